This is an optimization exercise on Yosys and OpenROAD, whose aim is small area, not a production implementation.
Function was checked by simulation only, so behaviour that the tests miss may differ from the original.
The runs stand in the order in which they began. Some may have run side by side, so a run need not build on the results above it, and the first need not be the original design.
Not every run is shown, and edits may drop behaviour that the tests do not exercise.
No activity file was given, so power comes from the tool's default toggle rates.

--- run.sh ---
#!/bin/bash
# synth_recipe.tcl (not shown) runs the flow's synth.tcl, then flattens the netlist and writes it again
# the make line also repeats each setting of config.mk as NAME=value (left out here)
make -C /OpenROAD-flow-scripts/flow DESIGN_CONFIG=/design/flow/config.mk WORK_HOME=/design/flow/orfs CLKGATE_MAP_FILE= SYNTH_SCRIPT=/design/flow/synth_recipe.tcl finish
--- constraint.sdc ---
create_clock -name core_clock -period 10.0 [get_ports {clk}]
set_input_delay 2.0000 -clock core_clock [delete_from_list [all_inputs] [get_ports {clk}]]
set_output_delay 2.0000 -clock core_clock [all_outputs]
set_load 0.01 [all_outputs]
--- design.v ---
module rf_multiport #(
  parameter int unsigned DW      = 32,
  parameter int unsigned AW      = 5,
  parameter bit          ZERO_R0 = 1'b1,
  parameter logic [31:0] DBG_OFS = 32'h20
) (
  input  logic          clk,
  input  logic          rst,
  input  logic [AW-1:0] ra1,
  input  logic [AW-1:0] ra2,
  output logic [DW-1:0] rd1,
  output logic [DW-1:0] rd2,
  input  logic [AW-1:0] wa,
  input  logic [DW-1:0] wd,
  input  logic          we,
  input  logic          clr,
  output logic          busy,
  input  logic [AW-1:0] dbg_sel,
  output logic [DW-1:0] dbg_q
);
  localparam int unsigned Depth = 2 ** AW;
  typedef enum logic {StIdle, StClear} state_e;
  state_e        state_q, state_d;
  logic [AW-1:0] cnt_q, cnt_d;
  logic [DW-1:0] mem_q [Depth];
  logic          wr_en;
  assign busy  = (state_q == StClear);
  assign wr_en = we && !busy && !rst && !(ZERO_R0 && (wa == '0));
  always_comb begin
    state_d = state_q;
    cnt_d   = cnt_q;
    case (state_q)
      StIdle: begin
        if (clr) begin
          state_d = StClear;
          cnt_d   = '0;
        end
      end
      StClear: begin
        cnt_d = cnt_q + 1'b1;
        if (&cnt_q) state_d = StIdle;
      end
    endcase
  end
  always_ff @(posedge clk) begin
    if (rst) begin
      state_q <= StIdle;
      cnt_q   <= '0;
      for (int unsigned i = 0; i < Depth; i++) mem_q[i] <= '0;
    end else begin
      state_q <= state_d;
      cnt_q   <= cnt_d;
      if (busy) begin
        mem_q[cnt_q] <= '0;
      end else if (wr_en) begin
        mem_q[wa] <= wd;
      end
    end
  end
  always_comb begin
    rd1 = mem_q[ra1];
    if (ZERO_R0 && (ra1 == '0)) begin
      rd1 = '0;
    end else if (wr_en && (ra1 == wa)) begin
      rd1 = wd;
    end
  end
  always_comb begin
    rd2 = mem_q[ra2];
    if (ZERO_R0 && (ra2 == '0)) begin
      rd2 = '0;
    end else if (wr_en && (ra2 == wa)) begin
      rd2 = wd;
    end
  end
  assign dbg_q = mem_q[dbg_sel] + DW'(DBG_OFS);
endmodule
--- config.mk ---
export PLATFORM = sky130hd
export DESIGN_NAME = rf_multiport
export DESIGN_NICKNAME = rf_multiport
export VERILOG_FILES = /design/flow/design.v
export SDC_FILE = /design/flow/constraint.sdc
export NUM_CORES = 4
export LEC_CHECK = 0
export CAP_MARGIN = 20
export CORE_MARGIN = 2
export CORE_UTILIZATION = 40
export SLEW_MARGIN = 20
==> summary.md, run 1 <==
| Metric | Value |
|---|---|
| Power, Total | `10.9 mW` |
| Simple-Gate Fraction of Synth Area | `9.35%` |
| DR vias | `45,000` |
| Synth area leaders | `edfxtp_1 49%, mux4_2 26%, mux2i_1 6.7%, nor2_1 6.6%, clkbuf_1 1.9%` |
| Slowest stage delay, CP | `1.09 ns` |
| Root buffer cell | `clkbuf_16` |
| Routed WL | `approximately 250 mm` |
| CP max FO | `21` |
| # DRC | `0` |
| CP Launch Point | `dbg_sel[3]` |
| Startpoint Class | `primary input` |
| Initial antenna violation count | `4` |
| GRT overflow | `0` |
| XOR/XNOR Fraction of Synth Area | `less than 1%` |
| Vias/cell | `6.90` |
| Die ar. | `0.159 mm^2` |
| Worst-Skew Late Latency | `0.75 ns` |
| Tmin final | `8.92 ns` |
| Mux contribution to synthesized area | `33.0%` |
| Register area share after synthesis | `49.6%` |
| DRT met1 WL | `approximately 91 mm` |
| TNS Setup | `0 ns` |
| Power per cell area | `158 mW/mm^2` |
| Main combinational cell family by area after synthesis | `multiplexers` |
| Core Region | `0.154 mm^2` |
| Largest net degree at the start of global routing | `84` |
| CTS max path bufs | `3` |
| Setup violators final | `0` |
| Synth unique cells | `59` |
| Vias in the first global route | `43,800` |
| Fin Clk Skew | `0.0217 ns` |
| Yosys top cell area share | `between 40 and 50%` |
| CP Cell Sequence | `clkdlybuf4s50_1 -> nor2_4 -> nand3_1 -> nand4_1 -> ha_1 -> nand3_1 -> nor4_4 -> and4bb_1 -> xnor2_1 -> clkdlybuf4s50_1` |
| CTS clk-pin slew, worst paths | `0.06 ns` |
| Yosys warnings | `1` |
| Number of flops mapped to enable cells by yosys | `1,024` |
| Psw | `2.93 mW` |
| Ys async rst share | `0%` |
| Post-DP HPWL | `127 mm` |
| RSZ-0062 raised after global routing | `no` |
| Total global-route track usage | `31.1%` |
| Peak supply drop | `0.138 mV` |
| Length of the first detailed-routing pass in iterations | `6` |
| Leak Pwr | `23.2 nW` |
| Min-delay worst type | `flip-flop to flip-flop` |
| Total length of routed met3 wires | `39.1 mm` |
| Worst r2r path cells | `9` |
| Final Hold Violating Endpoints | `0` |
| Crit path DAT | `slightly below 7 ns` |
| Die width | `398 um` |
| Internal | `between 7 and 8 mW` |
| Area delta synth->final | `11.3%` |
| Inst Count DP | `between 6,000 and 7,000` |
| Filler cells | `13,700` |
| Syn avg cell area | `13.9 um^2` |
| Worst Tran Pin Value | `1.27 ns` |
| Area leader, netlist | `edfxtp_1` |
| Antenna Nets Post-Route | `0` |
| Syn Inst Count | `4,464` |
| Worst Setup EP | `dbg_q[25]` |
| Worst R2R Start | `state_q$_SDFF_PP0_` |
| Initial core utilization | `around two fifths` |
| Die Y | `398 um` |
| First-pass GRT wire length | `around 340 mm` |
| Main synth FF type | `edfxtp_1` |
| Reg2reg setup slack | `4.69 ns` |
| Cts hold-fix bufs | `0` |
| Final critical-path share of the clock period | `89.2%` |
| WP buf/inv | `2` |
| Fin nets | `4,436` |
| Max transition margin | `between 15 and 20%` |
| Clock tree from TritonCTS | `built` |
| Crit path kind | `primary input to output port` |
| Syn Std Cell Area | `0.0622 mm^2` |
| CP required | `about 8.0 ns` |
| H-tree depth | `3` |
| Met2 WL | `105 mm` |
| CTS Buf Count | `between 100 and 150` |
| I/O Pins | `153` |
| Clock power frac | `38.0%` |
| Combinational share of power | `about 16%` |
| Post-CTS setup buffer count | `0` |
| Port Buffers | `about 150` |
| Worst r2r dst | `mem_q[14][24]$_SDFFCE_PN0P_` |
| Compound-gate portion of the synthesized area | `~3.9%` |
| Outcome | `timing/DRC/antenna clean` |
| Share of layout cells above drive strength 1 | `24.7%` |
| Top routing layer in use | `met5` |
| Clk sinks | `~1,000` |
| Final Slew Violations | `0` |
| CP endpoint kind | `output port` |
| Avg WL per Cell | `roughly 38 um` |
| Critical path's top delay family | `simple AND/OR/NAND/NOR gates` |
| FF+latch count, synth | `about 1,000` |
| Crit-path slowest cell | `nor2_4` |
| GPL Wtd Cong | `0.840` |
| Rows | `144` |
| Fmax | `0.112 GHz` |
| Sequential Power Share | `46.1%` |
| Sw frac | `26.9%` |
| Post-synthesis adder-cell area fraction | `0.0603%` |
| Post-route insts no fill | `between 6,000 and 7,000` |
| Post-CTS Resized | `0` |
| # Max-Cap Violations | `0` |
| Critical Path Stages | `10` |
| Initial drt markers | `7,586` |
[worst min-delay path by stage]
| stage | cells after the start | end | slack, ns | start |
|---|---|---|---|---|
| floorplan | 2 | cnt_q[2]$_SDFFE_PP0P_ | 0.50 | cnt_q[2]$_SDFFE_PP0P_ |
| global placement | 2 | cnt_q[2]$_SDFFE_PP0P_ | 0.55 | cnt_q[2]$_SDFFE_PP0P_ |
| detailed placement | 2 | cnt_q[2]$_SDFFE_PP0P_ | 0.57 | cnt_q[2]$_SDFFE_PP0P_ |
| CTS | 2 | cnt_q[2]$_SDFFE_PP0P_ | 0.58 | cnt_q[2]$_SDFFE_PP0P_ |
| global route | 2 | cnt_q[2]$_SDFFE_PP0P_ | 0.62 | cnt_q[2]$_SDFFE_PP0P_ |
| finish | 2 | cnt_q[2]$_SDFFE_PP0P_ | 0.57 | cnt_q[2]$_SDFFE_PP0P_ |
[worst register-to-register path, stage by stage, from the launching register on]
cell,delay (ns)
dfxtp_1,0.46
nor2_1,0.16
nand2_1,0.09
a21oi_4,0.79
buf_4,0.80
mux2i_1,0.44
nor2_1,0.19
nand2_2,0.10
buf_4,0.79
nand2b_4,0.81
[power by group through the flow]
| stage | Sequential [mW] | Combinational (mW) | Clock, mW |
|---|---|---|---|
| 6_report | 5.03 | 1.74 | 4.14 |
| 5_1_grt | 5.05 | 1.79 | 4.30 |
| 4_1_cts | 5.02 | 1.71 | 4.14 |
| 2_1_floorplan | 5.07 | 1.06 | 0 |
| 3_5_place_dp | 5.11 | 1.70 | 0 |
| 3_3_place_gp | 5.10 | 1.69 | 0 |
[kinds of logic (layout without fill, tap and decap cells)]
family / Yosys count / count (layout)
simple gates: 1415 / 1415
mux: 1144 / 1144
flops: 1030 / 1030
buf+inv: 501 / 475
compound gates: 336 / 336
xor+xnor: 34 / 34
fa+ha+maj: 3 / 3
other cells: 1 / 33
[sequential cells by signal (all words and copies together) (netlist names)]
signal / flops
state_q: 1
cnt_q: 5
mem_q: 1024
[layer usage]
metal,vias to the layer above,track usage (%)
li1,17300,-
met1,23200,43.1
met2,3805,44.5
met3,688,10.7
met4,6,13.4
met5,-,0
[layout make-up]
cell class	count	area, um^2	share of cell area (%)
antenna	1	2.50	0.00361
clock buffer	140	2970	4.29
clock inverter	66	569	0.822
inverter	7	26.3	0.0379
multi-input combinational	2964	29700	42.8
sequential	1030	30900	44.6
tap	2044	2560	3.69
timing repair buffer	262	2620	3.78
[Yosys cell counts (6+ instances only)]
master,instances
a22oi_1,148
buf_2,85
a21oi_1,39
xnor2_1,16
nand4_1,19
clkbuf_1,319
mux4_2,713
nand3_1,79
nor2_1,1097
edfxtp_1,1024
mux4_1,9
nor3_1,10
mux2i_1,414
a31oi_1,6
nand2b_1,38
a211oi_1,117
dfxtp_1,6
buf_1,39
buf_6,20
nor2b_1,37
xor2_1,18
nand2_1,105
mux2_2,8
buf_4,30
[through the flow]
step           hold slack, ns  worst slack [ns]  cell area (um^2)  utilization, %
6_report                0.573              1.08             69300            44.9
5_1_grt                 0.618              1.15             69300            44.9
4_1_cts                 0.581              1.21             69100            44.8
3_5_place_dp            0.573              1.23             65600            42.5
3_3_place_gp            0.546              1.31             65500            42.5
2_1_floorplan           0.501              3.65             62400               -
[layout by cell type (no fill, tap or decap), types with 4 or more instances in the layout]
cell,count
a31oi_1,6
nor2b_1,34
nand2b_4,31
bufinv_16,9
mux4_2,713
clkdlybuf4s50_1,138
nand2_2,44
mux2_2,8
clkbuf_1,25
xor2_1,18
a21oi_1,38
mux2i_1,414
clkinv_2,25
buf_8,12
nor2_4,5
conb_1,32
buf_6,5
a22oi_1,148
o21ai_0,4
clkinv_1,24
nand4_1,19
mux4_1,9
inv_1,5
and3_1,5
dfxtp_1,6
edfxtp_1,1024
nand2b_1,7
a211oi_1,116
clkinvlp_4,5
nor2_1,1092
nand2_1,61
nor3_1,10
nand3_1,79
xnor2_1,16
nor3b_1,5
clkbuf_16,115
buf_4,90
buf_12,13
==> inputs of run 2 (changes only) <==
==> design.v (replaced) <==
module rf_multiport #(
  parameter int unsigned DW      = 32,
  parameter int unsigned AW      = 5,
  parameter bit          ZERO_R0 = 1'b1,
  parameter logic [31:0] DBG_OFS = 32'h20
) (
  input  logic          clk,
  input  logic          rst,
  input  logic [AW-1:0] ra1,
  input  logic [AW-1:0] ra2,
  output logic [DW-1:0] rd1,
  output logic [DW-1:0] rd2,
  input  logic [AW-1:0] wa,
  input  logic [DW-1:0] wd,
  input  logic          we,
  input  logic          clr,
  output logic          busy,
  input  logic [AW-1:0] dbg_sel,
  output logic [DW-1:0] dbg_q
);
  localparam int unsigned Depth = 2 ** AW;    
  logic [AW:0] cnt_q;
  assign busy = cnt_q[AW];
  always_ff @(posedge clk) begin
    if (rst)       cnt_q <= '0;
    else if (busy) cnt_q <= cnt_q + 1'b1;
    else if (clr)  cnt_q <= {1'b1, {AW{1'b0}}};
  end
  logic          wr_en;
  logic [AW-1:0] waddr;
  logic          wgo;
  logic [DW-1:0] wdata;
  assign wr_en = we && !busy && !rst && (wa != '0);
  assign waddr = busy ? cnt_q[AW-1:0] : wa;
  assign wgo   = busy || (we && (wa != '0));
  assign wdata = (busy || rst) ? '0 : wd;
  logic [Depth-1:0] wsel;    
  logic [Depth-1:0] ld;      
  logic [Depth-1:0] ld_n;
  logic [DW-1:0]    mem_q [Depth];
  assign mem_q[0] = '0;
  assign wsel[0]  = 1'b0;
  assign ld[0]    = 1'b0;
  assign ld_n[0]  = 1'b1;
  for (genvar i = 1; i < Depth; i++) begin : g_ent
    assign wsel[i] = wr_en && (wa == AW'(i));
    assign ld[i]   = rst || (wgo && (waddr == AW'(i)));
    assign ld_n[i] = !ld[i];
    logic [DW-1:0] q, d;
    for (genvar b = 0; b < DW; b++) begin : g_bit
      rf_ao22 u_ld (.a1(ld[i]), .a2(wdata[b]), .b1(ld_n[i]), .b2(q[b]), .y(d[b]));
    end
    always_ff @(posedge clk) q <= d;
    assign mem_q[i] = q;
  end
  logic [Depth-1:0] s1, s2, sd;
  logic             b1, b2;
  for (genvar i = 0; i < Depth; i++) begin : g_sel
    assign s1[i] = (ra1 == AW'(i)) && !wsel[i];
    assign s2[i] = (ra2 == AW'(i)) && !wsel[i];
    assign sd[i] = (dbg_sel == AW'(i));
  end
  assign b1 = wr_en && (ra1 == wa);
  assign b2 = wr_en && (ra2 == wa);
  logic [DW-1:0] dr;
  for (genvar b = 0; b < DW; b++) begin : g_rd
    logic [Depth-1:0] m;
    for (genvar i = 0; i < Depth; i++) begin : g_m
      assign m[i] = mem_q[i][b];
    end
    rf_sel32 u_rd1 (.s(s1[Depth-1:1]), .m(m[Depth-1:1]), .sx(b1),   .mx(wd[b]), .y(rd1[b]));
    rf_sel32 u_rd2 (.s(s2[Depth-1:1]), .m(m[Depth-1:1]), .sx(b2),   .mx(wd[b]), .y(rd2[b]));
    rf_sel31 u_dbg (.s(sd[Depth-1:1]), .m(m[Depth-1:1]),                        .y(dr[b]));
  end
  assign dbg_q = dr + DW'(DBG_OFS);
endmodule
module rf_sel32 (
  input  logic [30:0] s,
  input  logic [30:0] m,
  input  logic        sx,
  input  logic        mx,
  output logic        y
);
  logic [11:0] g;
  for (genvar j = 0; j < 10; j++) begin : g_a
    rf_aoi222 u (.a1(s[3*j]), .a2(m[3*j]), .b1(s[3*j+1]), .b2(m[3*j+1]),
                 .c1(s[3*j+2]), .c2(m[3*j+2]), .y(g[j]));
  end
  rf_nand2 u_l (.a(s[30]), .b(m[30]), .y(g[10]));
  rf_nand2 u_x (.a(sx), .b(mx), .y(g[11]));
  rf_or12n u_o (.g(g), .y(y));
endmodule
module rf_sel31 (
  input  logic [30:0] s,
  input  logic [30:0] m,
  output logic        y
);
  logic [10:0] g;
  for (genvar j = 0; j < 10; j++) begin : g_a
    rf_aoi222 u (.a1(s[3*j]), .a2(m[3*j]), .b1(s[3*j+1]), .b2(m[3*j+1]),
                 .c1(s[3*j+2]), .c2(m[3*j+2]), .y(g[j]));
  end
  rf_nand2 u_l (.a(s[30]), .b(m[30]), .y(g[10]));
  rf_or11n u_o (.g(g), .y(y));
endmodule
module rf_or12n (
  input  logic [11:0] g,
  output logic        y
);
  logic [2:0] h;
  rf_nand4 u_0 (.a(g[0]), .b(g[1]), .c(g[2]),  .d(g[3]),  .y(h[0]));
  rf_nand4 u_1 (.a(g[4]), .b(g[5]), .c(g[6]),  .d(g[7]),  .y(h[1]));
  rf_nand4 u_2 (.a(g[8]), .b(g[9]), .c(g[10]), .d(g[11]), .y(h[2]));
  rf_or3   u_3 (.a(h[0]), .b(h[1]), .c(h[2]), .y(y));
endmodule
module rf_or11n (
  input  logic [10:0] g,
  output logic        y
);
  logic [2:0] h;
  rf_nand4 u_0 (.a(g[0]), .b(g[1]), .c(g[2]), .d(g[3]), .y(h[0]));
  rf_nand4 u_1 (.a(g[4]), .b(g[5]), .c(g[6]), .d(g[7]), .y(h[1]));
  rf_nand3 u_2 (.a(g[8]), .b(g[9]), .c(g[10]), .y(h[2]));
  rf_or3   u_3 (.a(h[0]), .b(h[1]), .c(h[2]), .y(y));
endmodule
module rf_ao22 (input logic a1, a2, b1, b2, output logic y);
  assign y = (a1 & a2) | (b1 & b2);
endmodule
module rf_aoi222 (input logic a1, a2, b1, b2, c1, c2, output logic y);
  assign y = !((a1 & a2) | (b1 & b2) | (c1 & c2));
endmodule
module rf_nand2 (input logic a, b, output logic y);
  assign y = !(a & b);
endmodule
module rf_nand3 (input logic a, b, c, output logic y);
  assign y = !(a & b & c);
endmodule
module rf_nand4 (input logic a, b, c, d, output logic y);
  assign y = !(a & b & c & d);
endmodule
module rf_or3 (input logic a, b, c, output logic y);
  assign y = a | b | c;
endmodule
--- a/config.mk
+++ b/config.mk
@@ -11 +11,2 @@
 export SLEW_MARGIN = 20
+export SYNTH_HIERARCHICAL = 1
==> run 2 against run 1 <==
Effect of this change:
- synthesized cell count is 11% lower
- clock power is 2% higher
- non-clock buffer count is 80 higher
- hold slack worse by 0.048 ns
- routed wire length is 5.0% higher
- still clean
- via count is 14% higher
- core utilization is 3.9 points higher
- critical path depth is 2 higher
- die area is 29% lower
- largest power group unchanged
==> summary.md, run 2 <==
| Metric | Value |
|---|---|
| Outcome | `timing/DRC/antenna clean` |
| DR vias | `51,200 (+14%)` |
| Worst-Skew Late Latency | `0.74 ns (about the same)` |
| Syn Inst Count | `3,964 (-11%)` |
| Syn avg cell area | `11.1 um^2 (-21%)` |
| CP required | `8.00 ns (about the same)` |
| Worst r2r dst | `g_ent[30].q[8]$_DFF_P_` |
| Largest net degree at the start of global routing | `42 (-50%)` |
| Rows | `121 (-16%)` |
| Final critical-path share of the clock period | `94.1% (+4.9 points)` |
| Cts hold-fix bufs | `0 (unchanged)` |
| Root buffer cell | `clkbuf_16` |
| Clock tree from TritonCTS | `built` |
| Vias/cell | `8.69 (+26%)` |
| Post-DP HPWL | `150 mm (+18%)` |
| WP buf/inv | `3 (+1)` |
| Die width | `335 um (-16%)` |
| Worst r2r path cells | `8 (-1)` |
| RSZ-0062 raised after global routing | `no` |
| Avg WL per Cell | `44.3 um (+16%)` |
| Fin Clk Skew | `0.0279 ns (+0.00615 ns)` |
| I/O Pins | `153 (unchanged)` |
| CTS max path bufs | `3 (unchanged)` |
| Max FFs per register | `992 (-3.1%)` |
| Yosys warnings | `8 (+7)` |
| Initial antenna violation count | `51 (+47)` |
| Antenna Nets Post-Route | `0 (unchanged)` |
| Syn Std Cell Area | `0.0439 mm^2 (-29%)` |
| Post-route insts no fill | `5,892 (-9.5%)` |
| Slowest stage delay, CP | `0.80 ns (-0.29 ns)` |
| Max transition margin | `19.6% (+4.5 points)` |
| Min-delay worst type | `flip-flop to flip-flop` |
| Yosys top cell area share | `45.5% (-3.9 points)` |
| CP endpoint kind | `output port` |
| Die ar. | `0.112 mm^2 (-29%)` |
| TNS Setup | `0 ns (unchanged)` |
| Initial core utilization | `40.4% (about the same)` |
| Power per cell area | `193 mW/mm^2 (+23%)` |
| Fmax | `0.106 GHz (-5.2%)` |
| Fin nets | `4,427 (-0.20%)` |
| Largest reg by FF count | `g_ent.q` |
| Synth cell count leaders | `998 x dfxtp_1, 992 x a22o_1, 960 x a222oi_1` |
| Most frequent CP cell | `nand4_1` |
| Crit-path slowest cell | `clkdlybuf4s50_1` |
| Startpoint Class | `primary input` |
| H-tree depth | `3 (unchanged)` |
| Final Slew Violations | `0 (unchanged)` |
| Top Registers | `g_ent.q x992, cnt_q x6` |
| Port Buffers | `152 (unchanged)` |
| Leak Pwr | `19.1 nW (-18%)` |
| Area delta synth->final | `21.0%` |
| Final Hold Violating Endpoints | `0 (unchanged)` |
| Register area share after synthesis | `45.5% (-4.1 points)` |
| Reg2reg setup slack | `6.56 ns (+1.87 ns)` |
| Die Y | `335 um (-16%)` |
| Commonest non-fill, non-tap cell in the layout | `dfxtp_1` |
| Tmin final | `9.41 ns (+0.494 ns)` |
| Post-CTS Resized | `0 (unchanged)` |
| First-pass GRT wire length | `359 mm (+4.7%)` |
| Most instantiated library cell after synthesis | `dfxtp_1` |
| Area leader, netlist | `dfxtp_1` |
| Core Region | `0.109 mm^2 (-29%)` |
| Worst Tran Pin Value | `1.20 ns (-0.0667 ns)` |
| Number of flops mapped to enable cells by yosys | `0 (-100%)` |
| Clk sinks | `998 (-3.1%)` |
| Hold Path End | `g_ent[26].q[9]$_DFF_P_` |
| Inst Count DP | `5,672 (-10%)` |
| Total global-route track usage | `43.9% (+13 points)` |
| # DRC | `0 (unchanged)` |
| CP max FO | `20 (-4.8%)` |
| Initial drt markers | `16,700 (+120%)` |
| CTS clk-pin slew, worst paths | `0.06 ns (about the same)` |
| Most frequent cells in the layout | `998 x dfxtp_1, 992 x a22o_1, 960 x a222oi_1, 267 x nand4_1, 187 x buf_4` |
| Share of layout cells above drive strength 1 | `11.8% (-13 points)` |
| FF+latch count, synth | `998 (-3.1%)` |
| GPL Wtd Cong | `0.978 (+16%)` |
| Peak supply drop | `0.135 mV (-2.2%)` |
| Synth area leaders | `dfxtp_1 45%, a222oi_1 22%, a22o_1 20%, nand4_1 3.8%, nand2_1 1.6%` |
| Synth unique cells | `43 (-27%)` |
| Setup violators final | `0 (unchanged)` |
| Hold Startpoint | `g_ent[26].q[9]$_DFF_P_` |
| Worst R2R Start | `cnt_q[5]$_SDFF_PP0_` |
| GRT overflow | `0 (unchanged)` |
| CP Cell Sequence | `clkdlybuf4s50_1 -> or3_1 -> nor2_4 -> buf_4 -> a222oi_1 -> nand4_1 -> or3_1 -> nand4_1 -> nor4_2 -> nand4_1 -> xnor2_1 -> clkdlybuf4s50_1` |
| Crit path kind | `primary input to output port` |
| Vias in the first global route | `45,800 (+4.6%)` |
| CTS Buf Count | `108 (-3.6%)` |
| Length of the first detailed-routing pass in iterations | `22 (+16)` |
| Crit path DAT | `7.41 ns (+0.49 ns)` |
| Post-CTS setup buffer count | `0 (unchanged)` |
| Routed WL | `261 mm (+5.0%)` |
| Main synth FF type | `dfxtp_1` |
| Ys async rst share | `0% (unchanged)` |
| # Max-Cap Violations | `0 (unchanged)` |
| Hold path depth | `1 (-1)` |
| Critical path's top delay family | `simple AND/OR/NAND/NOR gates` |
==> run 2: logic make-up after synthesis <==
| family | synth area share (%) |
|---|---|
| simple gates | 10.4 |
| compound gates | 42.7 |
| flops | 45.5 |
| fa+ha+maj | 0.0570 |
| buf+inv | 0.669 |
| mux | 0.0228 |
| xor+xnor | 0.698 |
==> run 2: worst max path at each step <==
stage                    start   endpoint  slack [ns]  cells past startpoint
global route        dbg_sel[0]  dbg_q[20]        0.68                     12
global placement    dbg_sel[0]  dbg_q[20]        0.91                     11
detailed placement  dbg_sel[0]  dbg_q[20]        0.89                     11
finish              dbg_sel[0]  dbg_q[20]        0.59                     12
floorplan           dbg_sel[4]  dbg_q[29]        2.12                     11
CTS                 dbg_sel[0]  dbg_q[20]        0.89                     11
==> run 2: per-module statistics from Yosys, one instance, submodules excluded, excerpt <==
module,times used,cells,flops+latches
rf_nand4,256,1,0
rf_ao22,992,1,0
rf_nand3,32,1,0
rf_nand2,160,1,0
rf_or3,96,1,0
rf_aoi222,960,1,0
==> run 2: stage by stage <==
| stage | worst slack, ns | instance area (um^2) | hold slack, ns | total power, mW | util (%) |
|---|---|---|---|---|---|
| floorplan | 2.12 | 43900 | 0.482 | 5.26 | - |
| global placement | 0.912 | 49400 | 0.496 | 5.98 | 45.4 |
| detailed placement | 0.894 | 49400 | 0.502 | 5.99 | 45.4 |
| CTS | 0.890 | 53100 | 0.520 | 10.1 | 48.8 |
| global route | 0.682 | 53100 | 0.539 | 10.4 | 48.8 |
| finish | 0.589 | 53200 | 0.525 | 10.3 | 48.8 |
==> run 2: cell type report <==
type / instances / area, um^2
diodes: 25 / 62.6
clock buffers: 155 / 3150
clock inverters: 39 / 533
fillers: 9893 / 55700
inverters: 13 / 48.8
multi-input cells: 2906 / 24600
flip-flops and latches: 998 / 20000
well taps: 1414 / 1770
repair buffers: 342 / 3000
==> run 2: metal layers <==
metal  global-route usage, %  up-vias  wire length [um]
met5                    3.04        -               310
met4                    32.0       32             25700
met3                    21.0     1614             48800
met2                    59.3     5808             98800
met1                    53.7    24200             87400
li1                        -    19600                 -
==> run 2: worst register-to-register path, cell delays in order (launching register included) <==
cell and delay [ns]:
dfxtp_1 0.30, buf_4 0.36, nand2_1 0.16, o21ai_2 0.08
buf_4 0.32, and2_1 0.67, a21o_1 0.81, buf_4 0.46
a22o_1 0.21
==> run 2: where the power goes <==
part | total, mW | internal [mW] | leakage, nW | switching (mW)
Combinational | 1.39 | 0.482 | 9.03 | 0.912
Sequential | 4.64 | 4.29 | 8.23 | 0.349
Clock | 4.24 | 2.47 | 1.81 | 1.78
==> inputs of run 3 (changes only) <==
--- a/design.v
+++ b/design.v
@@ -28,17 +28,11 @@
   end
-  logic          wr_en;
-  logic [AW-1:0] waddr;
-  logic          wgo;
-  logic [DW-1:0] wdata;
-  assign wr_en = we && !busy && !rst && (wa != '0);
-  assign waddr = busy ? cnt_q[AW-1:0] : wa;
-  assign wgo   = busy || (we && (wa != '0));
-  assign wdata = (busy || rst) ? '0 : wd;
+  logic             wr_en;
   logic [Depth-1:0] wsel;    
-  logic [Depth-1:0] ld;      
+  logic [Depth-1:0] zsel;    
   logic [Depth-1:0] ld_n;
   logic [DW-1:0]    mem_q [Depth];
+  assign wr_en = we && !busy && !rst;
   assign mem_q[0] = '0;
   assign wsel[0]  = 1'b0;
-  assign ld[0]    = 1'b0;
+  assign zsel[0]  = 1'b0;
   assign ld_n[0]  = 1'b1;
@@ -46,7 +40,7 @@
     assign wsel[i] = wr_en && (wa == AW'(i));
-    assign ld[i]   = rst || (wgo && (waddr == AW'(i)));
-    assign ld_n[i] = !ld[i];
+    assign zsel[i] = rst || (busy && (cnt_q[AW-1:0] == AW'(i)));
+    assign ld_n[i] = !(wsel[i] || zsel[i]);
     logic [DW-1:0] q, d;
     for (genvar b = 0; b < DW; b++) begin : g_bit
-      rf_ao22 u_ld (.a1(ld[i]), .a2(wdata[b]), .b1(ld_n[i]), .b2(q[b]), .y(d[b]));
+      rf_ao22 u_ld (.a1(wsel[i]), .a2(wd[b]), .b1(ld_n[i]), .b2(q[b]), .y(d[b]));
     end
@@ -62,4 +56,4 @@
   end
-  assign b1 = wr_en && (ra1 == wa);
-  assign b2 = wr_en && (ra2 == wa);
+  assign b1 = wr_en && (ra1 == wa) && (wa != '0);
+  assign b2 = wr_en && (ra2 == wa) && (wa != '0);
   logic [DW-1:0] dr;
==> flow/run.sh (new file) <==
#!/bin/bash
# The standard layout (standard synthesis included), with two changes:
# - the port buffers are the smallest buffer rather than the flow's default pick;
# - the clock tree uses small clock buffers in small sink clusters, without dummy loads.
# make's full output goes to flow_make.log here; each ORFS step logs under orfs/logs/.
set -euo pipefail
cd "$(dirname "$0")/.."
bash standard.sh \
  "BUFFER_PORTS_ARGS=-buffer_cell sky130_fd_sc_hd__buf_1" \
  "CTS_ARGS=-sink_clustering_enable -repair_clock_nets -dont_use_dummy_load -buf_list {sky130_fd_sc_hd__clkbuf_4 sky130_fd_sc_hd__clkbuf_8} -sink_clustering_size 16 -sink_clustering_max_diameter 50" \
  finish > flow_make.log 2>&1
==> standard.sh (new file) <==
#!/bin/bash
# synth_recipe.tcl (not shown) runs the flow's synth.tcl, then flattens the netlist and writes it again
# the make line also repeats each setting of config.mk as NAME=value (left out here)
make -C /OpenROAD-flow-scripts/flow DESIGN_CONFIG=/design/flow/config.mk WORK_HOME=/design/flow/orfs CLKGATE_MAP_FILE= SYNTH_SCRIPT=/design/flow/synth_recipe.tcl "${@:-finish}"
--- a/config.mk
+++ b/config.mk
@@ -8,2 +8,4 @@
 export CAP_MARGIN = 20
+export CELL_PAD_IN_SITES_DETAIL_PLACEMENT = 1
+export CELL_PAD_IN_SITES_GLOBAL_PLACEMENT = 1
 export CORE_MARGIN = 2
removed: run.sh
==> run 3 against run 2 <==
Effect of this change:
- highest routed layer unchanged
- still clean on timing, DRC and antenna
- clock skew is 0.080 ns higher
- routed wire length grew 5.8%
- core utilization is 2.4 points lower
==> summary.md, run 3 <==
| Metric | Value |
|---|---|
| Syn Inst Count | `3,882 (-2.1%)` |
| Area delta synth->final | `15.5%` |
| I/O Pins | `153 (unchanged)` |
| FF+latch count, synth | `998 (unchanged)` |
| H-tree depth | `4 (+1)` |
| Hold path depth | `1 (unchanged)` |
| Startpoint Class | `primary input` |
| CTS clk-pin slew, worst paths | `0.06 ns (about the same)` |
| CP required | `8.00 ns (about the same)` |
| Top Registers | `g_ent.q x992, cnt_q x6` |
| Synth unique cells | `39 (-9.3%)` |
| Most instantiated library cell after synthesis | `dfxtp_1` |
| Worst Tran Pin Value | `1.22 ns (+0.0178 ns)` |
| Cts hold-fix bufs | `0 (unchanged)` |
| Syn avg cell area | `11.2 um^2 (+1.3%)` |
| Main synth FF type | `dfxtp_1` |
| Tmin final | `8.97 ns (-0.440 ns)` |
| Max transition margin | `18.4% (-1.2 points)` |
| Synth cell count leaders | `998 x dfxtp_1, 992 x a22o_1, 960 x a222oi_1` |
| Die Y | `334 um (-0.40%)` |
| Leak Pwr | `17.1 nW (-10%)` |
| Fin Clk Skew | `0.108 ns (+0.0800 ns)` |
| Synth area leaders | `dfxtp_1 46%, a222oi_1 22%, a22o_1 20%, nand4_1 3.9%, nand2_1 1.6%` |
| TNS Setup | `0 ns (unchanged)` |
| Avg WL per Cell | `47.9 um (+8.1%)` |
| GRT overflow | `0 (unchanged)` |
| Critical path's top delay family | `simple AND/OR/NAND/NOR gates` |
| Hold Path End | `g_ent[31].q[14]$_DFF_P_` |
| Syn Std Cell Area | `0.0436 mm^2 (-0.81%)` |
| Vias/cell | `8.82 (+1.5%)` |
| CTS max path bufs | `3 (unchanged)` |
| CTS Buf Count | `133 (+23%)` |
| Fin nets | `4,403 (-0.54%)` |
| Most frequent cells in the layout | `998 x dfxtp_1, 992 x a22o_1, 960 x a222oi_1, 271 x nand4_1, 211 x buf_4` |
| Ys async rst share | `0% (unchanged)` |
| CP Cell Sequence | `buf_1 -> nand3_1 -> nor2_4 -> a222oi_1 -> nand4_1 -> or3_1 -> nand4_1 -> nor4_1 -> nand3_1 -> xnor2_1 -> buf_1` |
| Filler cells | `11,700 (+18%)` |
| Crit path kind | `primary input to output port` |
| Largest reg by FF count | `g_ent.q` |
| Core Region | `0.108 mm^2 (-0.42%)` |
| Worst hold-check slack | `0.526 ns (+0.00119 ns)` |
| Post-route insts no fill | `5,768 (-2.1%)` |
| Die ar. | `0.112 mm^2 (-0.80%)` |
| Commonest non-fill, non-tap cell in the layout | `dfxtp_1` |
| Largest net degree at the start of global routing | `40 (-4.8%)` |
| Vias in the first global route | `48,000 (+4.7%)` |
| Worst r2r dst | `g_ent[12].q[6]$_DFF_P_` |
| Fmax | `0.111 GHz (+4.9%)` |
| Dpl ws | `1.41 ns (+0.517 ns)` |
| Die width | `334 um (-0.40%)` |
| Clock tree from TritonCTS | `built` |
| Final worst setup slack | `1.03 ns (+0.440 ns)` |
| CP endpoint kind | `output port` |
| Post-DP HPWL | `160 mm (+6.4%)` |
| Slowest stage delay, CP | `1.02 ns (+0.22 ns)` |
| Root buffer cell | `clkbuf_8` |
| Min-delay worst type | `flip-flop to flip-flop` |
| Hold Startpoint | `g_ent[31].q[14]$_DFF_P_` |
| Area leader, netlist | `dfxtp_1` |
| Peak supply drop | `0.115 mV (-15%)` |
| Max FFs per register | `992 (unchanged)` |
| Routed WL | `276 mm (+5.8%)` |
| CP max FO | `22 (+10%)` |
| Port Buffers | `152 (unchanged)` |
| Post-CTS setup buffer count | `0 (unchanged)` |
| Total global-route track usage | `47.3% (+3.3 points)` |
| Post-CTS Resized | `0 (unchanged)` |
| First-pass GRT wire length | `379 mm (+5.5%)` |
| Setup violators final | `0 (unchanged)` |
| DR vias | `50,900 (-0.59%)` |
| Yosys warnings | `8 (unchanged)` |
| Share of layout cells above drive strength 1 | `12.5% (+0.70 points)` |
| Register area share after synthesis | `45.9% (+0.37 points)` |
| Final Hold Violating Endpoints | `0 (unchanged)` |
| Initial core utilization | `40.2% (-0.16 points)` |
| WP buf/inv | `2 (-1)` |
| GPL Wtd Cong | `0.934 (-4.5%)` |
| Initial drt markers | `13,200 (-21%)` |
| Clk sinks | `998 (unchanged)` |
| Crit path DAT | `6.97 ns (-0.44 ns)` |
| Outcome | `timing/DRC/antenna clean` |
| RSZ-0062 raised after global routing | `no` |
| Initial antenna violation count | `26 (-49%)` |
| Inst Count DP | `5,619 (-0.93%)` |
| Worst R2R Start | `cnt_q[5]$_SDFF_PP0_` |
| Worst r2r path cells | `7 (-1)` |
| Antenna Nets Post-Route | `0 (unchanged)` |
| Number of flops mapped to enable cells by yosys | `0 (unchanged)` |
| # DRC | `0 (unchanged)` |
| Worst-Skew Late Latency | `0.87 ns (+0.13 ns)` |
| Final Slew Violations | `0 (unchanged)` |
| Yosys top cell area share | `45.9% (+0.37 points)` |
| # Max-Cap Violations | `0 (unchanged)` |
| Length of the first detailed-routing pass in iterations | `15 (-32%)` |
| Power per cell area | `145 mW/mm^2 (-25%)` |
| Crit-path slowest cell | `nor2_4` |
| Reg2reg setup slack | `6.52 ns (-0.04 ns)` |
| Critical Path Stages | `11 (-1)` |
| Final critical-path share of the clock period | `89.7% (-4.4 points)` |
| Rows | `121 (unchanged)` |
run 3: cell types whose count changed after synthesis, moves of 10 or more:
cell and change:
and2_1 -32, a21oi_1 -24, a21o_1 -23, nor2_1 -23, a211oi_1 +18, nor3_1 +12, nor2_4 +10
run 3: layout make-up:
class,instances,area (um^2),share of cell area (%)
well taps,1414,1770,3.51
diodes,16,40.0,0.0795
clock buffers,133,1830,3.64
inverters,5,18.8,0.0373
repair buffers,363,2190,4.36
multi-input cells,2839,24500,48.7
flip-flops and latches,998,20000,39.7
run 3: power breakdown:
part           leakage [nW]  total [mW]  switching [mW]  internal [mW]
clock network         0.956        2.71            1.53           1.18
registers              8.04        4.02          0.0259           4.00
logic                  8.13       0.544           0.460         0.0838
total                  17.1        7.28            2.02           5.26
run 3: logic make-up after synthesis:
| family | Yosys count | share of synthesized area [%] |
|---|---|---|
| AOI/OAI and AO/OA | 1987 | 42.6 |
| xor gates and xnor gates | 35 | 0.704 |
| adders and majority gates | 7 | 0.201 |
| buffers and inverters | 45 | 0.471 |
| DFF | 998 | 45.9 |
| muxes | 1 | 0.0230 |
| and+or+nand+nor | 809 | 10.1 |
run 3: worst max path at each step:
stage	start	endpoint	slack, ns
2_1_floorplan	rst	rd1[0]	1.41
3_3_place_gp	dbg_sel[0]	dbg_q[29]	1.49
3_5_place_dp	dbg_sel[0]	dbg_q[29]	1.41
4_1_cts	dbg_sel[0]	dbg_q[29]	1.39
5_1_grt	dbg_sel[0]	dbg_q[27]	0.93
6_report	dbg_sel[0]	dbg_q[29]	1.03
run 3: worst reg2reg max path: cells and delay by family (launching register included):
| family | cells | cell delay, ns |
|---|---|---|
| compound gates | 1 | 0.25 |
| flops | 1 | 0.31 |
| simple gates | 4 | 2.01 |
| buf+inv | 2 | 0.81 |
run 3: routing by layer:
layer | routed length [um] | GRT usage, % | share of wire [%]
met1 | 101000 | 60.6 | 36
met2 | 107000 | 64.4 | 39
met3 | 43600 | 17.9 | 16
met4 | 24600 | 33.7 | 8.9
met5 | 214 | 0.391 | 0.077
run 3: per-module statistics from Yosys, one instance, submodules excluded, excerpt:
module        cells  area [um^2]  flip-flops and latches
rf_or3            1         6.26                       0
rf_aoi222         1         10.0                       0
rf_nand4          1         6.26                       0
rf_nand3          1         5.00                       0
rf_nand2          1         3.75                       0
rf_multiport   1386        22300                     998
rf_ao22           1         8.76                       0
run 3: stage by stage:
step | util [%] | power (mW) | instance area [um^2]
2_1_floorplan | - | 4.26 | 43600
3_3_place_gp | 44.7 | 4.61 | 48500
3_5_place_dp | 44.7 | 4.61 | 48500
4_1_cts | 46.4 | 7.23 | 50300
5_1_grt | 46.4 | 7.41 | 50300
6_report | 46.4 | 7.28 | 50300
==> inputs of run 4 (changes only) <==
--- a/design.v
+++ b/design.v
@@ -29,4 +29,7 @@
   logic             wr_en;
-  logic [Depth-1:0] wsel;    
-  logic [Depth-1:0] zsel;    
+  logic [3:0]       wpa;      
+  logic [7:0]       wpb;      
+  logic [Depth-1:0] wsel;     
+  logic [Depth-1:0] wsel_n;
+  logic [Depth-1:0] zsel_n;   
   logic [Depth-1:0] ld_n;
@@ -34,10 +37,16 @@
   assign wr_en = we && !busy && !rst;
+  for (genvar j = 0; j < 4; j++) begin : g_wpa
+    assign wpa[j] = (wa[1:0] == 2'(j));
+  end
+  for (genvar j = 0; j < 8; j++) begin : g_wpb
+    assign wpb[j] = wr_en && (wa[4:2] == 3'(j));
+  end
   assign mem_q[0] = '0;
   assign wsel[0]  = 1'b0;
-  assign zsel[0]  = 1'b0;
-  assign ld_n[0]  = 1'b1;
+  assign wsel_n[0] = 1'b1;
   for (genvar i = 1; i < Depth; i++) begin : g_ent
-    assign wsel[i] = wr_en && (wa == AW'(i));
-    assign zsel[i] = rst || (busy && (cnt_q[AW-1:0] == AW'(i)));
-    assign ld_n[i] = !(wsel[i] || zsel[i]);
+    assign wsel_n[i] = !(wpa[i%4] && wpb[i/4]);
+    assign zsel_n[i] = !(rst || (busy && (cnt_q[AW-1:0] == AW'(i))));
+    rf_and2 u_ld  (.a(wpa[i%4]),  .b(wpb[i/4]),  .y(wsel[i]));
+    rf_and2 u_ldn (.a(wsel_n[i]), .b(zsel_n[i]), .y(ld_n[i]));
     logic [DW-1:0] q, d;
@@ -49,11 +58,28 @@
   end
+  logic [3:0]       pa1, pa2, pad;
+  logic [7:0]       pb1, pb2, pbd;
   logic [Depth-1:0] s1, s2, sd;
   logic             b1, b2;
-  for (genvar i = 0; i < Depth; i++) begin : g_sel
-    assign s1[i] = (ra1 == AW'(i)) && !wsel[i];
-    assign s2[i] = (ra2 == AW'(i)) && !wsel[i];
-    assign sd[i] = (dbg_sel == AW'(i));
+  for (genvar j = 0; j < 4; j++) begin : g_pa
+    assign pa1[j] = (ra1[1:0] == 2'(j));
+    assign pa2[j] = (ra2[1:0] == 2'(j));
+    assign pad[j] = (dbg_sel[1:0] == 2'(j));
   end
-  assign b1 = wr_en && (ra1 == wa) && (wa != '0);
-  assign b2 = wr_en && (ra2 == wa) && (wa != '0);
+  for (genvar j = 0; j < 8; j++) begin : g_pb
+    assign pb1[j] = (ra1[4:2] == 3'(j));
+    assign pb2[j] = (ra2[4:2] == 3'(j));
+    assign pbd[j] = (dbg_sel[4:2] == 3'(j));
+  end
+  for (genvar i = 1; i < Depth; i++) begin : g_sel
+    rf_and3 u_s1 (.a(pa1[i%4]), .b(pb1[i/4]), .c(wsel_n[i]), .y(s1[i]));
+    rf_and3 u_s2 (.a(pa2[i%4]), .b(pb2[i/4]), .c(wsel_n[i]), .y(s2[i]));
+    rf_and2 u_sd (.a(pad[i%4]), .b(pbd[i/4]),                .y(sd[i]));
+  end
+  assign s1[0] = 1'b0;
+  assign s2[0] = 1'b0;
+  assign sd[0] = 1'b0;
+  logic wr_nz;
+  assign wr_nz = wr_en && (wa != '0);
+  rf_and2 u_b1 (.a(wr_nz), .b(ra1 == wa), .y(b1));
+  rf_and2 u_b2 (.a(wr_nz), .b(ra2 == wa), .y(b2));
   logic [DW-1:0] dr;
@@ -125,2 +151,8 @@
 endmodule
+module rf_and2 (input logic a, b, output logic y);
+  assign y = a & b;
+endmodule
+module rf_and3 (input logic a, b, c, output logic y);
+  assign y = a & b & c;
+endmodule
 module rf_nand2 (input logic a, b, output logic y);
==> run 4 against run 3 <==
Effect of this change:
- routed wire length up 3.7%
- register-to-register slack better by 0.15 ns
- worst setup slack better by 0.68 ns
- hold slack about the same
- fmax up 8.2%
- sequential power about the same
- clock power down 6%
- core utilization down 1.3 points
- largest power group unchanged
==> summary.md, run 4 <==
| Metric | Value |
|---|---|
| Die Y | `335 um (+0.33%)` |
| Post-CTS Resized | `0 (unchanged)` |
| Crit path DAT | `6.29 ns (-0.68 ns)` |
| Final critical-path share of the clock period | `82.9% (-6.8 points)` |
| Main synth FF type | `dfxtp_1` |
| Max FFs per register | `992 (unchanged)` |
| Synth unique cells | `39 (unchanged)` |
| Yosys warnings | `8 (unchanged)` |
| CP endpoint kind | `output port` |
| FF+latch count, synth | `998 (unchanged)` |
| TNS Setup | `0 ns (unchanged)` |
| CP max FO | `32 (+45%)` |
| CTS clk-pin slew, worst paths | `0.05 ns (about the same)` |
| Fin Clk Skew | `0.0690 ns (-0.0388 ns)` |
| Top Registers | `g_ent.q x992, cnt_q x6` |
| Cts hold-fix bufs | `0 (unchanged)` |
| Met2 WL | `110 mm (+2.7%)` |
| Area leader, netlist | `dfxtp_1` |
| # Max-Cap Violations | `0 (unchanged)` |
| Power per cell area | `145 mW/mm^2 (+0.23%)` |
| Die width | `335 um (+0.33%)` |
| Port Buffers | `152 (unchanged)` |
| Min-delay worst type | `flip-flop to flip-flop` |
| Final Slew Violations | `0 (unchanged)` |
| Syn Inst Count | `3,926 (+1.1%)` |
| Routed WL | `287 mm (+3.7%)` |
| First-pass GRT wire length | `386 mm (+2.0%)` |
| Initial core utilization | `40.3% (+0.099 points)` |
| Fin nets | `4,370 (-0.75%)` |
| DR vias | `51,100 (+0.48%)` |
| GRT overflow | `0 (unchanged)` |
| Share of layout cells above drive strength 1 | `10.4% (-2.1 points)` |
| Fmax | `0.121 GHz (+8.2%)` |
| Syn Std Cell Area | `0.0439 mm^2 (+0.67%)` |
| Syn avg cell area | `11.2 um^2 (-0.46%)` |
| Post-DP HPWL | `154 mm (-3.3%)` |
| Slowest stage delay, CP | `0.79 ns (-0.23 ns)` |
| DRT met1 WL | `103 mm (+2.0%)` |
| Largest net degree at the start of global routing | `38 (-5.0%)` |
| CTS max path bufs | `3 (unchanged)` |
| Tmin final | `8.29 ns (-0.683 ns)` |
| CP required | `8.00 ns (about the same)` |
| Core Region | `0.109 mm^2 (+0.42%)` |
| Die ar. | `0.112 mm^2 (+0.66%)` |
| Number of flops mapped to enable cells by yosys | `0 (unchanged)` |
| Clock tree from TritonCTS | `built` |
| Avg WL per Cell | `50.0 um (+4.3%)` |
| Post-route cell area | `0.0491 mm^2 (-2.5%)` |
| Total global-route track usage | `48.5% (+1.2 points)` |
| Ys async rst share | `0% (unchanged)` |
| Peak supply drop | `0.0872 mV (-24%)` |
| Area delta synth->final | `11.9%` |
| Most frequent cells in the layout | `998 x dfxtp_1, 992 x a22o_1, 960 x a222oi_1, 263 x nand4_1, 206 x nand2_1` |
| Top routing layer in use | `met5` |
| Largest reg by FF count | `g_ent.q` |
| # DRC | `0 (unchanged)` |
| Final Hold Violating Endpoints | `0 (unchanged)` |
| Crit-path slowest cell | `nand4_1` |
| Worst-Skew Late Latency | `0.88 ns (about the same)` |
| Antenna Nets Post-Route | `0 (unchanged)` |
| Rows | `121 (unchanged)` |
| CTS Buf Count | `121 (-9.0%)` |
| Most frequent CP cell | `buf_1` |
| Most instantiated library cell after synthesis | `dfxtp_1` |
| Initial drt markers | `11,600 (-12%)` |
| Commonest non-fill, non-tap cell in the layout | `dfxtp_1` |
| Total length of routed met3 wires | `46.8 mm (+7.4%)` |
| GPL Wtd Cong | `0.953 (+2.0%)` |
| Vias/cell | `8.91 (+1.0%)` |
| Outcome | `timing/DRC/antenna clean` |
| Synth cell count leaders | `998 x dfxtp_1, 992 x a22o_1, 960 x a222oi_1` |
| H-tree depth | `3 (-1)` |
| Worst Tran Pin Value | `1.33 ns (+0.107 ns)` |
| Startpoint Class | `primary input` |
| Length of the first detailed-routing pass in iterations | `13 (-2)` |
| Yosys top cell area share | `45.6% (-0.30 points)` |
| Post-CTS setup buffer count | `0 (unchanged)` |
| Root buffer cell | `clkbuf_8` |
| Cell Area, Placed | `0.0473 mm^2 (-2.4%)` |
| Crit path kind | `primary input to output port` |
| I/O Pins | `153 (unchanged)` |
| Vias in the first global route | `48,400 (+0.97%)` |
| Final worst setup slack | `1.71 ns (+0.683 ns)` |
| Filler cells | `11,800 (+1.5%)` |
| Synth area leaders | `dfxtp_1 46%, a222oi_1 22%, a22o_1 20%, nand4_1 3.8%, nand2_1 1.8%` |
| Leak Pwr | `17.2 nW (+0.14%)` |
| Clk sinks | `998 (unchanged)` |
| Initial antenna violation count | `29 (+12%)` |
| CP Cell Sequence | `buf_1 -> nor3b_1 -> nand2b_1 -> nor2_1 -> nand2_1 -> and3_2 -> a222oi_1 -> nand4_1 -> or3_1 -> buf_1` |
| Max transition margin | `11.5% (-7.0 points)` |
| RSZ-0062 raised after global routing | `no` |
| Register area share after synthesis | `45.6% (-0.30 points)` |
| Setup violators final | `0 (unchanged)` |
| Dpl ws | `2.12 ns (+0.708 ns)` |
[run 4: where the power goes]
group / switching [mW] / internal, mW / total, mW
registers: 0.0259 / 4.00 / 4.02
clock network: 1.50 / 1.06 / 2.56
logic: 0.453 / 0.0737 / 0.527
total: 1.98 / 5.13 / 7.11
[run 4: layer usage]
layer	vias to the layer above	track usage [%]
met5	-	1.09
met4	28	37.9
met3	1354	21.1
met2	5072	64.6
met1	25400	60.3
li1	19300	-
[run 4: critical path, delay by kind of cell]
kind | cells | cell delay [ns]
buf+inv | 2 | 0.23
compound gates | 1 | 0.48
simple gates | 7 | 3.56
[run 4: worst paths after layout]
kind	cells after the start	start	slack [ns]	endpoint
worst min register to register	1	g_ent[8].q[18]$_DFF_P_	0.53	g_ent[8].q[18]$_DFF_P_
worst max-delay path	10	rst	1.71	rd2[0]
worst min-delay path	1	g_ent[8].q[18]$_DFF_P_	0.53	g_ent[8].q[18]$_DFF_P_
worst max register to register	6	cnt_q[5]$_SDFF_PP0_	6.67	g_ent[29].q[28]$_DFF_P_
[run 4: cell type report]
| type | count | area, um^2 | area share (%) |
|---|---|---|---|
| Timing Repair Buffer | 286 | 1660 | 3.37 |
| Tap cell | 1414 | 1770 | 3.60 |
| Multi-Input combinational cell | 2895 | 23900 | 48.8 |
| Inverter | 5 | 18.8 | 0.0382 |
| Antenna cell | 18 | 45.0 | 0.0918 |
| Sequential cell | 998 | 20000 | 40.7 |
| Clock buffer | 121 | 1670 | 3.39 |
[run 4: cells by family after synthesis]
group,Yosys count,share of synthesized area (%)
compound gates,1989,42.2
xor+xnor,35,0.699
fa+ha+maj,7,0.200
buf+inv,33,0.328
flops,998,45.6
mux,1,0.0228
simple gates,863,11.0
[run 4: per-stage QoR]
| step | hold slack, ns | utilization [%] | total power [mW] | instances |
|---|---|---|---|---|
| finish | 0.526 | 45.1 | 7.11 | 5737 |
| global route | 0.543 | 45.1 | 7.24 | 5724 |
| CTS | 0.526 | 45.0 | 7.06 | 5717 |
| detailed placement | 0.508 | 43.5 | 4.59 | 5596 |
| global placement | 0.500 | 43.4 | 4.59 | 5595 |
| floorplan | 0.482 | - | 4.26 | 3926 |
[run 4: Yosys stat by module (local to each module, per instance), excerpt]
module / times used / cells / area [um^2]
rf_and2: 95 / 1 / 6.26
rf_ao22: 992 / 1 / 8.76
rf_nand3: 32 / 1 / 5.00
rf_aoi222: 960 / 1 / 10.0
rf_and3: 62 / 1 / 6.26
rf_multiport: 1 / 1273 / 21600
rf_nand4: 256 / 1 / 6.26
rf_nand2: 160 / 1 / 3.75
rf_or3: 96 / 1 / 6.26
==> inputs of run 5 (changes only) <==
--- a/config.mk
+++ b/config.mk
@@ -12,2 +12,3 @@
 export CORE_UTILIZATION = 40
+export PLACE_DENSITY = 0.7
 export SLEW_MARGIN = 20
==> run 5 against run 4 <==
Effect of this change:
- combinational power is 4.9% lower
- fmax is 2.0% lower
- critical path type unchanged
- sequential share of layout area is 0.30 points higher
- core utilization is 0.33 points lower
- synthesized cell count stayed put
- die area stayed put
- via count is 0.13% higher
- clock-buffer cell count is 8 lower
==> summary.md, run 5 <==
| Metric | Value |
|---|---|
| Min-delay worst type | `flip-flop to flip-flop` |
| Avg WL per Cell | `46.7 um (-6.5%)` |
| Length of the first detailed-routing pass in iterations | `17 (+4)` |
| Fin nets | `4,323 (-1.1%)` |
| Area delta synth->final | `11.1%` |
| H-tree depth | `3 (unchanged)` |
| Fin Clk Skew | `0.0497 ns (-0.0194 ns)` |
| Total global-route track usage | `44.9% (-3.6 points)` |
| Max transition margin | `8.59% (-2.9 points)` |
| CP required | `8.00 ns (about the same)` |
| Synth cell count leaders | `998 x dfxtp_1, 992 x a22o_1, 960 x a222oi_1` |
| Routed WL | `266 mm (-7.2%)` |
| TNS Setup | `0 ns (unchanged)` |
| Power, Total | `7.00 mW (-1.6%)` |
| Ys async rst share | `0% (unchanged)` |
| Synth area leaders | `dfxtp_1 46%, a222oi_1 22%, a22o_1 20%, nand4_1 3.8%, nand2_1 1.8%` |
| Startpoint Class | `primary input` |
| FF+latch count, synth | `998 (unchanged)` |
| Worst-Skew Late Latency | `0.87 ns (about the same)` |
| Internal | `5.06 mW (-1.4%)` |
| Cts hold-fix bufs | `0 (unchanged)` |
| Antenna Nets Post-Route | `0 (unchanged)` |
| Die ar. | `0.112 mm^2 (unchanged)` |
| Cell Area, Placed | `0.0470 mm^2 (-0.64%)` |
| Psw | `1.94 mW (-2.2%)` |
| Die width | `335 um (unchanged)` |
| Final critical-path share of the clock period | `84.6% (+1.7 points)` |
| First-pass GRT wire length | `364 mm (-5.6%)` |
| CTS Buf Count | `113 (-6.6%)` |
| Fmax | `0.118 GHz (-2.0%)` |
| Largest net degree at the start of global routing | `39 (+2.6%)` |
| Multi-input gate area | `0.0239 mm^2 (unchanged)` |
| Post-route cell area | `0.0487 mm^2 (-0.73%)` |
| Main synth FF type | `dfxtp_1` |
| Outcome | `timing/DRC/antenna clean` |
| CP endpoint kind | `output port` |
| Most frequent cells in the layout | `998 x dfxtp_1, 992 x a22o_1, 960 x a222oi_1, 263 x nand4_1, 206 x nand2_1` |
| Post-CTS Resized | `0 (unchanged)` |
| I/O Pins | `153 (unchanged)` |
| Register area share after synthesis | `45.6% (unchanged)` |
| Crit path DAT | `6.46 ns (+0.17 ns)` |
| # Max-Cap Violations | `0 (unchanged)` |
| Final core occ | `44.8% (-0.33 points)` |
| Rows | `121 (unchanged)` |
| Register area | `0.0200 mm^2 (unchanged)` |
| Clock power frac | `35.3% (-0.7 points)` |
| Root buffer cell | `clkbuf_8` |
| DR vias | `51,200 (+0.13%)` |
| Syn Inst Count | `3,926 (unchanged)` |
| Power per cell area | `144 mW/mm^2 (-0.91%)` |
| Share of layout cells above drive strength 1 | `9.37% (-1.0 points)` |
| Top Registers | `g_ent.q x992, cnt_q x6` |
| # DRC | `0 (unchanged)` |
| Yosys warnings | `8 (unchanged)` |
| Number of flops mapped to enable cells by yosys | `0 (unchanged)` |
| Yosys top cell area share | `45.6% (unchanged)` |
| Initial core utilization | `40.3% (unchanged)` |
| Core Region | `0.109 mm^2 (unchanged)` |
| Leak Pwr | `16.9 nW (-1.5%)` |
| Most instantiated library cell after synthesis | `dfxtp_1` |
| Sw frac | `27.7% (-0.18 points)` |
| Clk sinks | `998 (unchanged)` |
| GRT overflow | `0 (unchanged)` |
| GPL Wtd Cong | `0.924 (-3.1%)` |
| CP max FO | `32 (unchanged)` |
| Clock tree from TritonCTS | `built` |
| CTS max path bufs | `3 (unchanged)` |
| Inst Count DP | `5,555 (-0.73%)` |
| Final Slew Violations | `0 (unchanged)` |
| Tmin final | `8.46 ns (+0.172 ns)` |
| Vias/cell | `8.99 (+0.86%)` |
| Post-DP HPWL | `144 mm (-6.6%)` |
| Final Hold Violating Endpoints | `0 (unchanged)` |
| Syn Std Cell Area | `0.0439 mm^2 (unchanged)` |
| Initial drt markers | `13,400 (+15%)` |
| Post-route insts no fill | `5,696 (-0.71%)` |
| Die Y | `335 um (unchanged)` |
| Largest reg by FF count | `g_ent.q` |
| Max FFs per register | `992 (unchanged)` |
| Sequential Power Share | `57.5% (+0.9 points)` |
| Syn avg cell area | `11.2 um^2 (unchanged)` |
| Port Buffers | `152 (unchanged)` |
| Combinational share of power | `7.2% (-0.2 points)` |
| Crit path kind | `primary input to output port` |
| Vias in the first global route | `48,100 (-0.70%)` |
| RSZ-0062 raised after global routing | `no` |
| Worst Tran Pin Value | `1.37 ns (+0.0431 ns)` |
| Peak supply drop | `0.103 mV (+18%)` |
| Commonest non-fill, non-tap cell in the layout | `dfxtp_1` |
| CTS clk-pin slew, worst paths | `0.07 ns (+0.02 ns)` |
| Setup violators final | `0 (unchanged)` |
| Post-CTS setup buffer count | `0 (unchanged)` |
| Filler cells | `11,800 (-0.23%)` |
| Area leader, netlist | `dfxtp_1` |
| Synth unique cells | `39 (unchanged)` |
| Initial antenna violation count | `35 (+21%)` |
[run 5: cell counts after synthesis]
Identical to the previous run, type by type.
[run 5: cell families (layout without fill, tap and decap cells)]
kind of cell	Yosys count	after routing	share of synthesized area, %
mux	1	1	0.0228
other cells	0	24	0
simple gates	863	863	11.0
flops	998	998	45.6
fa+ha+maj	7	7	0.200
compound gates	1989	1989	42.2
xor+xnor	35	35	0.699
buf+inv	33	365	0.328
[run 5: final timing paths]
check / start / cells after the start / to / slack (ns)
worst max-delay path: dbg_sel[1] / 11 / dbg_q[30] / 1.54
worst min-delay path: g_ent[14].q[24]$_DFF_P_ / 1 / g_ent[14].q[24]$_DFF_P_ / 0.53
worst max register to register: cnt_q[5]$_SDFF_PP0_ / 6 / g_ent[29].q[6]$_DFF_P_ / 6.73
worst min register to register: g_ent[14].q[24]$_DFF_P_ / 1 / g_ent[14].q[24]$_DFF_P_ / 0.53
[run 5: stage by stage]
step / setup slack (ns) / hold slack (ns)
2_1_floorplan: 3.41 / 0.482
3_3_place_gp: 2.04 / 0.496
3_5_place_dp: 1.94 / 0.508
4_1_cts: 1.94 / 0.524
5_1_grt: 1.55 / 0.544
6_report: 1.54 / 0.529
[run 5: cell type report]
class | instances | share of cell area, %
antenna | 24 | 0.123
timing repair buffer | 247 | 2.86
multi-input combinational | 2895 | 49.2
sequential | 998 | 41.0
tap | 1414 | 3.63
clock buffer | 113 | 3.19
inverter | 5 | 0.0385
[run 5: power by group through the flow]
stage	Clock [mW]	Sequential (mW)	Combinational, mW
global route	2.61	4.02	0.480
floorplan	0	4.10	0.154
CTS	2.44	4.02	0.453
detailed placement	0	4.11	0.452
global placement	0	4.11	0.445
finish	2.47	4.02	0.501
[run 5: modules after synthesis, one instance, submodules excluded, excerpt]
module	cell area [um^2]	cells inside
rf_and3	6.26	1
rf_aoi222	10.0	1
rf_or3	6.26	1
rf_nand4	6.26	1
rf_nand2	3.75	1
rf_multiport	21600	1273
rf_ao22	8.76	1
rf_and2	6.26	1
rf_nand3	5.00	1
[run 5: per-layer routing]
metal  vias to the layer above  track usage (%)  share of wire (%)
met5                         -             2.39               0.15
met4                        22             35.6                9.9
met3                      1544             22.4                 18
met2                      5472             59.4                 38
met1                     25000             54.2                 34
li1                      19200                -                  -
[run 5: worst max-delay path: stages]
cell and delay [ns]:
buf_1 0.24, nor2b_1 0.47, and2_2 1.05, a222oi_1 0.25
nand4_1 0.42, or3_1 0.33, nand4_1 0.41, nor4_1 0.70
nand4_1 0.22, xnor2_1 0.18, buf_1 0.17
==> inputs of run 6 (changes only) <==
--- a/flow/run.sh
+++ b/flow/run.sh
@@ -9,3 +9,3 @@
   "BUFFER_PORTS_ARGS=-buffer_cell sky130_fd_sc_hd__buf_1" \
-  "CTS_ARGS=-sink_clustering_enable -repair_clock_nets -dont_use_dummy_load -buf_list {sky130_fd_sc_hd__clkbuf_4 sky130_fd_sc_hd__clkbuf_8} -sink_clustering_size 16 -sink_clustering_max_diameter 50" \
+  "CTS_ARGS=-sink_clustering_enable -repair_clock_nets -dont_use_dummy_load -buf_list sky130_fd_sc_hd__clkbuf_4 -sink_clustering_size 10 -sink_clustering_max_diameter 35" \
   finish > flow_make.log 2>&1
--- a/config.mk
+++ b/config.mk
@@ -11,3 +11,3 @@
 export CORE_MARGIN = 2
-export CORE_UTILIZATION = 40
+export CORE_UTILIZATION = 50
 export PLACE_DENSITY = 0.7
==> run 6 against run 5 <==
Effect of this change:
- sequential power about the same
- final cell count down 4.1%
- worst setup slack gained 0.017 ns
- largest power group unchanged
==> summary.md, run 6 <==
| Metric | Value |
|---|---|
| Hold Path End | `g_ent[16].q[10]$_DFF_P_` |
| Cts hold-fix bufs | `0 (unchanged)` |
| Synth unique cells | `39 (unchanged)` |
| First-pass GRT wire length | `355 mm (-2.6%)` |
| CP Cell Sequence | `buf_1 -> nor2b_1 -> and2_2 -> a222oi_1 -> nand4_1 -> or3_1 -> ha_1 -> nand3_2 -> nor4_4 -> nand3_1 -> xnor2_1 -> buf_1` |
| Total global-route track usage | `54.4% (+9.5 points)` |
| Syn avg cell area | `11.2 um^2 (unchanged)` |
| Synth area leaders | `dfxtp_1 46%, a222oi_1 22%, a22o_1 20%, nand4_1 3.8%, nand2_1 1.8%` |
| Hold path depth | `1 (unchanged)` |
| Leak Pwr | `16.7 nW (-1.3%)` |
| Tmin final | `8.44 ns (-0.0171 ns)` |
| Top Registers | `g_ent.q x992, cnt_q x6` |
| Ys async rst share | `0% (unchanged)` |
| TNS Setup | `0 ns (unchanged)` |
| Register area | `0.0200 mm^2 (unchanged)` |
| Avg WL per Cell | `47.1 um (+0.78%)` |
| Most frequent CP cell | `buf_1` |
| Hold Startpoint | `g_ent[16].q[10]$_DFF_P_` |
| Commonest non-fill, non-tap cell in the layout | `dfxtp_1` |
| # DRC | `0 (unchanged)` |
| Register area share after synthesis | `45.6% (unchanged)` |
| Antenna Nets Post-Route | `0 (unchanged)` |
| Synth cell count leaders | `998 x dfxtp_1, 992 x a22o_1, 960 x a222oi_1` |
| Multi-input gate area | `0.0240 mm^2 (+0.15%)` |
| Filler cells | `9,380 (-21%)` |
| Max FFs per register | `992 (unchanged)` |
| Crit-path slowest cell | `and2_2` |
| Largest net degree at the start of global routing | `39 (unchanged)` |
| Yosys warnings | `8 (unchanged)` |
| FF+latch count, synth | `998 (unchanged)` |
| Final critical-path share of the clock period | `84.4% (-0.17 points)` |
| Fin nets | `4,352 (+0.67%)` |
| Worst r2r dst | `g_ent[13].q[0]$_DFF_P_` |
| Port Buffers | `152 (unchanged)` |
| Yosys top cell area share | `45.6% (unchanged)` |
| Worst Tran Pin Value | `1.40 ns (+0.0251 ns)` |
| GPL Wtd Cong | `0.975 (+5.5%)` |
| Share of layout cells above drive strength 1 | `9.84% (+0.47 points)` |
| Crit path DAT | `6.44 ns (-0.02 ns)` |
| Largest reg by FF count | `g_ent.q` |
| Power per cell area | `140 mW/mm^2 (-2.2%)` |
| H-tree depth | `4 (+1)` |
| CTS clk-pin slew, worst paths | `0.06 ns (about the same)` |
| Syn Inst Count | `3,926 (unchanged)` |
| Setup violators final | `0 (unchanged)` |
| CTS max path bufs | `3 (unchanged)` |
| Main synth FF type | `dfxtp_1` |
| Initial core utilization | `50.5% (+10 points)` |
| Die Y | `300 um (-10%)` |
| Worst-Skew Late Latency | `1.23 ns (+0.36 ns)` |
| Reg2reg setup slack | `6.68 ns (-0.05 ns)` |
| Crit path kind | `primary input to output port` |
| Routed WL | `257 mm (-3.4%)` |
| Area leader, netlist | `dfxtp_1` |
| DR vias | `51,500 (+0.62%)` |
| Post-CTS setup buffer count | `0 (unchanged)` |
| RSZ-0062 raised after global routing | `no` |
| Vias in the first global route | `48,300 (+0.37%)` |
| Outcome | `timing/DRC/antenna clean` |
| Final Slew Violations | `0 (unchanged)` |
| Slowest stage delay, CP | `1.08 ns (+0.03 ns)` |
| CP required | `8.00 ns (about the same)` |
| Clk sinks | `998 (unchanged)` |
| Min-delay worst type | `flip-flop to flip-flop` |
| Worst r2r path cells | `6 (unchanged)` |
| Core Region | `0.0869 mm^2 (-20%)` |
| Root buffer cell | `clkbuf_4` |
| Clock tree from TritonCTS | `built` |
| Peak supply drop | `0.115 mV (+11%)` |
| Rows | `108 (-11%)` |
| Vias/cell | `9.43 (+4.9%)` |
| Worst R2R Start | `cnt_q[5]$_SDFF_PP0_` |
| Post-CTS Resized | `0 (unchanged)` |
| Number of flops mapped to enable cells by yosys | `0 (unchanged)` |
| Die width | `300 um (-10%)` |
| Fmax | `0.118 GHz (+0.20%)` |
| Final core occ | `55.1% (+10 points)` |
| Length of the first detailed-routing pass in iterations | `23 (+6)` |
| GRT overflow | `0 (unchanged)` |
| Die ar. | `0.0901 mm^2 (-20%)` |
| I/O Pins | `153 (unchanged)` |
| Post-DP HPWL | `139 mm (-3.5%)` |
| Startpoint Class | `primary input` |
| Power, Total | `6.72 mW (-3.9%)` |
| Fin Clk Skew | `0.140 ns (+0.0899 ns)` |
| Initial drt markers | `14,300 (+7.2%)` |
| Most instantiated library cell after synthesis | `dfxtp_1` |
| CP max FO | `32 (unchanged)` |
| CP endpoint kind | `output port` |
| Initial antenna violation count | `23 (-34%)` |
| Final Hold Violating Endpoints | `0 (unchanged)` |
| Area delta synth->final | `9.19%` |
| Most frequent cells in the layout | `998 x dfxtp_1, 992 x a22o_1, 960 x a222oi_1, 263 x nand4_1, 206 x nand2_1` |
| # Max-Cap Violations | `0 (unchanged)` |
| CTS Buf Count | `164 (+45%)` |
| Syn Std Cell Area | `0.0439 mm^2 (unchanged)` |
| Max transition margin | `6.92% (-1.7 points)` |
-- run 6: cell count changes in the layout (fill, tap and decap cells not counted) --
cell	change
clkbuf_4	+164
and2_4	+4
clkbuf_2	-6
clkbuf_8	-113
buf_4	-19
buf_12	-3
and3_4	+8
diode_2	-5
and3_2	-8
buf_1	+6
and2_2	-4
-- run 6: per-stage QoR --
step                      hold WS, ns  instance area [um^2]  worst slack (ns)  cells
after floorplan                 0.482                 43900              3.41   3926
after global placement          0.499                 46500              2.10   5276
after detailed placement        0.506                 46500              2.02   5276
after CTS                       0.526                 47700              1.99   5440
after global routing            0.542                 47900              1.55   5451
final                           0.532                 47900              1.56   5461
-- run 6: worst max-delay path, delay by kind of cell --
kind | cells | cell delay (ns)
compound gates | 1 | 0.29
buf+inv | 2 | 0.31
simple gates | 7 | 3.36
fa+ha+maj | 1 | 0.24
xor+xnor | 1 | 0.20
-- run 6: metal layers --
| metal | global-route usage, % | wire (um) | vias to the layer above |
|---|---|---|---|
| li1 | - | - | 19300 |
| met1 | 65.8 | 85900 | 24800 |
| met2 | 72.1 | 97100 | 5774 |
| met3 | 25.2 | 46300 | 1654 |
| met4 | 46.2 | 27500 | 24 |
| met5 | 1.59 | 299 | - |
-- run 6: how the worst max path moves through the flow --
stage                     end  slack [ns]  startpoint
detailed placement  dbg_q[27]        2.02  dbg_sel[1]
finish              dbg_q[27]        1.56  dbg_sel[0]
floorplan           dbg_q[29]        3.41  dbg_sel[4]
CTS                 dbg_q[27]        1.99  dbg_sel[0]
global placement    dbg_q[29]        2.10  dbg_sel[0]
global route        dbg_q[27]        1.55  dbg_sel[1]
-- run 6: cell families after synthesis --
family	after synthesis	synth area share [%]
AOI/OAI and AO/OA	1989	42.2
DFF	998	45.6
and+or+nand+nor	863	11.0
xor gates and xnor gates	35	0.699
buffers and inverters	33	0.328
adders and majority gates	7	0.200
muxes	1	0.0228
-- run 6: area by class of cell --
class | count | area share, %
diodes | 19 | 0.0993
clock buffers | 164 | 2.57
flip-flops and latches | 998 | 41.7
repair buffers | 225 | 2.47
well taps | 1155 | 3.02
multi-input cells | 2895 | 50.1
inverters | 5 | 0.0392
-- run 6: power breakdown --
group / total [mW] / switching, mW / internal [mW]
Clock: 2.21 / 1.46 / 0.748
Combinational: 0.489 / 0.421 / 0.0683
Sequential: 4.02 / 0.0271 / 3.99
Total: 6.72 / 1.91 / 4.81
-- run 6: per-module statistics from Yosys, one instance, submodules excluded, a selection --
module | area [um^2] | flops+latches | cells | times used
rf_multiport | 21600 | 998 | 1273 | 1
rf_aoi222 | 10.0 | 0 | 1 | 960
rf_nand2 | 3.75 | 0 | 1 | 160
rf_nand4 | 6.26 | 0 | 1 | 256
rf_and2 | 6.26 | 0 | 1 | 95
rf_ao22 | 8.76 | 0 | 1 | 992
rf_or3 | 6.26 | 0 | 1 | 96
rf_and3 | 6.26 | 0 | 1 | 62
rf_nand3 | 5.00 | 0 | 1 | 32
==> inputs of run 7 (changes only) <==
--- a/flow/run.sh
+++ b/flow/run.sh
@@ -9,3 +9,3 @@
   "BUFFER_PORTS_ARGS=-buffer_cell sky130_fd_sc_hd__buf_1" \
-  "CTS_ARGS=-sink_clustering_enable -repair_clock_nets -dont_use_dummy_load -buf_list sky130_fd_sc_hd__clkbuf_4 -sink_clustering_size 10 -sink_clustering_max_diameter 35" \
+  "CTS_ARGS=-sink_clustering_enable -repair_clock_nets -dont_use_dummy_load -buf_list {sky130_fd_sc_hd__clkbuf_4 sky130_fd_sc_hd__clkbuf_8} -sink_clustering_size 16 -sink_clustering_max_diameter 50" \
   finish > flow_make.log 2>&1
==> run 7 against run 6 <==
Effect of this change:
- first-iteration DRC count fell by 4.8%
- routed wire length fell by 0.21%
- non-clock buffer count fell by 2
- final area rose by 0.63%
- core utilization rose by 0.35 points
- synthesized cell count did not move
- combinational power barely moved
- worst setup slack got worse by 0.032 ns
- flip-flop and latch count did not move
- critical path type unchanged
- critical endpoint is now dbg_q[30]
- largest cell class unchanged
- largest power group unchanged
==> summary.md, run 7 <==
| Metric | Value |
|---|---|
| Antenna Nets Post-Route | `0 (unchanged)` |
| # Max-Cap Violations | `0 (unchanged)` |
| GPL Wtd Cong | `0.975 (unchanged)` |
| Rows | `108 (unchanged)` |
| Post-route cell area | `0.0482 mm^2 (+0.63%)` |
| Share of layout cells above drive strength 1 | `8.78% (-1.1 points)` |
| Crit path kind | `primary input to output port` |
| CP max FO | `32 (unchanged)` |
| I/O Pins | `153 (unchanged)` |
| Area leader, netlist | `dfxtp_1` |
| RSZ-0062 raised after global routing | `no` |
| Syn Std Cell Area | `0.0439 mm^2 (unchanged)` |
| Ys async rst share | `0% (unchanged)` |
| Dpl ws | `2.02 ns (unchanged)` |
| Main synth FF type | `dfxtp_1` |
| Fin nets | `4,302 (-1.1%)` |
| Yosys top cell area share | `45.6% (unchanged)` |
| Commonest non-fill, non-tap cell in the layout | `dfxtp_1` |
| Worst-Skew Late Latency | `0.86 ns (-0.37 ns)` |
| CTS clk-pin slew, worst paths | `0.07 ns (about the same)` |
| Port Buffers | `152 (unchanged)` |
| Register area share after synthesis | `45.6% (unchanged)` |
| CTS max path bufs | `3 (unchanged)` |
| Clk sinks | `998 (unchanged)` |
| Syn avg cell area | `11.2 um^2 (unchanged)` |
| Die Y | `300 um (unchanged)` |
| Die ar. | `0.0901 mm^2 (unchanged)` |
| Final critical-path share of the clock period | `84.8% (+0.32 points)` |
| Core Region | `0.0869 mm^2 (unchanged)` |
| Max transition margin | `8.09% (+1.2 points)` |
| Most instantiated library cell after synthesis | `dfxtp_1` |
| First-pass GRT wire length | `354 mm (-0.21%)` |
| Cts hold-fix bufs | `0 (unchanged)` |
| Crit path DAT | `6.48 ns (+0.04 ns)` |
| Post-DP HPWL | `139 mm (unchanged)` |
| Tmin final | `8.48 ns (+0.0320 ns)` |
| Psw | `1.91 mW (-0.21%)` |
| CP endpoint kind | `output port` |
| Leak Pwr | `16.7 nW (+0.34%)` |
| Synth cell count leaders | `998 x dfxtp_1, 992 x a22o_1, 960 x a222oi_1` |
| Largest net degree at the start of global routing | `39 (unchanged)` |
| Routed WL | `257 mm (-0.21%)` |
| Vias in the first global route | `47,900 (-0.81%)` |
| Outcome | `timing/DRC/antenna clean` |
| Avg WL per Cell | `47.4 um (+0.73%)` |
| Top Registers | `g_ent.q x992, cnt_q x6` |
| GRT overflow | `0 (unchanged)` |
| Worst R2R Start | `cnt_q[5]$_SDFF_PP0_` |
| Area delta synth->final | `9.88%` |
| Combinational share of power | `7.0% (-0.3 points)` |
| CTS Buf Count | `116 (-29%)` |
| Peak supply drop | `0.160 mV (+40%)` |
| Sw frac | `27.3% (-1.1 points)` |
| Number of flops mapped to enable cells by yosys | `0 (unchanged)` |
| Synth unique cells | `39 (unchanged)` |
| Fin Clk Skew | `0.123 ns (-0.0166 ns)` |
| DR vias | `51,100 (-0.90%)` |
| Max FFs per register | `992 (unchanged)` |
| CP required | `8.00 ns (about the same)` |
| Internal | `5.08 mW (+5.7%)` |
| Filler cells | `9,291 (-0.95%)` |
| Initial antenna violation count | `26 (+13%)` |
| CP Launch Point | `dbg_sel[0]` |
| Final worst setup slack | `1.52 ns (-0.0320 ns)` |
| Final Hold Violating Endpoints | `0 (unchanged)` |
| Hold Startpoint | `g_ent[2].q[1]$_DFF_P_` |
| Post-route insts no fill | `5,410 (-0.93%)` |
| Cell Area, Placed | `0.0465 mm^2 (unchanged)` |
| Sequential Power Share | `57.6% (-2.2 points)` |
| Length of the first detailed-routing pass in iterations | `17 (-26%)` |
| TNS Setup | `0 ns (unchanged)` |
| Setup violators final | `0 (unchanged)` |
| Final Slew Violations | `0 (unchanged)` |
| Min-delay worst type | `flip-flop to flip-flop` |
| Vias/cell | `9.44 (about the same)` |
| Root buffer cell | `clkbuf_8` |
| Die width | `300 um (unchanged)` |
| Clock tree from TritonCTS | `built` |
| Syn Inst Count | `3,926 (unchanged)` |
| Post-CTS setup buffer count | `0 (unchanged)` |
| Most frequent cells in the layout | `998 x dfxtp_1, 992 x a22o_1, 960 x a222oi_1, 263 x nand4_1, 206 x nand2_1` |
| H-tree depth | `3 (-1)` |
| Worst hold-check slack | `0.527 ns (-0.00518 ns)` |
| # DRC | `0 (unchanged)` |
| Yosys warnings | `8 (unchanged)` |
| Post-CTS Resized | `0 (unchanged)` |
| Initial core utilization | `50.5% (unchanged)` |
| Inst Count DP | `5,276 (unchanged)` |
| Clock power frac | `35.5% (+2.6 points)` |
| FF+latch count, synth | `998 (unchanged)` |
| Synth area leaders | `dfxtp_1 46%, a222oi_1 22%, a22o_1 20%, nand4_1 3.8%, nand2_1 1.8%` |
| Total global-route track usage | `54.1% (-0.26 points)` |
| Startpoint Class | `primary input` |
| Fmax | `0.118 GHz (-0.38%)` |
| Power per cell area | `145 mW/mm^2 (+3.3%)` |
| Largest reg by FF count | `g_ent.q` |
| Initial drt markers | `13,600 (-4.8%)` |
| Worst Tran Pin Value | `1.38 ns (-0.0176 ns)` |
[run 7: logic make-up (layout without fill, tap and decap cells)]
family                   Yosys count  after routing  synth area share (%)
multiplexers                       1              1                0.0228
adder cells (fa/ha/maj)            7              7                 0.200
buffers and inverters             33            344                 0.328
flip-flops                       998            998                  45.6
XOR/XNOR                          35             35                 0.699
other                              0             18                     0
AO/OA/AOI/OAI                   1989           1989                  42.2
AND/OR/NAND/NOR                  863            863                  11.0
[run 7: area by class of cell]
type | instances | area [um^2] | share of cell area [%]
Sequential cell | 998 | 20000 | 41.5
Clock buffer | 116 | 1600 | 3.31
Timing Repair Buffer | 223 | 1130 | 2.34
Tap cell | 1155 | 1450 | 3.00
Antenna cell | 18 | 45.0 | 0.0935
Inverter | 5 | 18.8 | 0.0389
Multi-Input combinational cell | 2895 | 24000 | 49.8
[run 7: worst max-delay path, stage by stage]
cell      delay (ns)
buf_1           0.14
nor2b_1         0.48
and2_2          1.10
a222oi_1        0.32
nand4_1         0.43
or3_1           0.32
nand4_1         0.49
nor4_1          0.61
nand4_1         0.19
xnor2_1         0.20
buf_1           0.18
[run 7: power by group through the flow]
stage          combinational (mW)  clock (mW)  sequential, mW
6_report                    0.488        2.48            4.02
5_1_grt                     0.466        2.61            4.03
4_1_cts                     0.437        2.45            4.02
3_5_place_dp                0.437           0            4.11
3_3_place_gp                0.432           0            4.11
2_1_floorplan               0.154           0            4.10
[run 7: worst paths after layout]
check                                 end  slack (ns)  depth (start not counted)
setup / recovery                dbg_q[30]        1.52                         11
hold / removal      g_ent[2].q[1]$_DFF_P_        0.53                          1
setup reg to reg  g_ent[13].q[27]$_DFF_P_        6.73                          6
hold reg to reg     g_ent[2].q[1]$_DFF_P_        0.53                          1
[run 7: layer usage]
layer	GRT usage (%)	vias up	part of all wire, %
li1	-	19100	-
met1	66.3	24600	33
met2	72.3	5723	38
met3	23.8	1573	18
met4	44.8	20	11
met5	2.12	-	0.11
[run 7: per-stage QoR]
stage	util, %	total power, mW
floorplan	-	4.26
global placement	53.5	4.54
detailed placement	53.5	4.55
CTS	55.4	6.91
global route	55.4	7.10
finish	55.5	6.99
[run 7: modules after synthesis, one instance, submodules excluded, excerpt]
module	flops+latches	area, um^2
rf_and2	0	6.26
rf_and3	0	6.26
rf_nand4	0	6.26
rf_nand3	0	5.00
rf_aoi222	0	10.0
rf_nand2	0	3.75
==> inputs of run 8 (changes only) <==
--- a/flow/run.sh
+++ b/flow/run.sh
@@ -9,3 +9,3 @@
   "BUFFER_PORTS_ARGS=-buffer_cell sky130_fd_sc_hd__buf_1" \
-  "CTS_ARGS=-sink_clustering_enable -repair_clock_nets -dont_use_dummy_load -buf_list {sky130_fd_sc_hd__clkbuf_4 sky130_fd_sc_hd__clkbuf_8} -sink_clustering_size 16 -sink_clustering_max_diameter 50" \
+  "CTS_ARGS=-sink_clustering_enable -repair_clock_nets -dont_use_dummy_load -buf_list sky130_fd_sc_hd__clkbuf_4 -sink_clustering_size 10 -sink_clustering_max_diameter 35" \
   finish > flow_make.log 2>&1
--- a/config.mk
+++ b/config.mk
@@ -11,4 +11,4 @@
 export CORE_MARGIN = 2
-export CORE_UTILIZATION = 50
-export PLACE_DENSITY = 0.7
+export CORE_UTILIZATION = 55
+export PLACE_DENSITY = 0.72
 export SLEW_MARGIN = 20
==> run 8 against run 7 <==
Effect of this change:
- still clean
- synthesized cell count stayed put
- clock skew is 0.0072 ns lower
- final area is 0.99% lower
- first-iteration DRC count is 25% higher
- sequential share of layout area is 0.42 points higher
- hold slack worse by 0.0031 ns
- final cell count is 0.92% lower
- routed wire length is 0.99% lower
- clock-buffer cell count is 47 higher
- die area is 9.0% lower
- total power is 4.1% lower
- critical path depth is 1 higher
- critical endpoint is now dbg_q[20]
- highest routed layer unchanged
==> summary.md, run 8 <==
| Metric | Value |
|---|---|
| Largest reg by FF count | `g_ent.q` |
| Worst-Skew Late Latency | `1.18 ns (+0.32 ns)` |
| CP endpoint kind | `output port` |
| Die width | `286 um (-4.6%)` |
| Inst Count DP | `5,174 (-1.9%)` |
| I/O Pins | `153 (unchanged)` |
| Multi-input gate area | `0.0240 mm^2 (about the same)` |
| CTS Buf Count | `163 (+41%)` |
| Filler cells | `8,505 (-8.5%)` |
| Clk sinks | `998 (unchanged)` |
| DR vias | `52,300 (+2.5%)` |
| Crit-path slowest cell | `nor4_2` |
| GRT overflow | `0 (unchanged)` |
| TNS Setup | `0 ns (unchanged)` |
| Syn Inst Count | `3,926 (unchanged)` |
| Slowest stage delay, CP | `0.87 ns (-0.23 ns)` |
| Top Registers | `g_ent.q x992, cnt_q x6` |
| Most frequent cells in the layout | `998 x dfxtp_1, 992 x a22o_1, 960 x a222oi_1, 263 x nand4_1, 206 x nand2_1` |
| Crit path DAT | `6.56 ns (+0.08 ns)` |
| Synth unique cells | `39 (unchanged)` |
| Yosys warnings | `8 (unchanged)` |
| Yosys top cell area share | `45.6% (unchanged)` |
| Register area share after synthesis | `45.6% (unchanged)` |
| Synth cell count leaders | `998 x dfxtp_1, 992 x a22o_1, 960 x a222oi_1` |
| Cell Area, Placed | `0.0464 mm^2 (-0.27%)` |
| Core Region | `0.0790 mm^2 (-9.1%)` |
| Peak supply drop | `0.105 mV (-35%)` |
| Die ar. | `0.0820 mm^2 (-9.0%)` |
| Length of the first detailed-routing pass in iterations | `22 (+5)` |
| Fin nets | `4,352 (+1.2%)` |
| Synth area leaders | `dfxtp_1 46%, a222oi_1 22%, a22o_1 20%, nand4_1 3.8%, nand2_1 1.8%` |
| Final Hold Violating Endpoints | `0 (unchanged)` |
| Number of flops mapped to enable cells by yosys | `0 (unchanged)` |
| CP Cell Sequence | `buf_1 -> nor2b_1 -> and2_2 -> buf_4 -> a222oi_1 -> nand4_1 -> or3_1 -> nand4_1 -> nor4_2 -> nand4_1 -> xnor2_1 -> buf_1` |
| Post-CTS Resized | `0 (unchanged)` |
| Rows | `103 (-4.6%)` |
| Power per cell area | `140 mW/mm^2 (-3.2%)` |
| Register area | `0.0200 mm^2 (unchanged)` |
| Initial antenna violation count | `24 (-7.7%)` |
| RSZ-0062 raised after global routing | `no` |
| Port Buffers | `152 (unchanged)` |
| Post-route cell area | `0.0477 mm^2 (-0.99%)` |
| FF+latch count, synth | `998 (unchanged)` |
| Routed WL | `254 mm (-0.99%)` |
| CP required | `8.00 ns (about the same)` |
| Ys async rst share | `0% (unchanged)` |
| CTS clk-pin slew, worst paths | `0.05 ns (-0.02 ns)` |
| Area delta synth->final | `8.79%` |
| Largest net degree at the start of global routing | `39 (unchanged)` |
| Critical path's top delay family | `simple AND/OR/NAND/NOR gates` |
| H-tree depth | `4 (+1)` |
| Antenna Nets Post-Route | `0 (unchanged)` |
| Fin Clk Skew | `0.116 ns (-0.00724 ns)` |
| Share of layout cells above drive strength 1 | `9.61% (+0.83 points)` |
| Most instantiated library cell after synthesis | `dfxtp_1` |
| Avg WL per Cell | `47.4 um (about the same)` |
| Main synth FF type | `dfxtp_1` |
| Initial core utilization | `55.5% (+5.0 points)` |
| Root buffer cell | `clkbuf_4` |
| Reg2reg setup slack | `6.83 ns (+0.10 ns)` |
| Startpoint Class | `primary input` |
| Fmax | `0.117 GHz (-1.0%)` |
| Syn Std Cell Area | `0.0439 mm^2 (unchanged)` |
| Most frequent CP cell | `nand4_1` |
| CP max FO | `23 (-28%)` |
| CTS max path bufs | `3 (unchanged)` |
| Tmin final | `8.56 ns (+0.0874 ns)` |
| Vias/cell | `9.76 (+3.4%)` |
| Post-CTS setup buffer count | `0 (unchanged)` |
| Die Y | `286 um (-4.6%)` |
| Syn avg cell area | `11.2 um^2 (unchanged)` |
| # Max-Cap Violations | `0 (unchanged)` |
| WP buf/inv | `3 (+1)` |
| Final critical-path share of the clock period | `85.6% (+0.87 points)` |
| Initial drt markers | `17,000 (+25%)` |
| # DRC | `0 (unchanged)` |
| Final Slew Violations | `0 (unchanged)` |
| First-pass GRT wire length | `354 mm (-0.19%)` |
| Worst Tran Pin Value | `1.43 ns (+0.0508 ns)` |
| Leak Pwr | `16.7 nW (-0.40%)` |
| Cts hold-fix bufs | `0 (unchanged)` |
| Max transition margin | `4.71% (-3.4 points)` |
| Outcome | `timing/DRC/antenna clean` |
| Post-DP HPWL | `140 mm (+0.22%)` |
| Min-delay worst type | `flip-flop to flip-flop` |
| Max FFs per register | `992 (unchanged)` |
| Crit path kind | `primary input to output port` |
| Worst hold-check slack | `0.524 ns (-0.00313 ns)` |
| Clock tree from TritonCTS | `built` |
| Commonest non-fill, non-tap cell in the layout | `dfxtp_1` |
| Post-route insts no fill | `5,360 (-0.92%)` |
| Setup violators final | `0 (unchanged)` |
| Total global-route track usage | `59.1% (+4.9 points)` |
| Vias in the first global route | `49,400 (+3.1%)` |
| Area leader, netlist | `dfxtp_1` |
| GPL Wtd Cong | `1.03 (+5.9%)` |
-- run 8: cell counts after synthesis --
Identical to the previous run, type by type.
-- run 8: cell families after synthesis --
logic type / share of synthesized area, %
AO/OA/AOI/OAI: 42.2
flip-flops: 45.6
AND/OR/NAND/NOR: 11.0
XOR/XNOR: 0.699
buffers and inverters: 0.328
adder cells (fa/ha/maj): 0.200
multiplexers: 0.0228
-- run 8: final timing paths --
path | startpoint | endpoint | cells after the start
hold / removal | g_ent[14].q[22]$_DFF_P_ | g_ent[14].q[22]$_DFF_P_ | 1
hold reg to reg | g_ent[14].q[22]$_DFF_P_ | g_ent[14].q[22]$_DFF_P_ | 1
setup / recovery | dbg_sel[1] | dbg_q[20] | 12
setup reg to reg | cnt_q[5]$_SDFF_PP0_ | g_ent[27].q[14]$_DFF_P_ | 5
-- run 8: final cells by class --
class,count,area share [%]
inverters,5,0.0393
repair buffers,226,2.40
flip-flops and latches,998,41.9
well taps,1050,2.75
multi-input cells,2895,50.2
clock buffers,163,2.56
diodes,23,0.121
-- run 8: metrics by stage --
step	setup slack, ns	power, mW	util, %
finish	1.44	6.70	60.4
global route	1.51	6.81	60.3
CTS	1.93	6.60	60.3
detailed placement	1.93	4.54	58.7
global placement	2.07	4.53	58.7
floorplan	3.41	4.26	-
-- run 8: power breakdown --
part / internal, mW / switching (mW) / leakage, nW
Sequential: 4.00 / 0.0277 / 8.04
Combinational: 0.0671 / 0.421 / 7.88
Clock: 0.742 / 1.45 / 0.750
-- run 8: layer usage --
layer | track usage [%] | wire [um]
met1 | 69.9 | 81900
met2 | 76.2 | 93400
met3 | 32.3 | 49500
met4 | 50.3 | 29000
met5 | 4.36 | 239
-- run 8: per-module statistics from Yosys, one instance, submodules excluded, a selection --
| module | copies in the design | cell area, um^2 |
|---|---|---|
| rf_multiport | 1 | 21600 |
| rf_aoi222 | 960 | 10.0 |
| rf_ao22 | 992 | 8.76 |
| rf_and2 | 95 | 6.26 |
| rf_and3 | 62 | 6.26 |
| rf_nand4 | 256 | 6.26 |
| rf_or3 | 96 | 6.26 |
| rf_nand3 | 32 | 5.00 |
| rf_nand2 | 160 | 3.75 |
-- run 8: worst reg2reg max path, stage by stage, from the launching register on --
cell and delay (ns):
dfxtp_1 0.51, nor3b_1 0.43, nand2_1 0.20, nor2_1 0.47
and2_2 1.15, a22o_1 0.32

[afterwards: timing with drivers on the ports]
No port has a modelled driver above. Below, the same layouts with a new extraction and two added sets of constraints. Step 1, drivers: a clkbuf_16 drives clk and a buf_2 each remaining input, both assumed. Step 2, shift: input delay + t, output delay - t, t = (earliest + latest rising clock arrival at the registers) / 2. This alone moves slack from input paths to output paths. Three values: no drivers, after step 1, after step 2; two values: the first two.
| run | t (ns) | setup WS [ns] | worst hold slack (ns) | latest minus earliest clock arrival (ns) | worst register clock-pin slew, ns |
|---|---|---|---|---|---|
| run 1 | 0.808 | 1.082 / 1.061 / 1.061 | 0.573 / 0.573 / 0.573 | 0.030 / 0.031 | 0.07 / 0.07 |
| run 2 | 0.803 | 0.589 / 0.486 / 0.486 | 0.525 / 0.525 / 0.525 | 0.041 / 0.040 | 0.07 / 0.07 |
| run 3 | 0.896 | 1.028 / 0.947 / 0.947 | 0.526 / 0.526 / 0.526 | 0.108 / 0.108 | 0.09 / 0.09 |
| run 4 | 0.899 | 1.712 / 1.689 / 1.689 | 0.526 / 0.526 / 0.526 | 0.102 / 0.102 | 0.10 / 0.10 |
| run 5 | 0.900 | 1.540 / 1.507 / 1.507 | 0.529 / 0.529 / 0.529 | 0.088 / 0.088 | 0.11 / 0.11 |
| run 6 | 1.217 | 1.557 / 1.449 / 1.449 | 0.532 / 0.532 / 0.532 | 0.168 / 0.167 | 0.12 / 0.12 |
| run 7 | 0.867 | 1.525 / 1.427 / 1.427 | 0.527 / 0.527 / 0.527 | 0.132 / 0.132 | 0.10 / 0.10 |
| run 8 | 1.175 | 1.437 / 1.363 / 1.363 | 0.524 / 0.524 / 0.524 | 0.171 / 0.171 | 0.12 / 0.12 |
After both steps setup and hold are still met in every run listed. For run 6, which loses most, drivers alone change the setup slack by -0.108 ns; drivers and shift together by -0.108 ns.
